From an optimization exercise on the open Yosys and OpenROAD flow, aimed at a short achievable clock period and few clock cycles; shortcuts taken in it are not production practice. At most, simulation tests tie the RTL to the original design; equivalence was not proved. Order is by start time. A run may have started before the one above it ended, and the first run may already hold edits. Some runs may be left out. An edit can pass the tests and still lose a function that they never use. For run 2, only the layout was checked, not whether the RTL still works. No activity file was given, so power comes from the tool's default toggle rates.

==> design/flow/design.v <==
`timescale 1ns/1ps
`default_nettype none
module fetch_stage (
    input  logic             clk,
    input  logic             reset,
    input  logic             stall,
    input  logic             redirect,
    input  logic [32-1:0] redirect_pc,
    output logic             imem_req,
    output logic [32-1:0] imem_addr,
    output logic [32-1:0] fetch_pc,
    output logic             fetch_valid
);
    logic [32-1:0] pc;
    logic [32-1:0] prev_pc;
    logic [32-1:0] next_pc;
    logic             in_flight;
    always_comb begin
        if (redirect) begin
            next_pc = redirect_pc;
        end else if (stall) begin
            next_pc = pc;
        end else begin
            next_pc = pc + 32'd4;
        end
    end
    always_ff @(posedge clk) begin
        if (reset) begin
            pc <= 32'h0000_0000;
        end else begin
            pc <= next_pc;
        end
    end
    always_ff @(posedge clk) begin
        if (!stall) begin
            prev_pc <= pc;
        end
    end
    always_ff @(posedge clk) begin
        if (reset) begin
            in_flight <= 1'b0;
        end else begin
            in_flight <= imem_req;
        end
    end
    assign imem_req    = !reset && !redirect;
    assign imem_addr   = stall ? prev_pc : pc;
    assign fetch_pc    = prev_pc;
    assign fetch_valid = in_flight;
endmodule
`default_nettype wire
`timescale 1ns/1ps
`default_nettype none
module decode_stage (
    input  logic                   clk,
    input  logic                   reset,
    input  logic [32-1:0]       imem_data,
    input  logic [32-1:0]       fetch_pc,
    input  logic                   fetch_valid,
    input  logic                   redirect,
    input  logic                   wb_en,
    input  logic [5-1:0] wb_rd,
    input  logic [32-1:0]       wb_data,
    output logic                   stall,
    output logic                   de_valid,
    output logic [32-1:0]       de_pc,
    output logic [32-1:0]       de_inst,
    output logic [32-1:0]       de_imm,
    output logic [32-1:0]       de_rs1_data,
    output logic [32-1:0]       de_rs2_data,
    output logic                   de_reg_write,
    output logic                   de_is_load
);
    logic             ifid_valid;
    logic [32-1:0] ifid_pc;
    logic [32-1:0] ifid_inst;
    always_ff @(posedge clk) begin
        if (reset || redirect) begin
            ifid_valid <= 1'b0;
        end else if (!stall) begin
            ifid_valid <= fetch_valid;
        end
    end
    always_ff @(posedge clk) begin
        if (!stall) begin
            ifid_pc   <= fetch_pc;
            ifid_inst <= fetch_valid ? imem_data : 32'h0000_0013;
        end
    end
    logic [32-1:0]       regs [32];
    logic [5-1:0] rs1;
    logic [5-1:0] rs2;
    logic [32-1:0]       rs1_data;
    logic [32-1:0]       rs2_data;
    logic                   rf_we;
    assign rs1   = ifid_inst[19:15];
    assign rs2   = ifid_inst[24:20];
    assign rf_we = wb_en && (wb_rd != '0);
    always_ff @(posedge clk) begin
        if (rf_we) begin
            regs[wb_rd] <= wb_data;
        end
    end
    assign rs1_data = (rs1 == '0) ? '0 : (rf_we && wb_rd == rs1) ? wb_data : regs[rs1];
    assign rs2_data = (rs2 == '0) ? '0 : (rf_we && wb_rd == rs2) ? wb_data : regs[rs2];
    logic [6:0]             opcode;
    logic [32-1:0]       imm;
    logic                   writes_rd;
    logic                   uses_rs1;
    logic                   uses_rs2;
    logic [5-1:0] load_rd;
    assign opcode = ifid_inst[6:0];
    always_comb begin
        writes_rd = 1'b0;
        imm       = '0;
        case (opcode)
            7'b0110011: writes_rd = 1'b1;
            7'b0010011, 7'b0000011: begin
                writes_rd = 1'b1;
                imm = {{20{ifid_inst[31]}}, ifid_inst[31:20]};
            end
            7'b0100011: imm = {{20{ifid_inst[31]}}, ifid_inst[31:25],
                              ifid_inst[11:7]};
            7'b1100011: imm = {{19{ifid_inst[31]}}, ifid_inst[31],
                               ifid_inst[7], ifid_inst[30:25],
                               ifid_inst[11:8], 1'b0};
            7'b1101111: begin
                writes_rd = 1'b1;
                imm = {{11{ifid_inst[31]}}, ifid_inst[31],
                       ifid_inst[19:15], ifid_inst[14:12], ifid_inst[20],
                       ifid_inst[30:25], ifid_inst[24:21], 1'b0};
            end
            default: writes_rd = 1'b0;
        endcase
    end
    assign uses_rs1 = (opcode != 7'b1101111);
    assign uses_rs2 = (opcode == 7'b0110011) || (opcode == 7'b0100011) || (opcode == 7'b1100011);
    assign load_rd = de_inst[11:7];
    assign stall   = de_valid && de_is_load && (load_rd != '0) && ifid_valid &&
                     ((uses_rs1 && load_rd == rs1) || (uses_rs2 && load_rd == rs2));
    always_ff @(posedge clk) begin
        if (reset || redirect || stall) begin
            de_valid     <= 1'b0;
            de_reg_write <= 1'b0;
            de_is_load   <= 1'b0;
        end else begin
            de_valid     <= ifid_valid;
            de_reg_write <= ifid_valid && writes_rd;
            de_is_load   <= ifid_valid && (opcode == 7'b0000011);
        end
    end
    always_ff @(posedge clk) begin
        de_pc       <= ifid_pc;
        de_inst     <= ifid_inst;
        de_imm      <= imm;
        de_rs1_data <= rs1_data;
        de_rs2_data <= rs2_data;
    end
endmodule
`default_nettype wire
`timescale 1ns/1ps
`default_nettype none
module execute_stage (
    input  logic                   clk,
    input  logic                   reset,
    input  logic                   de_valid,
    input  logic [32-1:0]       de_pc,
    input  logic [32-1:0]       de_inst,
    input  logic [32-1:0]       de_imm,
    input  logic [32-1:0]       de_rs1_data,
    input  logic [32-1:0]       de_rs2_data,
    input  logic                   de_reg_write,
    input  logic                   de_is_load,
    input  logic                   wb_en,
    input  logic [5-1:0] wb_rd,
    input  logic [32-1:0]       wb_data,
    output logic                   redirect,
    output logic [32-1:0]       redirect_pc,
    output logic                   em_valid,
    output logic [5-1:0] em_rd,
    output logic                   em_reg_write,
    output logic                   em_is_load,
    output logic                   em_is_store,
    output logic [32-1:0]       em_result,
    output logic [32-1:0]       em_store_data
);
    logic [6:0]             opcode;
    logic [2:0]             funct3;
    logic                   alt;
    logic [5-1:0] rs1;
    logic [5-1:0] rs2;
    assign opcode = de_inst[6:0];
    assign funct3 = de_inst[14:12];
    assign alt    = de_inst[25+5];
    assign rs1    = de_inst[19:15];
    assign rs2    = de_inst[24:20];
    logic             ex_fwd;
    logic             wb_fwd;
    logic [32-1:0] op_a;
    logic [32-1:0] op_b;
    assign ex_fwd = em_valid && em_reg_write && !em_is_load && (em_rd != '0);
    assign wb_fwd = wb_en && (wb_rd != '0);
    assign op_a = (ex_fwd && em_rd == rs1) ? em_result :
                  (wb_fwd && wb_rd == rs1) ? wb_data : de_rs1_data;
    assign op_b = (ex_fwd && em_rd == rs2) ? em_result :
                  (wb_fwd && wb_rd == rs2) ? wb_data : de_rs2_data;
    logic [32-1:0] alu_b;
    logic [4:0]       shamt;
    logic [32-1:0] alu_y;
    assign alu_b = (opcode == 7'b0110011) ? op_b : de_imm;
    assign shamt = alu_b[4:0];
    always_comb begin
        alu_y = op_a + alu_b;
        if (opcode == 7'b0110011 || opcode == 7'b0010011) begin
            case (funct3)
                3'b000: alu_y = (opcode == 7'b0110011 && alt) ? op_a - alu_b : op_a + alu_b;
                3'b001:     alu_y = op_a << shamt;
                3'b010:     alu_y = 32'($signed(op_a) < $signed(alu_b));
                3'b011:    alu_y = 32'(op_a < alu_b);
                3'b100:     alu_y = op_a ^ alu_b;
                3'b101:      alu_y = alt ? $unsigned($signed(op_a) >>> shamt) : op_a >> shamt;
                3'b110:      alu_y = op_a | alu_b;
                default:     alu_y = op_a & alu_b;
            endcase
        end
    end
    logic cond;
    logic is_jal;
    always_comb begin
        case (funct3)
            3'b000:  cond = (op_a == op_b);
            3'b001:  cond = (op_a != op_b);
            3'b100:  cond = ($signed(op_a) < $signed(op_b));
            3'b101:  cond = ($signed(op_a) >= $signed(op_b));
            3'b110: cond = (op_a < op_b);
            3'b111: cond = (op_a >= op_b);
            default:  cond = 1'b0;
        endcase
    end
    assign is_jal = (opcode == 7'b1101111);
    assign redirect    = de_valid && (is_jal || (opcode == 7'b1100011 && cond));
    assign redirect_pc = de_pc + de_imm;
    always_ff @(posedge clk) begin
        if (reset) begin
            em_valid     <= 1'b0;
            em_reg_write <= 1'b0;
            em_is_load   <= 1'b0;
            em_is_store  <= 1'b0;
        end else begin
            em_valid     <= de_valid;
            em_reg_write <= de_reg_write;
            em_is_load   <= de_is_load;
            em_is_store  <= de_valid && (opcode == 7'b0100011);
        end
    end
    always_ff @(posedge clk) begin
        em_rd         <= de_inst[11:7];
        em_result     <= is_jal ? de_pc + 32'd4 : alu_y;
        em_store_data <= op_b;
    end
endmodule
`default_nettype wire
`timescale 1ns/1ps
`default_nettype none
module memory_stage (
    input  logic                   clk,
    input  logic                   reset,
    input  logic                   em_valid,
    input  logic [5-1:0] em_rd,
    input  logic                   em_reg_write,
    input  logic                   em_is_load,
    input  logic                   em_is_store,
    input  logic [32-1:0]       em_result,
    input  logic [32-1:0]       em_store_data,
    output logic                   dmem_read,
    output logic                   dmem_write,
    output logic [32-1:0]       dmem_addr,
    output logic [32-1:0]       dmem_wdata,
    input  logic [32-1:0]       dmem_rdata,
    output logic                   wb_en,
    output logic [5-1:0] wb_rd,
    output logic [32-1:0]       wb_data
);
    assign dmem_read  = em_valid && em_is_load;
    assign dmem_write = em_valid && em_is_store;
    assign dmem_addr  = em_result;
    assign dmem_wdata = em_store_data;
    logic                   mw_reg_write;
    logic                   mw_is_load;
    logic [5-1:0] mw_rd;
    logic [32-1:0]       mw_result;
    always_ff @(posedge clk) begin
        if (reset) begin
            mw_reg_write <= 1'b0;
            mw_is_load   <= 1'b0;
        end else begin
            mw_reg_write <= em_valid && em_reg_write;
            mw_is_load   <= dmem_read;
        end
    end
    always_ff @(posedge clk) begin
        mw_rd     <= em_rd;
        mw_result <= em_result;
    end
    assign wb_en   = mw_reg_write;
    assign wb_rd   = mw_rd;
    assign wb_data = mw_is_load ? dmem_rdata : mw_result;
endmodule
`default_nettype wire
`timescale 1ns/1ps
`default_nettype none
module rv_core (
    input  logic             clk,
    input  logic             reset,
    output logic             imem_req,
    output logic [32-1:0] imem_addr,
    input  logic [32-1:0] imem_data,
    output logic             dmem_read,
    output logic             dmem_write,
    output logic [32-1:0] dmem_addr,
    output logic [32-1:0] dmem_wdata,
    input  logic [32-1:0] dmem_rdata
);
    logic                   stall;
    logic                   redirect;
    logic [32-1:0]       redirect_pc;
    logic [32-1:0]       fetch_pc;
    logic                   fetch_valid;
    logic                   wb_en;
    logic [5-1:0] wb_rd;
    logic [32-1:0]       wb_data;
    logic                   de_valid;
    logic [32-1:0]       de_pc;
    logic [32-1:0]       de_inst;
    logic [32-1:0]       de_imm;
    logic [32-1:0]       de_rs1_data;
    logic [32-1:0]       de_rs2_data;
    logic                   de_reg_write;
    logic                   de_is_load;
    logic                   em_valid;
    logic [5-1:0] em_rd;
    logic                   em_reg_write;
    logic                   em_is_load;
    logic                   em_is_store;
    logic [32-1:0]       em_result;
    logic [32-1:0]       em_store_data;
    fetch_stage u_fetch (
        .clk         (clk),
        .reset       (reset),
        .stall       (stall),
        .redirect    (redirect),
        .redirect_pc (redirect_pc),
        .imem_req    (imem_req),
        .imem_addr   (imem_addr),
        .fetch_pc    (fetch_pc),
        .fetch_valid (fetch_valid)
    );
    decode_stage u_decode (
        .clk         (clk),
        .reset       (reset),
        .imem_data   (imem_data),
        .fetch_pc    (fetch_pc),
        .fetch_valid (fetch_valid),
        .redirect    (redirect),
        .wb_en       (wb_en),
        .wb_rd       (wb_rd),
        .wb_data     (wb_data),
        .stall       (stall),
        .de_valid    (de_valid),
        .de_pc       (de_pc),
        .de_inst     (de_inst),
        .de_imm      (de_imm),
        .de_rs1_data (de_rs1_data),
        .de_rs2_data (de_rs2_data),
        .de_reg_write(de_reg_write),
        .de_is_load  (de_is_load)
    );
    execute_stage u_execute (
        .clk         (clk),
        .reset       (reset),
        .de_valid    (de_valid),
        .de_pc       (de_pc),
        .de_inst     (de_inst),
        .de_imm      (de_imm),
        .de_rs1_data (de_rs1_data),
        .de_rs2_data (de_rs2_data),
        .de_reg_write(de_reg_write),
        .de_is_load  (de_is_load),
        .wb_en       (wb_en),
        .wb_rd       (wb_rd),
        .wb_data     (wb_data),
        .redirect    (redirect),
        .redirect_pc (redirect_pc),
        .em_valid     (em_valid),
        .em_rd        (em_rd),
        .em_reg_write (em_reg_write),
        .em_is_load   (em_is_load),
        .em_is_store  (em_is_store),
        .em_result    (em_result),
        .em_store_data(em_store_data)
    );
    memory_stage u_memory (
        .clk         (clk),
        .reset       (reset),
        .em_valid     (em_valid),
        .em_rd        (em_rd),
        .em_reg_write (em_reg_write),
        .em_is_load   (em_is_load),
        .em_is_store  (em_is_store),
        .em_result    (em_result),
        .em_store_data(em_store_data),
        .dmem_read   (dmem_read),
        .dmem_write  (dmem_write),
        .dmem_addr   (dmem_addr),
        .dmem_wdata  (dmem_wdata),
        .dmem_rdata  (dmem_rdata),
        .wb_en       (wb_en),
        .wb_rd       (wb_rd),
        .wb_data     (wb_data)
    );
endmodule
`default_nettype wire
==> design/flow/run.sh <==
#!/bin/bash
# synth_recipe.tcl (not shown) runs the flow's synth.tcl, then flattens the netlist and writes it again
# the make line also repeats each setting of config.mk as NAME=value (left out here)
make -C /OpenROAD-flow-scripts/flow DESIGN_CONFIG=/design/flow/config.mk WORK_HOME=/design/flow/orfs CLKGATE_MAP_FILE= SYNTH_SCRIPT=/design/flow/synth_recipe.tcl finish
==> design/flow/config.mk <==
export PLATFORM = sky130hd
export DESIGN_NAME = rv_core
export DESIGN_NICKNAME = rv_core
export VERILOG_FILES = /design/flow/design.v
export SDC_FILE = /design/flow/constraint.sdc
export NUM_CORES = 4
export LEC_CHECK = 0
export CAP_MARGIN = 20
export CORE_MARGIN = 2
export CORE_UTILIZATION = 40
export SLEW_MARGIN = 20
==> design/flow/constraint.sdc <==
create_clock -name core_clock -period 10.0 [get_ports {clk}]
set_input_delay 2.0000 -clock core_clock [delete_from_list [all_inputs] [get_ports {clk}]]
set_output_delay 2.0000 -clock core_clock [all_outputs]
set_load 0.01 [all_outputs]
==> flow_summary_export.csv, run 1 <==
group,metric,value,unit
timing,slew_violations,0,
power,ir_worst_vdd,0.120,mV
detailed_routing,avgRoutedWirePerCell,33.1,µm
finish,most-common-layout-cells,"1088 x edfxtp_1, 406 x nor2_1, 392 x mux4_2",
finish,layout_commonest_cell,"edfxtp_1",
grt,grt-ovfl-total,0,
worst_setup_path,r2r_end,"u_execute.em_result[30]",
synthesis,postSynthAreaPerCell,12.8,µm²
placed_design,placement.io_buffers,164,
cts,cts_sinks,1412,
cts,cts.path.max_buffers,3,
grt,grt_pass1_wl,393000,µm
cts,clkSlewWorstSetupHoldPaths,0.06,ns
detailed_routing,num_vias,54000,
grt,grt_pass1_vias,52300,
min_path,hold_start,"u_decode.ifid_pc[18]",
finish,seq_area,39200,µm²
worst_setup_path,cp.arrival,7.34,ns
run_status,outcome,"no timing/DRC/antenna violations",
worst_setup_path,start_kind,"flip-flop",
cts,cts_tree,"built",
timing,final.min_clock_period,9.34,ns
finish,nets,6093,
worst_setup_path,cp-end-kind,"output pin",
detailed_routing,routed_wl,280000,µm
cts,clk_latency,0.82,ns
worst_setup_path,cp_max_fo,20,
timing,finalSetupViolCount,0,
grt,grt_usage,0.294,
detailed_routing,dr.pass1.iters,6,
synthesis,synth_cells,5726,
synthesis,postSynth.asyncResetShare,0,
cts,cts_made_buffers,153,
cts,htree_levels,4,
detailed_routing,drt_iter0_drc,6676,
cts,ctsHoldBuffers,0,
finish,fill_cells,16400,
power,total_leakage_power,28.1,nW
worst_setup_path,required,8.00,ns
worst_setup_path,timing.rr.start,"u_memory.mw_rd[2]",
timing,period_share,0.934,
worst_setup_path,path_cells,"or3_1 -> o311a_1 -> buf_4 -> a21oi_1 -> o31ai_1 -> ha_1 -> nand4_1 -> nor2_1 -> a21oi_1 -> nand2_1 -> o311a_1 -> a211oi_1 -> nand4_1 -> a31oi_1 -> o21ai_4 -> nor2_1 -> clkdlybuf4s50_1",
die,core_area,183000,µm²
detailed_routing,drcViolationCount,0,
synthesis,ys_warn_count,4,
die,dieWidth,433,µm
power,p_per_area,187,nW/µm²
finish,multiInputGateArea,32600,µm²
finish,area_growth,13.7,%
worst_setup_path,critPathKind,"reg -> out",
grt,antenna_found_initial,12,
cts,cts_setup_buffers,0,
min_path,whs_path_depth,0,
synthesis,yosysSeqAreaShare,0.532,
placed_design,detailed_place_hpwl,182000,µm
finish,drive_gt1_frac,0.181,
die,chipHeight,433,µm
timing,rsz0062_at_grt,"no",
die,placementRows,157,
worst_setup_path,cp_slowest_cell,"o31ai_1",
placed_design,place_congestion,1.04,
timing,hold_viol_final,0,
timing,timing.fmax,107,MHz
timing,skew,0.0307,ns
worst_setup_path,cpPeakStageDelay,0.89,ns
timing,finalSetupTns,0,ns
cts,cts_resized,0,
min_path,hp-class,"reg -> reg",
worst_setup_path,reg2reg_slack,2.74,ns
grt,grt_max_degree,119,
synthesis,syn_area,73600,µm²
die,io_pins,165,
timing,tightest_slew,1.22,ns
detailed_routing,ant_nets,0,
detailed_routing,vias_per_cell,6.38,
cts,cts-root-buf,"clkbuf_16",
timing,hold_slack,0.335,ns
die,initial_core_util,0.402,
die,dieArea,187000,µm²
synthesis,synth-edff-count,1088,
min_path,min_to,"u_decode.de_pc[18]",
synthesis,ys.flop_type,"edfxtp_1",
synthesis,synth_cell_type_count,90,
worst_setup_path,reg2reg_depth,24,
run,maxCapViolCount,0,
timing,slew_headroom,0.175,
synthesis,synth_seq_cells,1412,
[where the power goes]
group	internal [mW]	total, mW	switching [mW]
combinational	1.00	3.01	2.00
sequential	6.82	7.04	0.222
clock	3.14	5.59	2.45
total	11.0	15.6	4.68
[worst max-delay path: cells and delay by family, from the launching register on]
kind,cells,cell delay [ns]
AOI/OAI and AO/OA,8,3.22
buffers and inverters,2,0.99
DFF,1,0.60
and+or+nand+nor,6,1.31
adders and majority gates,1,0.38
[cells in the mapped netlist, types with 63 or more instances]
cell type	number	area, µm²
a221oi_1	83	727
xor2_1	63	552
nand2_1	182	683
inv_1	137	514
dfxtp_1	324	6490
mux4_2	392	8830
nor3_1	185	926
edfxtp_1	1088	32700
o21ai_0	269	1350
buf_1	83	312
mux2i_1	342	3420
nor2_1	441	1660
mux2_2	151	1700
xnor2_1	103	902
a21oi_1	381	1910
a211oi_1	143	1070
ha_1	162	2030
clkbuf_1	281	1050
a22oi_1	85	638
[worst max path at each step]
stage / from / end / slack (ns) / depth (start not counted)
floorplan: dmem_rdata[9] / imem_req / 2.20 / 15
global placement: dmem_rdata[0] / imem_req / 0.91 / 17
detailed placement: dmem_rdata[17] / imem_req / 0.85 / 16
CTS: u_memory.mw_rd[2] / imem_req / 0.65 / 17
global route: u_memory.mw_rd[2] / imem_req / 0.11 / 17
finish: u_memory.mw_rd[2] / imem_req / 0.66 / 17
[per-layer routing]
metal	GRT usage	vias to the layer above	part of all wire
met5	0	-	0.000096
met2	0.461	3046	0.46
met4	0.149	4	0.057
li1	-	22800	-
met1	0.391	27600	0.39
met3	0.0510	569	0.091
[logic make-up after synthesis]
group                      Yosys count  synth area share
AOI/OAI and AO/OA                 1419             0.129
xor gates and xnor gates           166            0.0198
adders and majority gates          165            0.0284
buffers and inverters              562            0.0301
DFF                               1412             0.532
muxes                              885             0.190
other                                1         0.0000510
and+or+nand+nor                   1116            0.0709
[final cells by class]
type | instances | share of cell area
Antenna cell | 9 | 0.000269
Timing Repair Buffer | 368 | 0.0392
Sequential cell | 1412 | 0.468
Inverter | 144 | 0.00647
Tap cell | 2464 | 0.0369
Multi-Input combinational cell | 3783 | 0.390
Clock inverter | 70 | 0.00774
Clock buffer | 210 | 0.0506
[registers in the layout (all words and copies together), names as in the netlist, 32 cells and up]
name,count
u_decode.de_rs1_data,32
u_decode.de_pc,32
u_decode.regs,1024
u_execute.em_store_data,32
u_decode.de_rs2_data,32
u_decode.ifid_pc,32
u_memory.mw_result,32
u_execute.em_result,32
u_fetch.pc,32
u_fetch.prev_pc,32
u_decode.ifid_inst,32
[per-stage QoR]
step / util / cells / power, mW / area (µm²) / worst slack, ns
finish: 0.457 / 8460 / 15.6 / 83600 / 0.657
global route: 0.457 / 8457 / 16.1 / 83600 / 0.111
CTS: 0.457 / 8451 / 15.6 / 83600 / 0.647
detailed placement: 0.430 / 8171 / 10.1 / 78700 / 0.855
global placement: 0.430 / 8171 / 10.1 / 78700 / 0.905
floorplan: - / 5757 / 8.72 / 73700 / 2.20
Testbench counts, summed over its fixed seeds: cycles 304,692.
==> run 2, diff against run 1 <==
==> design/flow/design.v (replaced) <==
`timescale 1ns/1ps
`default_nettype none
module rv_core (
    input  logic             clk,
    input  logic             reset,
    output logic             imem_req,
    output logic [32-1:0] imem_addr,
    input  logic [32-1:0] imem_data,
    output logic             dmem_read,
    output logic             dmem_write,
    output logic [32-1:0] dmem_addr,
    output logic [32-1:0] dmem_wdata,
    input  logic [32-1:0] dmem_rdata
);
    function automatic logic [32:0] ks_carry(input logic [31:0] a, input logic [31:0] b,
                                             input logic cin);
        logic [31:0] g, p, gn, pn;
        g    = a & b;
        p    = a ^ b;
        g[0] = g[0] | (p[0] & cin);
        for (int l = 1; l < 32; l = l * 2) begin
            gn = g;
            pn = p;
            for (int i = l; i < 32; i++) begin
                gn[i] = g[i] | (p[i] & g[i - l]);
                pn[i] = p[i] & p[i - l];
            end
            g = gn;
            p = pn;
        end
        ks_carry = {g, cin};
    endfunction
    function automatic logic [31:0] ks_add(input logic [31:0] a, input logic [31:0] b,
                                           input logic cin);
        logic [32:0] c;
        c      = ks_carry(a, b, cin);
        ks_add = a ^ b ^ c[31:0];
    endfunction
    function automatic logic ks_lt(input logic [31:0] a, input logic [31:0] b);
        logic [32:0] c;
        c     = ks_carry(a, ~b, 1'b1);
        ks_lt = !c[32];
    endfunction
    logic             req_q;
    logic [31:0]      pc_f;
    localparam int    NBT = 8;
    logic [NBT-1:0]   bt_v;
    logic [9:0]       bt_tag [NBT];
    logic [31:0]      bt_tgt [NBT];
    logic [2:0]       bt_rr;
    logic             up_set;
    logic             up_clr;
    logic             up_new;
    logic [2:0]       up_idx;
    logic [9:0]       up_tag;
    logic [31:0]      up_tgt;
    logic             d_valid;
    logic             hold_q;
    logic [31:0]      hold_inst;
    logic [31:0]      a_pc,   h_pc;
    logic             a_bp,   h_bp;
    logic [31:0]      a_btgt, h_btgt;
    logic [2:0]       a_bidx, h_bidx;
    logic             e_valid;
    logic [4:0]       e_rd;
    logic             e_we;
    logic             e_is_load;
    logic             e_is_store;
    logic [31:0]      e_a;        
    logic [31:0]      e_b;        
    logic [31:0]      e_sd;       
    logic [31:0]      e_add_a;    
    logic [31:0]      e_add_b;    
    logic [3:0]       s_add_a, s_add_b;
    logic [3:0]       s_sub_a, s_sub_b;
    logic [3:0]       s_slt_a, s_slt_b;
    logic [3:0]       s_sll_a, s_sll_b;
    logic [3:0]       s_sr_a,  s_sr_b;
    logic [3:0]       s_log_a, s_log_b;
    logic [2:0]       s_br_a,  s_br_b;
    logic [3:0]       s_sd;
    logic             e_slt_signed;
    logic             e_sra;
    logic             e_op_xor, e_op_or, e_op_and;
    logic             e_br_signed;
    logic             e_br_eq, e_br_ne, e_br_lt, e_br_ge;
    logic             e_pred;
    logic             e_jal;
    logic             e_bhit;
    logic [2:0]       e_bidx;
    logic             e_isbr;
    logic [31:0]      e_pc;
    logic [31:0]      e_tgt;
    logic [31:0]      e_ptgt;
    logic [31:0]      e_pc4;
    logic             m_we;
    logic             m_is_load;
    logic [4:0]       m_rd;
    logic [31:0]      r_m;
    logic             rd_q;
    logic             wr_q;
    logic [31:0]      wdata_q;
    logic             w_we;
    logic             w_is_load;
    logic [4:0]       w_rd;
    logic [31:0]      r_w;
    logic [31:0]      regs [1:31];
    assign imem_req   = req_q;
    assign imem_addr  = pc_f;
    assign dmem_read  = rd_q;
    assign dmem_write = wr_q;
    assign dmem_addr  = r_m;
    assign dmem_wdata = wdata_q;
    logic [31:0] w_val;
    assign w_val = w_is_load ? dmem_rdata : r_w;
    always_ff @(posedge clk) begin
        if (w_we) begin
            regs[w_rd] <= w_val;
        end
    end
    logic [31:0] d_inst;
    logic [31:0] d_pc;
    logic        d_bp;
    logic [31:0] d_btgt;
    logic [2:0]  d_bidx;
    assign d_inst = hold_q ? hold_inst : imem_data;
    assign d_pc   = hold_q ? h_pc : a_pc;
    assign d_bp   = hold_q ? h_bp : a_bp;
    assign d_btgt = hold_q ? h_btgt : a_btgt;
    assign d_bidx = hold_q ? h_bidx : a_bidx;
    logic [6:0] opc;
    logic [4:0] rd, rs1, rs2;
    logic [2:0] f3;
    logic       alt;
    assign opc = d_inst[6:0];
    assign rd  = d_inst[11:7];
    assign f3  = d_inst[14:12];
    assign rs1 = d_inst[19:15];
    assign rs2 = d_inst[24:20];
    assign alt = d_inst[30];
    logic is_r, is_i, is_ld, is_st, is_br, is_jal;
    assign is_r   = (opc == 7'b0110011);
    assign is_i   = (opc == 7'b0010011);
    assign is_ld  = (opc == 7'b0000011);
    assign is_st  = (opc == 7'b0100011);
    assign is_br  = (opc == 7'b1100011);
    assign is_jal = (opc == 7'b1101111);
    logic uses1, uses2, d_we;
    assign uses1 = is_r | is_i | is_ld | is_st | is_br;
    assign uses2 = is_r | is_st | is_br;
    assign d_we  = (is_r | is_i | is_ld | is_jal) && (rd != 5'd0);
    logic [31:0] imm_i, imm_s, imm_b, imm_j;
    assign imm_i = {{20{d_inst[31]}}, d_inst[31:20]};
    assign imm_s = {{20{d_inst[31]}}, d_inst[31:25], d_inst[11:7]};
    assign imm_b = {{19{d_inst[31]}}, d_inst[31], d_inst[7], d_inst[30:25], d_inst[11:8], 1'b0};
    assign imm_j = {{11{d_inst[31]}}, d_inst[31], d_inst[19:12], d_inst[20], d_inst[30:21], 1'b0};
    logic [31:0] rf1, rf2, rv1, rv2;
    assign rf1 = (rs1 == 5'd0) ? 32'd0 : regs[rs1];
    assign rf2 = (rs2 == 5'd0) ? 32'd0 : regs[rs2];
    assign rv1 = (w_we && w_rd == rs1) ? w_val : rf1;
    assign rv2 = (w_we && w_rd == rs2) ? w_val : rf2;
    logic e_hit1, e_hit2, m_hit1, m_hit2;
    assign e_hit1 = e_valid && e_we && (e_rd == rs1);
    assign e_hit2 = e_valid && e_we && (e_rd == rs2);
    assign m_hit1 = m_we && (m_rd == rs1);
    assign m_hit2 = m_we && (m_rd == rs2);
    logic [3:0] src1, src2;
    assign src1[0] = !(e_hit1 || m_hit1);
    assign src1[1] = e_hit1;
    assign src1[2] = !e_hit1 && m_hit1 && !m_is_load;
    assign src1[3] = !e_hit1 && m_hit1 && m_is_load;
    assign src2[0] = !(e_hit2 || m_hit2);
    assign src2[1] = e_hit2;
    assign src2[2] = !e_hit2 && m_hit2 && !m_is_load;
    assign src2[3] = !e_hit2 && m_hit2 && m_is_load;
    logic e_ld_hit, m_ld_hit, stall;
    assign e_ld_hit = e_valid && e_is_load && e_we &&
                      ((uses1 && e_rd == rs1) || (uses2 && e_rd == rs2));
    assign m_ld_hit = m_we && m_is_load && ((m_rd == rs1) || (m_rd == rs2));
    assign stall    = d_valid && (e_ld_hit || (is_br && m_ld_hit));
    logic        br_live;
    logic        pred_br;
    logic        pred_d;
    logic        redirect_d;
    logic [31:0] tgt_d;
    logic [31:0] pc_plus4_d;
    logic [31:0] br_tgt_d;
    assign br_live    = is_br && (f3[2] || !f3[1]);
    assign pred_br    = br_live && d_inst[31];
    assign pred_d     = !d_bp && (is_jal || pred_br);
    logic [31:0] jal_tgt_d;
    assign br_tgt_d   = ks_add(d_pc, imm_b, 1'b0);
    assign jal_tgt_d  = ks_add(d_pc, imm_j, 1'b0);
    assign tgt_d      = is_jal ? jal_tgt_d : br_tgt_d;
    assign pc_plus4_d = d_pc + 32'd4;
    logic u_add, u_sub, u_slt, u_sll, u_sr, u_log;
    assign u_add = ((is_r || is_i) && f3 == 3'b000 && !(is_r && alt)) || is_ld || is_st || is_jal;
    assign u_sub = is_r && f3 == 3'b000 && alt;
    assign u_slt = (is_r || is_i) && (f3 == 3'b010 || f3 == 3'b011);
    assign u_sll = (is_r || is_i) && f3 == 3'b001;
    assign u_sr  = (is_r || is_i) && f3 == 3'b101;
    assign u_log = (is_r || is_i) && (f3 == 3'b100 || f3 == 3'b110 || f3 == 3'b111);
    function automatic logic [31:0] pick4(input logic [3:0] s, input logic [31:0] v,
                                          input logic [31:0] m, input logic [31:0] w,
                                          input logic [31:0] l);
        pick4 = ({32{s[0]}} & v) | ({32{s[1]}} & m) | ({32{s[2]}} & w) | ({32{s[3]}} & l);
    endfunction
    function automatic logic [31:0] pick3(input logic [2:0] s, input logic [31:0] v,
                                          input logic [31:0] m, input logic [31:0] w);
        pick3 = ({32{s[0]}} & v) | ({32{s[1]}} & m) | ({32{s[2]}} & w);
    endfunction
    logic [31:0] add_a, add_b, sub_a, sub_b, slt_a, slt_b, sll_a, sll_b;
    logic [31:0] sr_a, sr_b, log_a, log_b, br_a, br_b, sd;
    assign add_a = pick4(s_add_a, e_add_a, r_m, r_w, dmem_rdata);
    assign add_b = pick4(s_add_b, e_add_b, r_m, r_w, dmem_rdata);
    assign sub_a = pick4(s_sub_a, e_a, r_m, r_w, dmem_rdata);
    assign sub_b = pick4(s_sub_b, e_b, r_m, r_w, dmem_rdata);
    assign slt_a = pick4(s_slt_a, e_a, r_m, r_w, dmem_rdata);
    assign slt_b = pick4(s_slt_b, e_b, r_m, r_w, dmem_rdata);
    assign sll_a = pick4(s_sll_a, e_a, r_m, r_w, dmem_rdata);
    assign sll_b = pick4(s_sll_b, e_b, r_m, r_w, dmem_rdata);
    assign sr_a  = pick4(s_sr_a, e_a, r_m, r_w, dmem_rdata);
    assign sr_b  = pick4(s_sr_b, e_b, r_m, r_w, dmem_rdata);
    assign log_a = pick4(s_log_a, e_a, r_m, r_w, dmem_rdata);
    assign log_b = pick4(s_log_b, e_b, r_m, r_w, dmem_rdata);
    assign br_a  = pick3(s_br_a, e_a, r_m, r_w);
    assign br_b  = pick3(s_br_b, e_b, r_m, r_w);
    assign sd    = pick4(s_sd, e_sd, r_m, r_w, dmem_rdata);
    logic [31:0] y_add, y_sub, y_slt, y_sll, y_sr, y_log;
    assign y_add = ks_add(add_a, add_b, 1'b0);
    assign y_sub = ks_add(sub_a, ~sub_b, 1'b1);
    assign y_slt = {31'd0, ks_lt({slt_a[31] ^ e_slt_signed, slt_a[30:0]},
                                 {slt_b[31] ^ e_slt_signed, slt_b[30:0]})};
    assign y_sll = sll_a << sll_b[4:0];
    assign y_sr  = $unsigned($signed({e_sra & sr_a[31], sr_a}) >>> sr_b[4:0]);
    assign y_log = ({32{e_op_xor}} & (log_a ^ log_b)) |
                   ({32{e_op_or}}  & (log_a | log_b)) |
                   ({32{e_op_and}} & (log_a & log_b));
    logic br_eq, br_lt;
    assign br_eq = (br_a == br_b);
    assign br_lt = ks_lt({br_a[31] ^ e_br_signed, br_a[30:0]}, {br_b[31] ^ e_br_signed, br_b[30:0]});
    logic taken, tgt_ok, redir_tk, redir_nt, redirect_e;
    assign taken      = e_jal | (e_br_eq & br_eq) | (e_br_ne & !br_eq) |
                        (e_br_lt & br_lt) | (e_br_ge & !br_lt);
    assign tgt_ok     = (e_ptgt == e_tgt);
    assign redir_tk   = e_valid && taken && !(e_pred && tgt_ok);
    assign redir_nt   = e_valid && !taken && e_pred;
    assign redirect_e = redir_tk || redir_nt;
    assign redirect_d = d_valid && !stall && !redirect_e && pred_d;
    logic [NBT-1:0] f_hit;
    logic           f_bp;
    logic [31:0]    f_btgt;
    logic [2:0]     f_bidx;
    always_comb begin
        f_btgt = '0;
        f_bidx = '0;
        for (int i = 0; i < NBT; i++) begin
            f_hit[i] = bt_v[i] && (bt_tag[i] == pc_f[11:2]);
            f_btgt   = f_btgt | ({32{f_hit[i]}} & bt_tgt[i]);
            f_bidx   = f_bidx | ({3{f_hit[i]}} & 3'(i));
        end
    end
    assign f_bp = |f_hit;
    always_ff @(posedge clk) begin
        if (reset) begin
            up_set <= 1'b0;
            up_clr <= 1'b0;
            up_new <= 1'b0;
        end else begin
            up_set <= e_valid && e_isbr && taken && !(e_bhit && tgt_ok);
            up_clr <= e_valid && e_bhit && !taken;
            up_new <= !e_bhit;
        end
        up_idx <= e_bhit ? e_bidx : bt_rr;
        up_tag <= e_pc[11:2];
        up_tgt <= e_tgt;
    end
    always_ff @(posedge clk) begin
        if (reset) begin
            bt_v  <= '0;
            bt_rr <= '0;
        end else begin
            if (up_set) begin
                bt_v[up_idx] <= 1'b1;
                if (up_new) begin
                    bt_rr <= bt_rr + 3'd1;
                end
            end else if (up_clr) begin
                bt_v[up_idx] <= 1'b0;
            end
        end
    end
    always_ff @(posedge clk) begin
        if (up_set) begin
            bt_tag[up_idx] <= up_tag;
            bt_tgt[up_idx] <= up_tgt;
        end
    end
    always_ff @(posedge clk) begin
        if (reset) begin
            req_q <= 1'b0;
            pc_f  <= 32'h0000_0000;
        end else begin
            req_q <= 1'b1;
            if (redir_tk) begin
                pc_f <= e_tgt;
            end else if (redir_nt) begin
                pc_f <= e_pc4;
            end else if (redirect_d) begin
                pc_f <= tgt_d;
            end else if (req_q && !stall) begin
                pc_f <= f_bp ? f_btgt : pc_f + 32'd4;
            end
        end
    end
    always_ff @(posedge clk) begin
        if (reset || redirect_e) begin
            d_valid <= 1'b0;
            hold_q  <= 1'b0;
        end else if (stall) begin
            hold_q  <= 1'b1;
        end else begin
            d_valid <= req_q && !redirect_d;
            hold_q  <= 1'b0;
        end
    end
    always_ff @(posedge clk) begin
        hold_inst <= d_inst;
        h_pc      <= d_pc;
        h_bp      <= d_bp;
        h_btgt    <= d_btgt;
        h_bidx    <= d_bidx;
        a_pc      <= pc_f;
        a_bp      <= f_bp;
        a_btgt    <= f_btgt;
        a_bidx    <= f_bidx;
    end
    logic d_go;
    assign d_go = d_valid && !stall && !redirect_e && !reset;
    logic br_mode_eq, br_mode_ne, br_mode_lt, br_mode_ge;
    assign br_mode_eq = br_live && f3 == 3'b000;
    assign br_mode_ne = br_live && f3 == 3'b001;
    assign br_mode_lt = br_live && f3[2] && !f3[0];
    assign br_mode_ge = br_live && f3[2] && f3[0];
    always_ff @(posedge clk) begin
        e_valid    <= d_go;
        e_we       <= d_go && d_we;
        e_is_load  <= d_go && is_ld;
        e_is_store <= d_go && is_st;
        e_pred     <= d_go && (d_bp || is_jal || pred_br);
        e_jal      <= d_go && is_jal;
        e_bhit     <= d_go && d_bp;
        e_isbr     <= d_go && br_live;
        e_br_eq    <= d_go && br_mode_eq;
        e_br_ne    <= d_go && br_mode_ne;
        e_br_lt    <= d_go && br_mode_lt;
        e_br_ge    <= d_go && br_mode_ge;
        s_add_a    <= {4{d_go && u_add}} & (is_jal ? 4'b0001 : src1);
        s_add_b    <= {4{d_go && u_add}} & (is_r ? src2 : 4'b0001);
        s_sub_a    <= {4{d_go && u_sub}} & src1;
        s_sub_b    <= {4{d_go && u_sub}} & src2;
        s_slt_a    <= {4{d_go && u_slt}} & src1;
        s_slt_b    <= {4{d_go && u_slt}} & (is_r ? src2 : 4'b0001);
        s_sll_a    <= {4{d_go && u_sll}} & src1;
        s_sll_b    <= {4{d_go && u_sll}} & (is_r ? src2 : 4'b0001);
        s_sr_a     <= {4{d_go && u_sr}} & src1;
        s_sr_b     <= {4{d_go && u_sr}} & (is_r ? src2 : 4'b0001);
        s_log_a    <= {4{d_go && u_log}} & src1;
        s_log_b    <= {4{d_go && u_log}} & (is_r ? src2 : 4'b0001);
        s_br_a     <= {3{d_go && br_live}} & src1[2:0];
        s_br_b     <= {3{d_go && br_live}} & src2[2:0];
        s_sd       <= {4{d_go && is_st}} & src2;
    end
    always_ff @(posedge clk) begin
        e_rd         <= rd;
        e_a          <= rv1;
        e_b          <= (is_r || is_br) ? rv2 : imm_i;
        e_sd         <= rv2;
        e_add_a      <= is_jal ? d_pc : rv1;
        e_add_b      <= is_r ? rv2 : is_jal ? 32'd4 : is_st ? imm_s : imm_i;
        e_slt_signed <= (f3 == 3'b010);
        e_sra        <= alt;
        e_op_xor     <= (f3 == 3'b100);
        e_op_or      <= (f3 == 3'b110);
        e_op_and     <= (f3 == 3'b111);
        e_br_signed  <= !f3[1];
        e_bidx       <= d_bidx;
        e_pc         <= d_pc;
        e_tgt        <= tgt_d;
        e_ptgt       <= d_bp ? d_btgt : tgt_d;
        e_pc4        <= pc_plus4_d;
    end
    always_ff @(posedge clk) begin
        if (reset) begin
            m_we      <= 1'b0;
            m_is_load <= 1'b0;
            rd_q      <= 1'b0;
            wr_q      <= 1'b0;
            w_we      <= 1'b0;
            w_is_load <= 1'b0;
        end else begin
            m_we      <= e_we;
            m_is_load <= e_is_load;
            rd_q      <= e_is_load;
            wr_q      <= e_is_store;
            w_we      <= m_we;
            w_is_load <= m_is_load;
        end
    end
    always_ff @(posedge clk) begin
        m_rd    <= e_rd;
        r_m     <= y_add | y_sub | y_slt | y_sll | y_sr | y_log;
        wdata_q <= sd;
        w_rd    <= m_rd;
        r_w     <= r_m;
    end
endmodule
`default_nettype wire
==> design/flow/flow/run.sh (new file) <==
#!/bin/bash
set -euo pipefail
cd "$(dirname "${BASH_SOURCE[0]}")/.."
bash standard.sh SETUP_SLACK_MARGIN=6.4 finish > flow_standard.log 2>&1
==> design/flow/standard.sh (new file) <==
#!/bin/bash
# synth_recipe.tcl (not shown) runs the flow's synth.tcl, then flattens the netlist and writes it again
# the make line also repeats each setting of config.mk as NAME=value (left out here)
make -C /OpenROAD-flow-scripts/flow DESIGN_CONFIG=/design/flow/config.mk WORK_HOME=/design/flow/orfs CLKGATE_MAP_FILE= SYNTH_SCRIPT=/design/flow/synth_recipe.tcl "${@:-finish}"
--- a/design/flow/config.mk
+++ b/design/flow/config.mk
@@ -5,6 +5,7 @@
 export SDC_FILE = /design/flow/constraint.sdc
 export NUM_CORES = 4
 export LEC_CHECK = 0
+export ABC_CLOCK_PERIOD_IN_PS = 3000
 export CAP_MARGIN = 20
 export CORE_MARGIN = 2
 export CORE_UTILIZATION = 40
removed: design/flow/run.sh
==> flow_summary_export.csv, run 2 <==
group,metric,value,unit
die,placementRows,186,
cts,htree_levels,4,
synthesis,synthTopCellsByArea,"edfxtp_1 39%, dfxtp_1 14%, nand2_1 8.8%",
die,dieWidth,512,µm
synthesis,yosys.area.top_type_share,0.387,
worst_setup_path,timing.rr.start,"e_a[26]",
min_path,hp-class,"reg -> reg",
worst_setup_path,reg2reg_depth,19,
timing,skew,0.102,ns
detailed_routing,dr.pass1.iters,13,
synthesis,synth.most_common_cell,"nand2_1",
run_status,outcome,"no timing/DRC/antenna violations",
synthesis,yosysSeqAreaShare,0.523,
power,p_per_area,144,nW/µm²
finish,layout_commonest_cell,"nand2_1",
power,switchingPower,5.36,mW
cts,cts.path.max_buffers,3,
worst_setup_path,critPathKind,"reg -> reg",
power,pwr-share-comb,0.121,
finish,fill_cells,21400,
synthesis,ys.flop_type,"edfxtp_1",
grt,grt_usage,0.374,
cts,cts_sinks,2029,
worst_setup_path,required,10.78,ns
placed_design,placement.io_buffers,164,
detailed_routing,drt_iter0_drc,19900,
synthesis,syn_area,103000,µm²
detailed_routing,ant_nets,0,
timing,tightest_slew,1.38,ns
finish,drive_gt1_frac,0.279,
die,core_area,257000,µm²
synthesis,synth_seq_cells,2029,
cts,clk_latency,0.96,ns
worst_setup_path,cp.arrival,5.30,ns
timing,final.min_clock_period,4.52,ns
synthesis,synth_cell_type_count,102,
cts,ctsHoldBuffers,0,
timing,timing.fmax,221,MHz
timing,rsz0062_at_grt,"yes",
power,switching_share,0.270,
die,dieArea,262000,µm²
synthesis,postSynth.asyncResetShare,0,
synthesis,yosysTopAreaCell,"edfxtp_1",
synthesis,ys_warn_count,1,
timing,period_share,0.452,
detailed_routing,routed_wl,526000,µm
synthesis,synth_cells,10700,
timing,hold_viol_final,0,
worst_setup_path,reg2reg_slack,5.48,ns
timing,slew_headroom,0.0809,
finish,top_regs,"regs x992, bt_tgt x256, bt_tag x80",
cts,clkSlewWorstSetupHoldPaths,0.07,ns
placed_design,place_congestion,1.01,
power,seqPwrFrac,0.468,
placed_design,detailed_place_hpwl,272000,µm
detailed_routing,vias_per_cell,6.86,
timing,finalSetupTns,0,ns
die,io_pins,165,
detailed_routing,avgRoutedWirePerCell,35.0,µm
worst_setup_path,worstSetupEndpoint,"pc_f[29]",
grt,grt-ovfl-total,0,
detailed_routing,num_vias,103000,
power,total_leakage_power,52.3,nW
cts,cts_tree,"built",
timing,slew_violations,0,
worst_setup_path,cp_max_fo,6,
worst_setup_path,start_kind,"flip-flop",
finish,area_growth,34.0,%
detailed_routing,drcViolationCount,0,
worst_setup_path,startpoint,"e_a[26]",
finish,nets,11800,
worst_setup_path,cp-end-kind,"flip-flop",
die,initial_core_util,0.402,
finish,largest_register_ffs,992,
grt,grt_max_degree,96,
power,intPower,14.5,mW
power,power,19.9,mW
grt,grt_pass1_wl,710000,µm
power,clock_power_share,0.411,
finish,top_register,"regs",
grt,antenna_found_initial,21,
cts,cts-root-buf,"clkbuf_16",
cts,cts_made_buffers,209,
synthesis,netlist_top_cells_count,"2420 x nand2_1, 1331 x edfxtp_1, 772 x clkbuf_1, 743 x nand3_1, 698 x dfxtp_1",
timing,finalSetupViolCount,0,
synthesis,postSynthAreaPerCell,9.63,µm²
finish,most-common-layout-cells,"2246 x nand2_1, 1331 x edfxtp_1, 688 x nand3_1",
worst_setup_path,r2r_end,"pc_f[29]",
synthesis,synth-edff-count,1331,
power,ir_worst_vdd,0.155,mV
die,chipHeight,512,µm
grt,grt_pass1_vias,94100,
run,maxCapViolCount,0,
run 2: layout make-up:
cell class | count | area [µm²] | share of cell area
inverter | 285 | 1260 | 0.00915
sequential | 2029 | 54100 | 0.392
clock buffer | 282 | 5720 | 0.0414
multi-input combinational | 7529 | 54200 | 0.392
antenna | 9 | 22.5 | 0.000163
timing repair inverter | 21 | 335 | 0.00243
tap | 3384 | 4230 | 0.0306
clock inverter | 115 | 1410 | 0.0102
timing repair buffer | 1379 | 16900 | 0.122
run 2: what timing repair did:
action | in CTS | in global routing
pin swaps | 531 | 488
hold endpoints to repair | 0 | 0
gates resized for setup | 2085 | 850
endpoints found under the setup margin | 855 | 415
setup buffers | 589 | 207
cloned | 130 | 26
run 2: logic make-up (layout without fill, tap and decap cells):
family	Yosys count	count (layout)	synth area share
buffers and inverters	1162	2082	0.0432
flip-flops	2029	2029	0.523
other	0	9	0
AO/OA/AOI/OAI	2370	2372	0.170
XOR/XNOR	282	282	0.0242
multiplexers	279	281	0.0289
AND/OR/NAND/NOR	4348	4352	0.182
adder cells (fa/ha/maj)	242	242	0.0296
run 2: worst min path at each step:
stage	slack [ns]	cells after the start	to	from
finish	0.34	0	up_tag[8]	e_pc[10]
global route	0.35	0	up_tag[8]	e_pc[10]
CTS	0.33	0	up_tag[8]	e_pc[10]
global placement	0.35	0	up_tag[0]	e_pc[2]
floorplan	0.33	0	up_tag[0]	e_pc[2]
detailed placement	0.34	0	up_tag[7]	e_pc[9]
run 2: through the flow:
| step | instance area, µm² | util | hold slack, ns | setup slack (ns) | cells |
|---|---|---|---|---|---|
| finish | 138000 | 0.538 | 0.336 | 5.48 | 15000 |
| global route | 138000 | 0.538 | 0.347 | 5.46 | 15000 |
| CTS | 132000 | 0.514 | 0.333 | 5.73 | 14800 |
| detailed placement | 110000 | 0.427 | 0.342 | 3.16 | 13700 |
| global placement | 110000 | 0.427 | 0.346 | 3.13 | 13700 |
| floorplan | 105000 | - | 0.331 | 4.81 | 10700 |
run 2: layer usage:
layer,share of wire,up-vias,global-route usage
met4,0.10,20,0.281
met3,0.16,2880,0.139
li1,-,41000,-
met5,0.00050,-,0.000913
met2,0.40,9643,0.530
met1,0.34,49500,0.462
run 2: power groups by stage:
stage                     Sequential, mW  Combinational, mW  Clock (mW)
after floorplan                     9.33              0.830           0
after global placement              9.46               1.34           0
after detailed placement            9.46               1.35           0
after CTS                           9.27               2.03        8.13
after global routing                9.29               2.40        8.47
final                               9.29               2.40        8.16
run 2: critical path: stages (launching register included):
cell and delay [ns]:
dfxtp_1 0.58, a222oi_1 0.44, inv_1 0.07, ha_1 0.30, nand4_1 0.21, nor4_4 0.40, buf_4 0.21, nand4_1 0.13
mux2i_2 0.26, o311ai_4 0.23, buf_6 0.19, o21ai_4 0.18, buf_12 0.14, nand2_8 0.05, buf_4 0.13, buf_8 0.13
nor2_4 0.28, buf_4 0.18, nand3_1 0.11, o41ai_2 0.10
==> run 3, diff against run 2 <==
==> design/flow/design.v (replaced) <==
`timescale 1ns/1ps
`default_nettype none
module pg_cell (
    input  logic g_hi,
    input  logic p_hi,
    input  logic g_lo,
    input  logic p_lo,
    output logic g,
    output logic p
);
    assign g = g_hi | (p_hi & g_lo);
    assign p = p_hi & p_lo;
endmodule
module ks_add32 #(parameter bit CIN = 1'b0) (
    input  logic [31:0] a,
    input  logic [31:0] b,
    output logic [31:0] s
);
    logic cin;
    assign cin = CIN;
    logic [31:0] g [6];
    logic [31:0] p [6];
    assign g[0] = (a & b) | {31'd0, (a[0] ^ b[0]) & cin};
    assign p[0] = a ^ b;
    for (genvar l = 0; l < 5; l++) begin : lvl
        for (genvar i = 0; i < 32; i++) begin : bit_
            if (i >= (1 << l)) begin : comb
                pg_cell u_pg (
                    .g_hi (g[l][i]),
                    .p_hi (p[l][i]),
                    .g_lo (g[l][i - (1 << l)]),
                    .p_lo (p[l][i - (1 << l)]),
                    .g    (g[l+1][i]),
                    .p    (p[l+1][i])
                );
            end else begin : pass
                assign g[l+1][i] = g[l][i];
                assign p[l+1][i] = p[l][i];
            end
        end
    end
    assign s = a ^ b ^ {g[5][30:0], cin};
endmodule
module ks_lt32 (
    input  logic [31:0] a,
    input  logic [31:0] b,
    output logic        lt
);
    logic [31:0] nb;
    logic [31:0] g [6];
    logic [31:0] p [6];
    assign nb   = ~b;
    assign g[0] = (a & nb) | {31'd0, a[0] ^ nb[0]};
    assign p[0] = a ^ nb;
    for (genvar l = 0; l < 5; l++) begin : lvl
        for (genvar i = 0; i < 32; i++) begin : bit_
            if (i >= (1 << l)) begin : comb
                pg_cell u_pg (
                    .g_hi (g[l][i]),
                    .p_hi (p[l][i]),
                    .g_lo (g[l][i - (1 << l)]),
                    .p_lo (p[l][i - (1 << l)]),
                    .g    (g[l+1][i]),
                    .p    (p[l+1][i])
                );
            end else begin : pass
                assign g[l+1][i] = g[l][i];
                assign p[l+1][i] = p[l][i];
            end
        end
    end
    assign lt = !g[5][31];
endmodule
`default_nettype wire
`default_nettype none
module pc_sel (
    input  logic        stall,
    input  logic [31:0] pc_f,
    input  logic [31:0] base,
    output logic [31:0] pc_next
);
    assign pc_next = stall ? pc_f : base;
endmodule
`default_nettype wire
`timescale 1ns/1ps
`default_nettype none
module rv_core (
    input  logic             clk,
    input  logic             reset,
    output logic             imem_req,
    output logic [32-1:0] imem_addr,
    input  logic [32-1:0] imem_data,
    output logic             dmem_read,
    output logic             dmem_write,
    output logic [32-1:0] dmem_addr,
    output logic [32-1:0] dmem_wdata,
    input  logic [32-1:0] dmem_rdata
);
    logic             req_q;
    logic [31:0]      pc_f;
    logic [31:0]      iaddr_q;    
    localparam int    NBT = 8;
    logic [NBT-1:0]   bt_v;
    logic [9:0]       bt_tag [NBT];
    logic [31:0]      bt_tgt [NBT];
    logic [2:0]       bt_rr;
    logic             up_ok;
    logic             up_isbr;
    logic             up_bhit;
    logic             up_tok;
    logic             up_set;
    logic             up_clr;
    logic             up_new;
    logic [2:0]       up_idx;
    logic [9:0]       up_tag;
    logic [31:0]      up_tgt;
    logic [NBT-1:0]   bw_set;
    logic [NBT-1:0]   bw_clr;
    logic [9:0]       bw_tag;
    logic [31:0]      bw_tgt;
    logic             rq;
    logic             rq_tk;
    logic [31:0]      rq_t;
    logic [31:0]      rq_n;
    logic             d_valid;
    logic             hold_q;
    logic [31:0]      hold_inst;
    logic [31:0]      a_pc,   h_pc;
    logic             a_bp,   h_bp;
    logic [31:0]      a_btgt, h_btgt;
    logic [2:0]       a_bidx, h_bidx;
    logic             e_valid;
    logic [4:0]       e_rd;
    logic             e_we;
    logic             e_is_load;
    logic             e_is_store;
    logic [31:0]      e_a;        
    logic [31:0]      e_b;        
    logic [31:0]      e_sd;       
    logic [31:0]      e_add_a;    
    logic [31:0]      e_add_b;    
    logic [3:0]       s_add_a, s_add_b;
    logic [3:0]       s_x_a, s_x_b;   
    logic             e_u_sub, e_u_slt, e_u_sll, e_u_sr, e_u_log;
    logic [3:0]       s_sd;
    logic             e_sdlate;   
    logic             e_slt_signed;
    logic             e_sra;
    logic             e_op_xor, e_op_or, e_op_and;
    logic             e_br_signed;
    logic             e_br_eq, e_br_ne, e_br_lt, e_br_ge;
    logic             e_pred;
    logic             e_jal;
    logic             e_bhit;
    logic [2:0]       e_bidx;
    logic             e_isbr;
    logic [31:0]      e_pc;
    logic [31:0]      e_timm;     
    logic [31:0]      e_ptgt;     
    logic [31:0]      e_pc4;
    logic             e_dred;     
    logic             m_we;
    logic             m_is_load;
    logic [4:0]       m_rd;
    logic [31:0]      r_m_add, r_m_sub, r_m_sll, r_m_sr, r_m_log;
    logic             r_m_slt;
    logic             m_sub, m_slt, m_sll, m_sr, m_log;
    logic [31:0]      r_m;
    logic             rd_q;
    logic             wr_q;
    logic [31:0]      addr_q;
    logic [31:0]      wdata_q;
    logic             late_q;     
    logic             w_we;
    logic             w_is_load;
    logic [4:0]       w_rd;
    logic [31:0]      r_w;
    logic [31:0]      regs [1:31];
    assign imem_req   = req_q;
    assign imem_addr  = iaddr_q;
    assign dmem_read  = rd_q;
    assign dmem_write = wr_q;
    assign dmem_addr  = addr_q;
    assign dmem_wdata = wdata_q;
    assign r_m = r_m_add | ({32{m_sub}} & r_m_sub) | ({32{m_sll}} & r_m_sll) |
                 ({32{m_sr}} & r_m_sr) | ({32{m_log}} & r_m_log) | {31'd0, m_slt & r_m_slt};
    logic [31:0] w_val;
    assign w_val = w_is_load ? dmem_rdata : r_w;
    always_ff @(posedge clk) begin
        if (w_we) begin
            regs[w_rd] <= w_val;
        end
    end
    logic [31:0] d_inst;
    logic [31:0] d_pc;
    logic        d_bp;
    logic [31:0] d_btgt;
    logic [2:0]  d_bidx;
    assign d_inst = hold_q ? hold_inst : imem_data;
    assign d_pc   = hold_q ? h_pc : a_pc;
    assign d_bp   = hold_q ? h_bp : a_bp;
    assign d_btgt = hold_q ? h_btgt : a_btgt;
    assign d_bidx = hold_q ? h_bidx : a_bidx;
    logic [6:0] opc;
    logic [4:0] rd, rs1, rs2;
    logic [2:0] f3;
    logic       alt;
    assign opc = d_inst[6:0];
    assign rd  = d_inst[11:7];
    assign f3  = d_inst[14:12];
    assign rs1 = d_inst[19:15];
    assign rs2 = d_inst[24:20];
    assign alt = d_inst[30];
    logic is_r, is_i, is_ld, is_st, is_br, is_jal;
    assign is_r   = (opc == 7'b0110011);
    assign is_i   = (opc == 7'b0010011);
    assign is_ld  = (opc == 7'b0000011);
    assign is_st  = (opc == 7'b0100011);
    assign is_br  = (opc == 7'b1100011);
    assign is_jal = (opc == 7'b1101111);
    logic uses1, uses2, d_we;
    assign uses1 = is_r | is_i | is_ld | is_st | is_br;
    assign uses2 = is_r | is_st | is_br;
    assign d_we  = (is_r | is_i | is_ld | is_jal) && (rd != 5'd0);
    logic [31:0] imm_i, imm_s;
    assign imm_i = {{20{d_inst[31]}}, d_inst[31:20]};
    assign imm_s = {{20{d_inst[31]}}, d_inst[31:25], d_inst[11:7]};
    logic [31:0] rf1, rf2, rv1, rv2;
    assign rf1 = (rs1 == 5'd0) ? 32'd0 : regs[rs1];
    assign rf2 = (rs2 == 5'd0) ? 32'd0 : regs[rs2];
    assign rv1 = (w_we && w_rd == rs1) ? w_val : rf1;
    assign rv2 = (w_we && w_rd == rs2) ? w_val : rf2;
    logic e_hit1, e_hit2, m_hit1, m_hit2;
    assign e_hit1 = e_valid && e_we && (e_rd == rs1);
    assign e_hit2 = e_valid && e_we && (e_rd == rs2);
    assign m_hit1 = m_we && (m_rd == rs1);
    assign m_hit2 = m_we && (m_rd == rs2);
    logic [3:0] src1, src2;
    assign src1[0] = !(e_hit1 || m_hit1);
    assign src1[1] = e_hit1;
    assign src1[2] = !e_hit1 && m_hit1 && !m_is_load;
    assign src1[3] = !e_hit1 && m_hit1 && m_is_load;
    assign src2[0] = !(e_hit2 || m_hit2);
    assign src2[1] = e_hit2;
    assign src2[2] = !e_hit2 && m_hit2 && !m_is_load;
    assign src2[3] = !e_hit2 && m_hit2 && m_is_load;
    logic e_ld_hit, sd_late, late_hit, stall;
    assign e_ld_hit = e_valid && e_is_load && e_we &&
                      ((uses1 && e_rd == rs1) || (uses2 && !is_st && e_rd == rs2));
    assign sd_late  = is_st && e_valid && e_is_load && e_we && (e_rd == rs2);
    assign late_hit = (is_ld || is_st) && e_valid && e_is_store && e_sdlate;
    assign stall    = d_valid && !rq && !er && (e_ld_hit || late_hit);
    logic [31:0] pc_plus4_d;
    logic [31:0] imm_b, imm_j;
    assign imm_b = {{19{d_inst[31]}}, d_inst[31], d_inst[7], d_inst[30:25], d_inst[11:8], 1'b0};
    assign imm_j = {{11{d_inst[31]}}, d_inst[31], d_inst[19:12], d_inst[20], d_inst[30:21], 1'b0};
    assign pc_plus4_d  = d_pc + 32'd4;
    logic br_live, pred_br, pred_d;
    assign br_live    = is_br && (f3[2] || !f3[1]);
    assign pred_br    = br_live && d_inst[31];
    assign pred_d     = !d_bp && (is_jal || pred_br);
    logic u_add, u_sub, u_slt, u_sll, u_sr, u_log;
    assign u_add = ((is_r || is_i) && f3 == 3'b000 && !(is_r && alt)) || is_ld || is_st || is_jal;
    assign u_sub = is_r && f3 == 3'b000 && alt;
    assign u_slt = (is_r || is_i) && (f3 == 3'b010 || f3 == 3'b011);
    assign u_sll = (is_r || is_i) && f3 == 3'b001;
    assign u_sr  = (is_r || is_i) && f3 == 3'b101;
    assign u_log = (is_r || is_i) && (f3 == 3'b100 || f3 == 3'b110 || f3 == 3'b111);
    logic u_x;
    assign u_x   = u_sub || u_slt || u_sll || u_sr || u_log || br_live;
    logic e_ok;
    assign e_ok = e_valid && !rq;
    function automatic logic [31:0] pick4(input logic [3:0] s, input logic [31:0] v,
                                          input logic [31:0] m, input logic [31:0] w,
                                          input logic [31:0] l);
        pick4 = (({32{s[0]}} & v) | ({32{s[1]}} & m) | ({32{s[2]}} & w)) | ({32{s[3]}} & l);
    endfunction
    logic [31:0] add_a, add_b, x_a, x_b, sub_a, sub_b, slt_a, slt_b, sll_a, sll_b;
    logic [31:0] sr_a, sr_b, log_a, log_b, br_a, br_b, sd;
    assign add_a = pick4(s_add_a, e_add_a, r_m, r_w, dmem_rdata);
    assign add_b = pick4(s_add_b, e_add_b, r_m, r_w, dmem_rdata);
    assign x_a   = pick4(s_x_a, e_a, r_m, r_w, dmem_rdata);
    assign x_b   = pick4(s_x_b, e_b, r_m, r_w, dmem_rdata);
    assign sd    = pick4(s_sd, e_sd, r_m, r_w, dmem_rdata);
    assign sub_a = x_a;
    assign sub_b = x_b;
    assign slt_a = x_a;
    assign slt_b = x_b;
    assign sll_a = x_a;
    assign sll_b = x_b;
    assign sr_a  = x_a;
    assign sr_b  = x_b;
    assign log_a = x_a;
    assign log_b = x_b;
    assign br_a  = x_a;
    assign br_b  = x_b;
    logic [31:0] y_add, y_sub, y_slt, y_sll, y_sr, y_log;
    logic slt_lt;
    ks_add32 #(.CIN(1'b0)) i_add (.a(add_a), .b(add_b), .s(y_add));
    ks_add32 #(.CIN(1'b1)) i_sub (.a(sub_a), .b(~sub_b), .s(y_sub));
    ks_lt32  i_slt (.a({slt_a[31] ^ e_slt_signed, slt_a[30:0]}),
                    .b({slt_b[31] ^ e_slt_signed, slt_b[30:0]}), .lt(slt_lt));
    assign y_slt = {31'd0, slt_lt};
    assign y_sll = sll_a << sll_b[4:0];
    assign y_sr  = $unsigned($signed({e_sra & sr_a[31], sr_a}) >>> sr_b[4:0]);
    assign y_log = ({32{e_op_xor}} & (log_a ^ log_b)) |
                   ({32{e_op_or}}  & (log_a | log_b)) |
                   ({32{e_op_and}} & (log_a & log_b));
    logic br_eq, br_lt;
    assign br_eq = (br_a == br_b);
    ks_lt32 i_br_lt (.a({br_a[31] ^ e_br_signed, br_a[30:0]}),
                     .b({br_b[31] ^ e_br_signed, br_b[30:0]}), .lt(br_lt));
    logic taken, tgt_ok, tk_redir, nt_redir, redirect_e;
    assign taken      = e_jal | (e_br_eq & br_eq) | (e_br_ne & !br_eq) |
                        (e_br_lt & br_lt) | (e_br_ge & !br_lt);
    logic [31:0] e_tgt;
    logic        er;
    ks_add32 #(.CIN(1'b0)) i_tgt (.a(e_pc), .b(e_timm), .s(e_tgt));
    assign tgt_ok     = !e_bhit || (e_ptgt == e_tgt);
    assign er         = e_ok && e_dred;
    assign tk_redir   = e_ok && !(e_pred && tgt_ok);
    assign nt_redir   = e_ok && e_pred;
    assign redirect_e = taken ? tk_redir : nt_redir;
    always_ff @(posedge clk) begin
        if (reset) begin
            rq <= 1'b0;
        end else begin
            rq <= redirect_e;
        end
        rq_tk  <= taken;
        rq_t   <= e_tgt;
        rq_n   <= e_pc4;
    end
    logic [NBT-1:0] f_hit;
    logic           f_bp;
    logic [31:0]    f_btgt;
    logic [2:0]     f_bidx;
    always_comb begin
        f_btgt = '0;
        f_bidx = '0;
        for (int i = 0; i < NBT; i++) begin
            f_hit[i] = bt_v[i] && (bt_tag[i] == pc_f[11:2]);
            f_btgt   = f_btgt | ({32{f_hit[i]}} & bt_tgt[i]);
            f_bidx   = f_bidx | ({3{f_hit[i]}} & 3'(i));
        end
    end
    assign f_bp = |f_hit;
    assign up_set = up_ok && up_isbr && rq_tk && !(up_bhit && up_tok);
    assign up_clr = up_ok && up_bhit && !rq_tk;
    assign up_new = !up_bhit;
    always_ff @(posedge clk) begin
        if (reset) begin
            up_ok <= 1'b0;
        end else begin
            up_ok <= e_ok;
        end
        up_isbr <= e_isbr;
        up_bhit <= e_bhit;
        up_tok  <= tgt_ok;
        up_idx  <= e_bhit ? e_bidx : bt_rr;
        up_tag <= e_pc[11:2];
        up_tgt <= e_tgt;
    end
    always_ff @(posedge clk) begin
        if (reset) begin
            bt_rr  <= '0;
            bw_set <= '0;
            bw_clr <= '0;
        end else begin
            if (up_set && up_new) begin
                bt_rr <= bt_rr + 3'd1;
            end
            for (int i = 0; i < NBT; i++) begin
                bw_set[i] <= up_set && (up_idx == 3'(i));
                bw_clr[i] <= up_clr && (up_idx == 3'(i));
            end
        end
        bw_tag <= up_tag;
        bw_tgt <= up_tgt;
    end
    always_ff @(posedge clk) begin
        if (reset) begin
            bt_v <= '0;
        end else begin
            for (int i = 0; i < NBT; i++) begin
                if (bw_set[i]) begin
                    bt_v[i] <= 1'b1;
                end else if (bw_clr[i]) begin
                    bt_v[i] <= 1'b0;
                end
            end
        end
    end
    always_ff @(posedge clk) begin
        for (int i = 0; i < NBT; i++) begin
            if (bw_set[i]) begin
                bt_tag[i] <= bw_tag;
                bt_tgt[i] <= bw_tgt;
            end
        end
    end
    logic [31:0] pc_base, pc_next;
    assign pc_base = rq ? (rq_tk ? rq_t : rq_n) :
                     er ? e_tgt :
                     !req_q ? pc_f :
                     f_bp ? f_btgt : pc_f + 32'd4;
    pc_sel i_pc_sel (
        .stall      (stall),
        .pc_f       (pc_f),
        .base       (pc_base),
        .pc_next    (pc_next)
    );
    always_ff @(posedge clk) begin
        if (reset) begin
            req_q <= 1'b0;
            pc_f  <= 32'h0000_0000;
        end else begin
            req_q <= 1'b1;
            pc_f  <= pc_next;
        end
        iaddr_q <= pc_next;
    end
    always_ff @(posedge clk) begin
        if (reset || rq || er) begin
            d_valid <= 1'b0;
            hold_q  <= 1'b0;
        end else if (stall) begin
            hold_q  <= 1'b1;
        end else begin
            d_valid <= req_q;
            hold_q  <= 1'b0;
        end
    end
    always_ff @(posedge clk) begin
        hold_inst <= d_inst;
        h_pc      <= d_pc;
        h_bp      <= d_bp;
        h_btgt    <= d_btgt;
        h_bidx    <= d_bidx;
        a_pc      <= pc_f;
        a_bp      <= f_bp;
        a_btgt    <= f_btgt;
        a_bidx    <= f_bidx;
    end
    logic br_mode_eq, br_mode_ne, br_mode_lt, br_mode_ge;
    assign br_mode_eq = br_live && f3 == 3'b000;
    assign br_mode_ne = br_live && f3 == 3'b001;
    assign br_mode_lt = br_live && f3[2] && !f3[0];
    assign br_mode_ge = br_live && f3[2] && f3[0];
    always_ff @(posedge clk) begin
        if (reset) begin
            e_valid <= 1'b0;
        end else begin
            e_valid <= d_valid && !stall && !rq && !er;
        end
    end
    always_ff @(posedge clk) begin
        e_we         <= d_we;
        e_is_load    <= is_ld;
        e_is_store   <= is_st;
        e_pred       <= d_bp || is_jal || pred_br;
        e_jal        <= is_jal;
        e_bhit       <= d_bp;
        e_isbr       <= br_live;
        e_br_eq      <= br_mode_eq;
        e_br_ne      <= br_mode_ne;
        e_br_lt      <= br_mode_lt;
        e_br_ge      <= br_mode_ge;
        s_add_a      <= {4{u_add}} & (is_jal ? 4'b0001 : src1);
        s_add_b      <= {4{u_add}} & (is_r ? src2 : 4'b0001);
        s_x_a        <= {4{u_x}} & src1;
        s_x_b        <= {4{u_x}} & ((is_r || is_br) ? src2 : 4'b0001);
        e_u_sub      <= u_sub;
        e_u_slt      <= u_slt;
        e_u_sll      <= u_sll;
        e_u_sr       <= u_sr;
        e_u_log      <= u_log;
        s_sd         <= {4{is_st && !sd_late}} & src2;
        e_sdlate     <= sd_late;
        e_rd         <= rd;
        e_a          <= rv1;
        e_b          <= (is_r || is_br) ? rv2 : imm_i;
        e_sd         <= rv2;
        e_add_a      <= is_jal ? d_pc : rv1;
        e_add_b      <= is_r ? rv2 : is_jal ? 32'd4 : is_st ? imm_s : imm_i;
        e_slt_signed <= (f3 == 3'b010);
        e_sra        <= alt;
        e_op_xor     <= (f3 == 3'b100);
        e_op_or      <= (f3 == 3'b110);
        e_op_and     <= (f3 == 3'b111);
        e_br_signed  <= !f3[1];
        e_bidx       <= d_bidx;
        e_pc         <= d_pc;
        e_timm       <= is_jal ? imm_j : imm_b;
        e_ptgt       <= d_btgt;
        e_pc4        <= pc_plus4_d;
        e_dred       <= pred_d;
    end
    always_ff @(posedge clk) begin
        if (reset) begin
            m_we      <= 1'b0;
            m_is_load <= 1'b0;
            rd_q      <= 1'b0;
            wr_q      <= 1'b0;
            late_q    <= 1'b0;
            w_we      <= 1'b0;
            w_is_load <= 1'b0;
        end else begin
            m_we      <= e_ok && e_we;
            m_is_load <= e_is_load;
            rd_q      <= e_ok && e_is_load && !late_q;
            wr_q      <= late_q || (e_ok && e_is_store && !e_sdlate);
            late_q    <= e_ok && e_is_store && e_sdlate;
            w_we      <= m_we;
            w_is_load <= m_is_load;
        end
    end
    always_ff @(posedge clk) begin
        m_rd    <= e_rd;
        r_m_add <= y_add;
        m_sub   <= e_u_sub;
        m_slt   <= e_u_slt;
        m_sll   <= e_u_sll;
        m_sr    <= e_u_sr;
        m_log   <= e_u_log;
        r_m_sub <= y_sub;
        r_m_slt <= y_slt[0];
        r_m_sll <= y_sll;
        r_m_sr  <= y_sr;
        r_m_log <= y_log;
        wdata_q <= late_q ? dmem_rdata : sd;
        w_rd    <= m_rd;
        r_w     <= r_m;
        if ((e_is_load || e_is_store) && !late_q) begin
            addr_q <= y_add;
        end
    end
endmodule
`default_nettype wire
==> design/flow/flow/run.sh (replaced) <==
#!/bin/bash
# The standard layout (standard.sh: ORFS with the standard flow's synthesis script), with
#  - Yosys's full-adder extraction left out, so the prefix adders keep their structure;
#  - plain buf_4 cells as the port buffers.
# The SDC, the clock period and the IO constraints are the standard flow's and are not touched.
set -euo pipefail
cd "$(dirname "${BASH_SOURCE[0]}")/.."
bash standard.sh SETUP_SLACK_MARGIN=6.4 TNS_END_PERCENT=100 ADDER_MAP_FILE= \
    "BUFFER_PORTS_ARGS=-buffer_cell sky130_fd_sc_hd__buf_4" finish > flow_standard.log 2>&1
--- a/design/flow/config.mk
+++ b/design/flow/config.mk
@@ -10,3 +10,4 @@
 export CORE_MARGIN = 2
 export CORE_UTILIZATION = 40
 export SLEW_MARGIN = 20
+export SYNTH_HIERARCHICAL = 1
==> flow_summary_export.csv, run 3 <==
group,metric,value,unit
run_status,outcome,"no timing/DRC/antenna violations",
finish,layout_commonest_cell,"nand2_1",
detailed_routing,drt_iter0_drc,17300,
worst_setup_path,critPathKind,"in -> reg",
min_path,hp-class,"reg -> reg",
timing,finalSetupTns,0,ns
detailed_routing,num_vias,93100,
finish,most-common-layout-cells,"2221 x nand2_1, 1395 x edfxtp_1, 928 x nand3_1",
finish,drive_gt1_frac,0.201,
die,core_area,259000,µm²
timing,final.min_clock_period,4.14,ns
worst_setup_path,start_kind,"input port",
grt,grt_pass1_vias,84100,
timing,slew_violations,0,
grt,grt_usage,0.323,
cts,cts_sinks,2240,
placed_design,placedCellCount,13400,
synthesis,ys_warn_count,24,
placed_design,placement.io_buffers,164,
worst_setup_path,path_cells,"buf_12 -> a222oi_1 -> a21boi_4 -> inv_4 -> o221a_2 -> a2111oi_1 -> nand2_1 -> nor4_4 -> mux2_4 -> a211oi_2",
detailed_routing,wl_met3,64900,µm
cts,clk_latency,0.98,ns
timing,rsz0062_at_grt,"yes",
detailed_routing,drt-met1-wl,169000,µm
power,total_leakage_power,52.3,nW
timing,finalSetupViolCount,0,
detailed_routing,dr.pass1.iters,13,
detailed_routing,vias_per_cell,6.50,
timing,slew_headroom,0.0925,
cts,cts_made_buffers,231,
timing,hold_viol_final,0,
cts,clkSlewWorstSetupHoldPaths,0.06,ns
die,placementRows,187,
timing,hold_slack,0.260,ns
grt,antenna_found_initial,40,
finish,nets,10800,
cts,cts.path.max_buffers,3,
finish,final_cells,14300,
finish,top_regs,"regs x992, bt_tgt x256, bt_tag x80",
placed_design,detailed_place_hpwl,260000,µm
synthesis,postSynthAreaPerCell,10.1,µm²
detailed_routing,avgRoutedWirePerCell,33.4,µm
finish,largest_register_ffs,992,
worst_setup_path,cp_num_buf_inv,2,
worst_setup_path,cp_slowest_cell,"a222oi_1",
grt,grt_max_degree,77,
die,chipHeight,515,µm
detailed_routing,ant_nets,0,
synthesis,synth_cells,10300,
power,p_per_area,162,nW/µm²
run,maxCapViolCount,0,
synthesis,syn_area,104000,µm²
cts,cts_tree,"built",
worst_setup_path,required,10.85,ns
cts,cts-root-buf,"clkbuf_16",
timing,skew,0.131,ns
grt,grt-ovfl-total,0,
power,ir_worst_vdd,0.168,mV
detailed_routing,drcViolationCount,0,
worst_setup_path,cpPeakStageDelay,0.63,ns
detailed_routing,routed.top_layer,"met5",
cts,ctsHoldBuffers,0,
worst_setup_path,cp-end-kind,"flip-flop",
placed_design,place_congestion,1.02,
detailed_routing,wl_met2,204000,µm
worst_setup_path,cp_max_fo,4,
grt,grt_pass1_wl,621000,µm
die,io_pins,165,
worst_setup_path,cp.arrival,4.99,ns
worst_setup_path,crit_family,"compound AO/OA/AOI/OAI gates",
timing,tightest_slew,1.36,ns
finish,top_register,"regs",
cts,htree_levels,4,
finish,area_growth,25.6,%
timing,period_share,0.414,
die,dieWidth,515,µm
timing,timing.fmax,242,MHz
die,dieArea,265000,µm²
die,initial_core_util,0.402,
detailed_routing,routed_wl,479000,µm
run 3: cell types whose count changed in the layout (fill, tap and decap cells not counted), sizes merged, moves of 221 or more:
| cell | previous run | this run |
|---|---|---|
| and2 | 25 | 445 |
| buf | 1256 | 712 |
| nor2 | 593 | 312 |
| a22oi | 679 | 124 |
| nand3 | 743 | 964 |
| a21o | 72 | 475 |
| ha | 238 | 0 |
run 3: power by group:
part	internal [mW]	total [mW]	switching, mW
Sequential	9.90	10.1	0.155
Clock	5.12	9.08	3.96
Combinational	0.755	2.06	1.31
run 3: per-stage QoR:
step                area (µm²)   util  power [mW]  setup WS, ns
CTS                     123000  0.475        20.7          5.97
global placement        109000  0.421        11.5          3.78
floorplan               106000      -        11.0          5.43
finish                  131000  0.505        21.2          5.86
detailed placement      109000  0.421        11.5          3.73
global route            131000  0.505        21.6          5.85
run 3: repair_timing:
| item | in CTS | in global routing |
|---|---|---|
| cloned | 70 | 107 |
| pin swaps | 109 | 343 |
| setup buffers | 116 | 200 |
| setup endpoints to repair | 406 | 310 |
| gates resized for setup | 572 | 755 |
run 3: worst paths after layout:
path / from / to / slack (ns) / depth (start not counted)
max: dmem_rdata[18] / rq / 5.86 / 10
max reg2reg: m_sr / rq / 5.94 / 19
min reg2reg: e_pc4[4] / rq_n[4] / 0.26 / 0
min: e_pc4[4] / rq_n[4] / 0.26 / 0
run 3: layer usage:
layer | GRT usage | vias up
met5 | 0 | -
met1 | 0.411 | 44900
met3 | 0.0832 | 2164
li1 | - | 38000
met2 | 0.493 | 7921
met4 | 0.195 | 32
run 3: final cells by class:
type / count / area, µm²
diodes: 24 / 60.1
clock buffers: 323 / 6580
clock inverters: 117 / 1470
fillers: 22400 / 128000
inverters: 172 / 842
multi-input cells: 7213 / 47600
flip-flops and latches: 2240 / 58900
well taps: 3402 / 4260
repair buffers: 817 / 11100
repair inverters: 17 / 234
Testbench counts for the RTL of run 3, summed over its fixed seeds: cycles 236,108.
==> run 4, diff against run 3 <==
--- a/design/flow/design.v
+++ b/design/flow/design.v
@@ -73,6 +73,14 @@
 endmodule
 `default_nettype wire
 `default_nettype none
+module ld_or (
+    input  logic [31:0] rest,
+    input  logic        sel,
+    input  logic [31:0] ld,
+    output logic [31:0] y
+);
+    assign y = rest | ({32{sel}} & ld);
+endmodule
 module pc_sel (
     input  logic        stall,
     input  logic [31:0] pc_f,
@@ -162,9 +170,9 @@
     logic             m_we;
     logic             m_is_load;
     logic [4:0]       m_rd;
-    logic [31:0]      r_m_add, r_m_sub, r_m_sll, r_m_sr, r_m_log;
+    logic [31:0]      r_m_add, r_m_sub, r_m_misc;   
     logic             r_m_slt;
-    logic             m_sub, m_slt, m_sll, m_sr, m_log;
+    logic             m_sub, m_slt;
     logic [31:0]      r_m;
     logic             rd_q;
     logic             wr_q;
@@ -182,8 +190,7 @@
     assign dmem_write = wr_q;
     assign dmem_addr  = addr_q;
     assign dmem_wdata = wdata_q;
-    assign r_m = r_m_add | ({32{m_sub}} & r_m_sub) | ({32{m_sll}} & r_m_sll) |
-                 ({32{m_sr}} & r_m_sr) | ({32{m_log}} & r_m_log) | {31'd0, m_slt & r_m_slt};
+    assign r_m = r_m_add | r_m_misc | ({32{m_sub}} & r_m_sub) | {31'd0, m_slt & r_m_slt};
     logic [31:0] w_val;
     assign w_val = w_is_load ? dmem_rdata : r_w;
     always_ff @(posedge clk) begin
@@ -270,18 +277,17 @@
     assign u_x   = u_sub || u_slt || u_sll || u_sr || u_log || br_live;
     logic e_ok;
     assign e_ok = e_valid && !rq;
-    function automatic logic [31:0] pick4(input logic [3:0] s, input logic [31:0] v,
-                                          input logic [31:0] m, input logic [31:0] w,
-                                          input logic [31:0] l);
-        pick4 = (({32{s[0]}} & v) | ({32{s[1]}} & m) | ({32{s[2]}} & w)) | ({32{s[3]}} & l);
+    function automatic logic [31:0] pick3(input logic [2:0] s, input logic [31:0] v,
+                                          input logic [31:0] m, input logic [31:0] w);
+        pick3 = ({32{s[0]}} & v) | ({32{s[1]}} & m) | ({32{s[2]}} & w);
     endfunction
     logic [31:0] add_a, add_b, x_a, x_b, sub_a, sub_b, slt_a, slt_b, sll_a, sll_b;
     logic [31:0] sr_a, sr_b, log_a, log_b, br_a, br_b, sd;
-    assign add_a = pick4(s_add_a, e_add_a, r_m, r_w, dmem_rdata);
-    assign add_b = pick4(s_add_b, e_add_b, r_m, r_w, dmem_rdata);
-    assign x_a   = pick4(s_x_a, e_a, r_m, r_w, dmem_rdata);
-    assign x_b   = pick4(s_x_b, e_b, r_m, r_w, dmem_rdata);
-    assign sd    = pick4(s_sd, e_sd, r_m, r_w, dmem_rdata);
+    ld_or i_add_a (.rest(pick3(s_add_a[2:0], e_add_a, r_m, r_w)), .sel(s_add_a[3]), .ld(dmem_rdata), .y(add_a));
+    ld_or i_add_b (.rest(pick3(s_add_b[2:0], e_add_b, r_m, r_w)), .sel(s_add_b[3]), .ld(dmem_rdata), .y(add_b));
+    ld_or i_x_a   (.rest(pick3(s_x_a[2:0], e_a, r_m, r_w)), .sel(s_x_a[3]), .ld(dmem_rdata), .y(x_a));
+    ld_or i_x_b   (.rest(pick3(s_x_b[2:0], e_b, r_m, r_w)), .sel(s_x_b[3]), .ld(dmem_rdata), .y(x_b));
+    ld_or i_sd    (.rest(pick3(s_sd[2:0], e_sd, r_m, r_w)), .sel(s_sd[3]), .ld(dmem_rdata), .y(sd));
     assign sub_a = x_a;
     assign sub_b = x_b;
     assign slt_a = x_a;
@@ -520,14 +526,9 @@
         r_m_add <= y_add;
         m_sub   <= e_u_sub;
         m_slt   <= e_u_slt;
-        m_sll   <= e_u_sll;
-        m_sr    <= e_u_sr;
-        m_log   <= e_u_log;
         r_m_sub <= y_sub;
         r_m_slt <= y_slt[0];
-        r_m_sll <= y_sll;
-        r_m_sr  <= y_sr;
-        r_m_log <= y_log;
+        r_m_misc <= ({32{e_u_sll}} & y_sll) | ({32{e_u_sr}} & y_sr) | ({32{e_u_log}} & y_log);
         wdata_q <= late_q ? dmem_rdata : sd;
         w_rd    <= m_rd;
         r_w     <= r_m;
==> flow_summary_export.csv, run 4 <==
group,metric,value,unit
detailed_routing,drcViolationCount,0,
placed_design,detailed_place_hpwl,257000,µm
detailed_routing,routed_wl,446000,µm
timing,slew_violations,0,
run,maxCapViolCount,0,
worst_setup_path,path_cells,"buf_6 -> or3_4 -> a22o_4 -> or3b_4 -> and2_4 -> o21ai_2 -> a21oi_2 -> nand2b_4 -> nor2_4 -> buf_6 -> buf_12 -> buf_16 -> mux2_4 -> nor2b_1",
timing,setup_ws,6.10,ns
cts,clk_latency,0.95,ns
power,switchingPower,5.00,mW
worst_setup_path,crit_top_cell,"buf_6",
finish,top_register,"regs",
power,seqPwrFrac,0.484,
cts,cts_sinks,2173,
power,switching_share,0.247,
power,p_per_area,163,nW/µm²
cts,ctsHoldBuffers,0,
finish,drive_gt1_frac,0.160,
die,core_area,259000,µm²
cts,cts.path.max_buffers,4,
timing,finalSetupTns,0,ns
finish,most-common-layout-cells,"2085 x nand2_1, 1395 x edfxtp_1, 1021 x nand3_1",
die,io_pins,165,
grt,grt_max_degree,104,
die,chipHeight,514,µm
timing,tightest_slew,1.22,ns
die,dieArea,265000,µm²
timing,skew,0.113,ns
die,placementRows,187,
worst_setup_path,cp-end-kind,"flip-flop",
synthesis,ys_warn_count,24,
cts,htree_levels,4,
min_path,hp-class,"reg -> reg",
power,intPower,15.2,mW
grt,antenna_found_initial,22,
grt,grt_usage,0.313,
min_path,whs_path_depth,0,
finish,largest_register_ffs,992,
timing,timing.fmax,256,MHz
detailed_routing,dr.pass1.iters,13,
placed_design,placement.io_buffers,164,
timing,period_share,0.390,
finish,layout_commonest_cell,"nand2_1",
cts,cts_made_buffers,233,
power,ir_worst_vdd,0.150,mV
finish,top_regs,"regs x992, bt_tgt x256, bt_tag x80",
worst_setup_path,reg2reg_depth,14,
die,dieWidth,514,µm
detailed_routing,avgRoutedWirePerCell,32.0,µm
worst_setup_path,cpPeakStageDelay,0.39,ns
grt,grt_pass1_vias,82600,
detailed_routing,vias_per_cell,6.39,
grt,grt-ovfl-total,0,
timing,finalSetupViolCount,0,
cts,cts-root-buf,"clkbuf_16",
die,initial_core_util,0.402,
synthesis,postSynthAreaPerCell,10.2,µm²
timing,rsz0062_at_grt,"yes",
worst_setup_path,required,10.77,ns
finish,area_growth,18.8,%
worst_setup_path,cp_max_fo,8,
detailed_routing,ant_nets,0,
worst_setup_path,cp_num_buf_inv,4,
power,pwr-share-comb,0.084,
power,power,20.2,mW
cts,clkSlewWorstSetupHoldPaths,0.06,ns
timing,hold_viol_final,0,
grt,grt_pass1_wl,603000,µm
worst_setup_path,cp_slowest_cell,"or3b_4",
power,clock_power_share,0.432,
worst_setup_path,crit_family,"simple AND/OR/NAND/NOR gates",
timing,final.min_clock_period,3.90,ns
cts,cts_tree,"built",
placed_design,place_congestion,0.992,
synthesis,syn_area,104000,µm²
timing,hold_slack,0.264,ns
detailed_routing,num_vias,89200,
placed_design,place_ws,3.95,ns
run_status,outcome,"no timing/DRC/antenna violations",
worst_setup_path,start_kind,"input port",
finish,final_util,0.478,
worst_setup_path,critPathKind,"in -> reg",
power,total_leakage_power,51.9,nW
timing,slew_headroom,0.161,
worst_setup_path,cp.arrival,4.66,ns
worst_setup_path,path_depth,14,
synthesis,synth_cells,10200,
finish,nets,10400,
detailed_routing,drt_iter0_drc,15900,
## run 4: worst paths after layout
check / startpoint / end / slack, ns
setup reg to reg: m_sub / addr_q[31] / 6.17
hold / removal: e_pc4[20] / rq_n[20] / 0.26
setup / recovery: imem_data[2] / pc_f[16] / 6.10
hold reg to reg: e_pc4[20] / rq_n[20] / 0.26
## run 4: area by class of cell
class	count	area, µm²
clock buffer	335	6710
clock inverter	92	895
timing repair inverter	13	166
timing repair buffer	633	7610
inverter	303	1330
fill	23100	135000
tap	3402	4260
antenna	17	42.5
sequential	2173	57500
multi-input combinational	6997	45300
## run 4: layer usage
metal,track usage,share of wire,up-vias
li1,-,-,37100
met1,0.402,0.36,43200
met2,0.464,0.42,7206
met3,0.0926,0.14,1678
met4,0.186,0.076,12
met5,0,0.00014,-
## run 4: worst reg2reg max path, stage by stage (launching register included)
cell	delay, ns
dfxtp_4	0.43
buf_12	0.19
a211o_4	0.42
a222oi_1	0.47
inv_1	0.09
a21o_1	0.21
xor2_2	0.21
and2_1	0.25
a21o_1	0.21
a21o_1	0.21
a21o_1	0.20
a21o_4	0.26
xnor2_4	0.14
xnor2_2	0.15
buf_12	0.15
## run 4: metrics by stage
| step | instance area (µm²) | instances |
|---|---|---|
| floorplan | 105000 | 10200 |
| global placement | 109000 | 13200 |
| detailed placement | 109000 | 13200 |
| CTS | 120000 | 13800 |
| global route | 124000 | 14000 |
| finish | 124000 | 14000 |
## run 4: power by group through the flow
stage	sequential (mW)	clock [mW]	combinational [mW]
2_1_floorplan	9.87	0	0.866
3_3_place_gp	9.96	0	1.29
3_5_place_dp	9.96	0	1.30
4_1_cts	9.77	8.77	1.46
5_1_grt	9.79	9.12	1.74
6_report	9.79	8.74	1.70
## run 4: timing repair
item                                   4_1_cts  5_1_grt
cloned                                      51       48
endpoints found under the hold margin        0        0
setup buffers                               91      132
resized for setup                          321      388
pin swaps                                   41      159
setup endpoints to repair                  401      553
Testbench counts for the RTL of run 4, summed over its fixed seeds: cycles 236,108.
==> run 5, diff against run 4 <==
==> design/flow/flow/run.sh (replaced) <==
#!/bin/bash
# The standard layout (standard.sh: ORFS with the standard flow's synthesis script), with
#  - Yosys's full-adder extraction left out, so the prefix adders keep their structure;
#  - plain buf_4 cells as the port buffers;
#  - one more design repair after global routing's timing repair (flow/post_grt.tcl).
# The SDC, the clock period and the IO constraints are the standard flow's and are not touched.
set -euo pipefail
cd "$(dirname "${BASH_SOURCE[0]}")/.."
bash standard.sh SETUP_SLACK_MARGIN=6.4 TNS_END_PERCENT=100 ADDER_MAP_FILE= \
    "BUFFER_PORTS_ARGS=-buffer_cell sky130_fd_sc_hd__buf_4" \
    "POST_GLOBAL_ROUTE_TCL=$PWD/flow/post_grt.tcl" finish > flow_standard.log 2>&1
==> design/flow/flow/post_grt.tcl (new file) <==
# Sourced by ORFS's global_route.tcl (POST_GLOBAL_ROUTE_TCL) after its timing repair.
# Timing repair may leave a net at its capacitance or slew limit by the global-route
# estimate, which the final extraction can then put just over. Repair the design once
# more with the usual margins, place the new cells and route the changed nets, the
# same steps ORFS takes after its own repairs.
log_cmd estimate_parasitics -global_routing
log_cmd repair_design -verbose -cap_margin 20 -slew_margin 20
log_cmd global_route -start_incremental
log_cmd detailed_placement
log_cmd global_route -end_incremental
log_cmd estimate_parasitics -global_routing
==> flow_summary_export.csv, run 5 <==
group,metric,value,unit
worst_setup_path,critPathKind,"in -> reg",
finish,nets,10400,
cts,htree_levels,4,
finish,most-common-layout-cells,"2085 x nand2_1, 1395 x edfxtp_1, 1021 x nand3_1",
worst_setup_path,required,10.77,ns
finish,top_regs,"regs x992, bt_tgt x256, bt_tag x80",
finish,area_growth,18.8,%
cts,cts_resized,321,
worst_setup_path,startpoint,"imem_data[2]",
timing,finalSetupTns,0,ns
synthesis,ys_warn_count,24,
grt,grtUsageMet3,0.0926,
die,dieWidth,514,µm
timing,timing.fmax,257,MHz
worst_setup_path,reg2reg_depth,14,
placed_design,place_ws,3.95,ns
timing,hold_viol_final,0,
cts,clkSlewWorstSetupHoldPaths,0.06,ns
worst_setup_path,cp_max_fo,8,
timing,period_share,0.390,
finish,drive_gt1_frac,0.160,
grt,grt_max_degree,104,
placed_design,placedCellCount,13200,
power,switchingPower,5.01,mW
timing,hold_slack,0.261,ns
worst_setup_path,path_depth,14,
run_status,outcome,"no timing/DRC/antenna violations",
worst_setup_path,crit_top_cell,"buf_6",
detailed_routing,vias_per_cell,6.39,
die,dieArea,265000,µm²
worst_setup_path,cp_slowest_cell,"or3b_4",
power,ir_worst_vdd,0.151,mV
min_path,hp-class,"reg -> reg",
timing,skew,0.113,ns
worst_setup_path,cp_num_buf_inv,4,
grt,grt_use_met1,0.402,
power,seqPwrFrac,0.484,
detailed_routing,num_vias,89200,
synthesis,postSynthAreaPerCell,10.2,µm²
power,clock_power_share,0.432,
grt,use_met2,0.464,
worst_setup_path,path_cells,"buf_6 -> or3_4 -> a22o_4 -> or3b_4 -> and2_4 -> o21ai_2 -> a21oi_2 -> nand2b_4 -> nor2_4 -> buf_6 -> buf_12 -> buf_16 -> mux2_4 -> nor2b_1",
worst_setup_path,cp-end-kind,"flip-flop",
synthesis,synth_cells,10200,
cts,clk_latency,0.94,ns
min_path,whs_path_depth,0,
placed_design,placement.io_buffers,164,
die,initial_core_util,0.402,
timing,slew_headroom,0.190,
cts,cts.path.max_buffers,4,
detailed_routing,dr.pass1.iters,16,
grt,grt_usage,0.313,
run,maxCapViolCount,0,
timing,finalSetupViolCount,0,
detailed_routing,ant_nets,0,
cts,cts_made_buffers,233,
detailed_routing,avgRoutedWirePerCell,32.0,µm
cts,cts_sinks,2173,
grt,grt_pass1_vias,82600,
worst_setup_path,crit_family,"simple AND/OR/NAND/NOR gates",
power,switching_share,0.247,
finish,largest_register_ffs,992,
detailed_routing,drcViolationCount,0,
finish,top_register,"regs",
cts,ctsHoldBuffers,0,
finish,final_cells,14000,
cts,cts_tree,"built",
grt,antenna_found_initial,22,
cts,cts_setup_buffers,91,
placed_design,detailed_place_hpwl,257000,µm
power,total_leakage_power,51.9,nW
detailed_routing,routed_wl,447000,µm
worst_setup_path,start_kind,"input port",
synthesis,syn_area,104000,µm²
timing,final.min_clock_period,3.90,ns
die,core_area,259000,µm²
timing,setup_ws,6.10,ns
grt,busiest_layer,"met2",
die,io_pins,165,
worst_setup_path,cp.arrival,4.66,ns
timing,tightest_slew,1.21,ns
min_path,hold_start,"e_pc4[20]",
power,p_per_area,163,nW/µm²
power,pwr-share-comb,0.084,
worst_setup_path,cpPeakStageDelay,0.39,ns
cts,cts-root-buf,"clkbuf_16",
die,chipHeight,514,µm
worst_setup_path,timing.rr.start,"m_sub",
detailed_routing,drt_iter0_drc,16100,
timing,slew_violations,0,
placed_design,place_congestion,0.992,
grt,grt_pass1_wl,603000,µm
grt,grt-ovfl-total,0,
die,placementRows,187,
power,intPower,15.2,mW
finish,layout_commonest_cell,"nand2_1",
finish,fill_cells,23200,
[run 5: layer usage]
layer / routed length (µm) / vias up
met3: 64300 / 1673
met5: 64 / -
met2: 188000 / 7210
met1: 160000 / 43300
met4: 34700 / 12
li1: - / 37100
[run 5: per-stage QoR]
step           utilization  power [mW]  cell area [µm²]
3_5_place_dp         0.419        11.3           109000
3_3_place_gp         0.419        11.3           109000
6_report             0.478        20.2           124000
2_1_floorplan            -        10.7           105000
4_1_cts              0.462        20.0           120000
[run 5: cell type report]
| cell class | instances | area, µm² | area share |
|---|---|---|---|
| antenna | 13 | 32.5 | 0.000263 |
| clock buffer | 335 | 6710 | 0.0542 |
| clock inverter | 92 | 895 | 0.00723 |
| inverter | 303 | 1330 | 0.0107 |
| multi-input combinational | 6997 | 45300 | 0.366 |
| sequential | 2173 | 57500 | 0.465 |
| tap | 3402 | 4260 | 0.0344 |
| timing repair buffer | 633 | 7610 | 0.0615 |
| timing repair inverter | 13 | 166 | 0.00134 |
[run 5: path summary, 6_finish.rpt]
kind | slack [ns] | endpoint
setup / recovery | 6.10 | pc_f[16]
hold reg to reg | 0.26 | rq_n[20]
hold / removal | 0.26 | rq_n[20]
setup reg to reg | 6.14 | addr_q[31]
[run 5: power by group through the flow]
stage / clock, mW / combinational (mW) / sequential (mW)
2_1_floorplan: 0 / 0.866 / 9.87
3_3_place_gp: 0 / 1.29 / 9.96
3_5_place_dp: 0 / 1.30 / 9.96
4_1_cts: 8.77 / 1.46 / 9.77
6_report: 8.74 / 1.70 / 9.79
==> run 6, diff against run 5 <==
--- a/design/flow/design.v
+++ b/design/flow/design.v
@@ -105,6 +105,7 @@
     input  logic [32-1:0] dmem_rdata
 );
     logic             req_q;
+    logic             rst_q;      
     logic [31:0]      pc_f;
     logic [31:0]      iaddr_q;    
     localparam int    NBT = 8;
@@ -149,6 +150,7 @@
     logic [31:0]      e_add_b;    
     logic [3:0]       s_add_a, s_add_b;
     logic [3:0]       s_x_a, s_x_b;   
+    logic [3:0]       s_sh_a, s_sh_b;   
     logic             e_u_sub, e_u_slt, e_u_sll, e_u_sr, e_u_log;
     logic [3:0]       s_sd;
     logic             e_sdlate;   
@@ -252,11 +254,15 @@
     assign src2[2] = !e_hit2 && m_hit2 && !m_is_load;
     assign src2[3] = !e_hit2 && m_hit2 && m_is_load;
     logic e_ld_hit, sd_late, late_hit, stall;
-    assign e_ld_hit = e_valid && e_is_load && e_we &&
-                      ((uses1 && e_rd == rs1) || (uses2 && !is_st && e_rd == rs2));
+    logic ld_v, late_v, op_rs2, op_mem;
+    assign ld_v     = d_valid && !rq && !er && e_valid && e_is_load && e_we;
+    assign late_v   = d_valid && !rq && !er && e_valid && e_is_store && e_sdlate;
+    assign op_rs2   = opc[5] && (opc[6] || opc[4]);
+    assign op_mem   = !opc[6] && !opc[4];
+    assign e_ld_hit = ld_v && ((e_rd == rs1) || (op_rs2 && e_rd == rs2));
+    assign late_hit = late_v && op_mem;
     assign sd_late  = is_st && e_valid && e_is_load && e_we && (e_rd == rs2);
-    assign late_hit = (is_ld || is_st) && e_valid && e_is_store && e_sdlate;
-    assign stall    = d_valid && !rq && !er && (e_ld_hit || late_hit);
+    assign stall    = e_ld_hit || late_hit;
     logic [31:0] pc_plus4_d;
     logic [31:0] imm_b, imm_j;
     assign imm_b = {{19{d_inst[31]}}, d_inst[31], d_inst[7], d_inst[30:25], d_inst[11:8], 1'b0};
@@ -274,28 +280,30 @@
     assign u_sr  = (is_r || is_i) && f3 == 3'b101;
     assign u_log = (is_r || is_i) && (f3 == 3'b100 || f3 == 3'b110 || f3 == 3'b111);
     logic u_x;
-    assign u_x   = u_sub || u_slt || u_sll || u_sr || u_log || br_live;
+    assign u_x   = u_sub || u_slt || u_log || br_live;
     logic e_ok;
     assign e_ok = e_valid && !rq;
     function automatic logic [31:0] pick3(input logic [2:0] s, input logic [31:0] v,
                                           input logic [31:0] m, input logic [31:0] w);
         pick3 = ({32{s[0]}} & v) | ({32{s[1]}} & m) | ({32{s[2]}} & w);
     endfunction
-    logic [31:0] add_a, add_b, x_a, x_b, sub_a, sub_b, slt_a, slt_b, sll_a, sll_b;
+    logic [31:0] add_a, add_b, x_a, x_b, sh_a, sh_b, sub_a, sub_b, slt_a, slt_b, sll_a, sll_b;
     logic [31:0] sr_a, sr_b, log_a, log_b, br_a, br_b, sd;
     ld_or i_add_a (.rest(pick3(s_add_a[2:0], e_add_a, r_m, r_w)), .sel(s_add_a[3]), .ld(dmem_rdata), .y(add_a));
     ld_or i_add_b (.rest(pick3(s_add_b[2:0], e_add_b, r_m, r_w)), .sel(s_add_b[3]), .ld(dmem_rdata), .y(add_b));
     ld_or i_x_a   (.rest(pick3(s_x_a[2:0], e_a, r_m, r_w)), .sel(s_x_a[3]), .ld(dmem_rdata), .y(x_a));
     ld_or i_x_b   (.rest(pick3(s_x_b[2:0], e_b, r_m, r_w)), .sel(s_x_b[3]), .ld(dmem_rdata), .y(x_b));
+    ld_or i_sh_a  (.rest(pick3(s_sh_a[2:0], e_a, r_m, r_w)), .sel(s_sh_a[3]), .ld(dmem_rdata), .y(sh_a));
+    ld_or i_sh_b  (.rest(pick3(s_sh_b[2:0], e_b, r_m, r_w)), .sel(s_sh_b[3]), .ld(dmem_rdata), .y(sh_b));
     ld_or i_sd    (.rest(pick3(s_sd[2:0], e_sd, r_m, r_w)), .sel(s_sd[3]), .ld(dmem_rdata), .y(sd));
     assign sub_a = x_a;
     assign sub_b = x_b;
     assign slt_a = x_a;
     assign slt_b = x_b;
-    assign sll_a = x_a;
-    assign sll_b = x_b;
-    assign sr_a  = x_a;
-    assign sr_b  = x_b;
+    assign sll_a = sh_a;
+    assign sll_b = sh_b;
+    assign sr_a  = sh_a;
+    assign sr_b  = sh_b;
     assign log_a = x_a;
     assign log_b = x_b;
     assign br_a  = x_a;
@@ -408,7 +416,7 @@
     logic [31:0] pc_base, pc_next;
     assign pc_base = rq ? (rq_tk ? rq_t : rq_n) :
                      er ? e_tgt :
-                     !req_q ? pc_f :
+                     rst_q ? pc_f :
                      f_bp ? f_btgt : pc_f + 32'd4;
     pc_sel i_pc_sel (
         .stall      (stall),
@@ -417,6 +425,9 @@
         .pc_next    (pc_next)
     );
     always_ff @(posedge clk) begin
+        rst_q <= reset;
+    end
+    always_ff @(posedge clk) begin
         if (reset) begin
             req_q <= 1'b0;
             pc_f  <= 32'h0000_0000;
@@ -433,7 +444,7 @@
         end else if (stall) begin
             hold_q  <= 1'b1;
         end else begin
-            d_valid <= req_q;
+            d_valid <= !rst_q;
             hold_q  <= 1'b0;
         end
     end
@@ -476,6 +487,8 @@
         s_add_b      <= {4{u_add}} & (is_r ? src2 : 4'b0001);
         s_x_a        <= {4{u_x}} & src1;
         s_x_b        <= {4{u_x}} & ((is_r || is_br) ? src2 : 4'b0001);
+        s_sh_a       <= {4{u_sll || u_sr}} & src1;
+        s_sh_b       <= {4{u_sll || u_sr}} & (is_r ? src2 : 4'b0001);
         e_u_sub      <= u_sub;
         e_u_slt      <= u_slt;
         e_u_sll      <= u_sll;
==> flow_summary_export.csv, run 6 <==
group,metric,value,unit
detailed_routing,drt_iter0_drc,16800,
cts,clk_latency,0.94,ns
die,core_area,262000,µm²
grt,grt_pass1_wl,622000,µm
grt,grt_max_degree,99,
worst_setup_path,required,10.79,ns
cts,cts.path.max_buffers,3,
synthesis,postSynthAreaPerCell,10.4,µm²
timing,final.min_clock_period,3.95,ns
detailed_routing,ant_nets,0,
die,placementRows,188,
grt,antenna_found_initial,26,
die,initial_core_util,0.402,
cts,htree_levels,4,
detailed_routing,routed_wl,471000,µm
die,chipHeight,518,µm
finish,top_regs,"regs x992, bt_tgt x256, bt_tag x80",
timing,finalSetupTns,0,ns
finish,final_cells,14100,
min_path,hp-class,"reg -> reg",
detailed_routing,num_vias,90800,
placed_design,place_ws,4.01,ns
die,dieArea,268000,µm²
finish,nets,10500,
detailed_routing,avgRoutedWirePerCell,33.4,µm
placed_design,detailed_place_hpwl,258000,µm
timing,setup_ws,6.05,ns
worst_setup_path,cp-end-kind,"flip-flop",
power,p_per_area,158,nW/µm²
worst_setup_path,cp_max_fo,10,
placed_design,placedCellCount,13200,
power,power,20.4,mW
placed_design,placement.io_buffers,164,
detailed_routing,dr.pass1.iters,17,
cts,clkSlewWorstSetupHoldPaths,0.06,ns
timing,slew_headroom,0.0979,
timing,tightest_slew,1.35,ns
run,maxCapViolCount,0,
run_status,outcome,"no timing/DRC/antenna violations",
finish,fill_cells,22900,
synthesis,ys_warn_count,24,
power,ir_worst_vdd,0.178,mV
synthesis,synth_cells,10100,
timing,period_share,0.395,
finish,most-common-layout-cells,"1945 x nand2_1, 1395 x edfxtp_1, 900 x nand3_1",
timing,finalSetupViolCount,0,
cts,cts-root-buf,"clkbuf_16",
finish,top_register,"regs",
synthesis,syn_area,105000,µm²
timing,hold_viol_final,0,
timing,slew_violations,0,
finish,drive_gt1_frac,0.201,
timing,hold_slack,0.266,ns
grt,grt-ovfl-total,0,
cts,cts_resized,477,
cts,cts_tree,"built",
power,total_leakage_power,53.4,nW
finish,area_growth,22.6,%
cts,cts_made_buffers,223,
timing,timing.fmax,253,MHz
worst_setup_path,critPathKind,"reg -> reg",
die,dieWidth,518,µm
placed_design,place_congestion,1.02,
finish,layout_commonest_cell,"nand2_1",
worst_setup_path,start_kind,"flip-flop",
cts,ctsHoldBuffers,0,
die,io_pins,165,
worst_setup_path,cp.arrival,4.74,ns
cts,cts_sinks,2182,
timing,skew,0.0932,ns
grt,grt_usage,0.320,
cts,cts_setup_buffers,147,
finish,largest_register_ffs,992,
detailed_routing,drcViolationCount,0,
grt,grt_pass1_vias,83000,
detailed_routing,vias_per_cell,6.43,
==> run 6: stage by stage <==
step | util | area (µm²)
after floorplan | - | 107000
after global placement | 0.421 | 110000
after detailed placement | 0.421 | 110000
after CTS | 0.471 | 123000
final | 0.493 | 129000
==> run 6: final timing paths <==
kind / startpoint / end / slack, ns / cells after the start
max: m_sub / rq / 6.05 / 17
min: e_u_sub / m_sub / 0.27 / 0
max reg2reg: m_sub / rq / 6.05 / 17
min reg2reg: e_u_sub / m_sub / 0.27 / 0
==> run 6: routing by layer <==
layer / vias up / part of all wire / GRT usage
met5: - / 0.00020 / 0
met4: 14 / 0.083 / 0.204
met3: 1740 / 0.13 / 0.0853
met2: 7428 / 0.42 / 0.467
met1: 44200 / 0.36 / 0.418
li1: 37400 / - / -
==> run 6: power by group <==
| group | leakage (nW) | switching, mW | internal, mW |
|---|---|---|---|
| clock | 3.74 | 3.82 | 4.89 |
| combinational | 30.0 | 1.22 | 0.696 |
| sequential | 19.6 | 0.138 | 9.67 |
| total | 53.4 | 5.18 | 15.3 |
==> run 6: layout make-up <==
cell class	count	area [µm²]	share of cell area
Timing Repair Buffer	746	9640	0.0745
Multi-Input combinational cell	6892	48200	0.373
Tap cell	3515	4400	0.0340
Clock inverter	125	1490	0.0115
Antenna cell	14	35.0	0.000271
Inverter	319	1410	0.0109
Timing Repair inverter	20	220	0.00170
Clock buffer	301	6230	0.0482
Sequential cell	2182	57700	0.446
==> run 6: critical path, stage by stage, from the launching register on <==
cell and delay, ns:
dfxtp_4 0.41, clkbuf_16 0.21, a211o_4 0.40, a222oi_1 0.32
inv_1 0.09, a21o_4 0.27, nor2b_1 0.15, a21o_1 0.17
a21o_1 0.18, a21o_1 0.21, a21o_4 0.25, a21o_4 0.27
inv_4 0.07, nor2b_2 0.04, a211oi_2 0.27, o311ai_4 0.19
and3_1 0.19, nor3_2 0.08
Testbench counts for the RTL of run 6, summed over its fixed seeds: cycles 236,179.

## port drivers added, routing unchanged
In the flow no input, the clock included, has a driving cell. The finished layouts below were timed again as built, in two steps.
Step 1 (the two cells are an assumption about what drives the block):
set clk [get_ports {clk}]
set_driving_cell -lib_cell sky130_fd_sc_hd__clkbuf_16 $clk
set_driving_cell -lib_cell sky130_fd_sc_hd__buf_2 [delete_from_list [all_inputs] $clk]
Step 2 moves the port delays by t, midway between the first and last clock arrival at a register: inputs arrive t later, outputs are due t later. That takes back most of the time a late clock gives input paths.
a / b / c = no drivers / after step 1 / after step 2; a / b = the first two.
run | t, ns | setup WS [ns] | hold WS [ns] | worst setup path after step 2 | worst slew at a driven data input, ns
run 1 | 0.909 | 0.657 / 0.561 / 0.859 | 0.335 / 0.335 / 0.335 | input to output | 0.10
run 2 | 1.007 | 5.480 / 5.480 / 4.610 | 0.336 / 0.336 / 0.336 | input to register | 0.12
run 3 | 1.010 | 5.862 / 5.913 / 4.903 | 0.260 / 0.260 / 0.260 | input to register | 0.20
run 4 | 0.996 | 6.101 / 6.165 / 5.179 | 0.264 / 0.264 / 0.264 | input to register | 0.21
run 5 | 0.994 | 6.104 / 6.139 / 5.184 | 0.261 / 0.261 / 0.261 | input to register | 0.21
run 6 | 0.996 | 6.053 / 6.053 / 5.164 | 0.266 / 0.266 / 0.266 | input to register | 0.16
After both steps every run listed still meets setup and hold. The setup slack of run 3, which loses most, moves by +0.051 ns with the drivers and by -0.959 ns with both steps.
